Context: an optimization exercise on an open-source flow, tuned for small area. The choices shown serve that exercise and are no tape-out recipe. Only simulation tests tie the RTL to the original design; equivalence was not proved. The runs stand in the order in which they began. Some may have run side by side, so a run need not build on the results above it, and the first need not be the original design. Not every run is shown, and edits may drop behaviour that the tests do not exercise. Power is estimated from default activity; no workload was simulated.

[flow/run.sh]
#!/bin/bash
# synth_recipe.tcl (not shown) runs the flow's synth.tcl, then flattens the netlist and writes it again
# the make line also repeats each setting of config.mk as NAME=value (left out here)
make -C /OpenROAD-flow-scripts/flow DESIGN_CONFIG=/design/flow/config.mk WORK_HOME=/design/flow/orfs CLKGATE_MAP_FILE= SYNTH_SCRIPT=/design/flow/synth_recipe.tcl finish
[flow/config.mk]
export PLATFORM = sky130hd
export DESIGN_NAME = gshare_bht
export DESIGN_NICKNAME = gshare_bht
export VERILOG_FILES = /design/flow/design.v
export SDC_FILE = /design/flow/constraint.sdc
export NUM_CORES = 4
export LEC_CHECK = 0
export CAP_MARGIN = 20
export CORE_MARGIN = 2
export CORE_UTILIZATION = 40
export SLEW_MARGIN = 20
export SYNTH_MEMORY_MAX_BITS = 8192
[flow/constraint.sdc]
create_clock -name core_clock -period 10.0 [get_ports {clk_i}]
set_input_delay 2.0000 -clock core_clock [delete_from_list [all_inputs] [get_ports {clk_i}]]
set_output_delay 2.0000 -clock core_clock [all_outputs]
set_load 0.01 [all_outputs]
[flow/design.v]
module gshare_bht #(
  parameter int unsigned NR_ENTRIES      = 1024,
  parameter int unsigned HIST_LEN        = 10,
  parameter int unsigned INSTR_PER_FETCH = 2,
  parameter int unsigned OFFSET          = 1,
  parameter int unsigned VLEN            = 39,
  parameter logic [1:0]  CTR_INIT        = 2'b01
) (
  input  logic                       clk_i,
  input  logic                       rst_ni,
  input  logic                       flush_i,
  input  logic                       debug_mode_i,
  input  logic [VLEN-1:0]            vpc_i,
  output logic [INSTR_PER_FETCH-1:0] pred_valid_o,
  output logic [INSTR_PER_FETCH-1:0] pred_taken_o,
  output logic [HIST_LEN-1:0]        ghr_o,
  input  logic                       spec_valid_i,
  input  logic                       spec_taken_i,
  input  logic                       upd_valid_i,
  input  logic [VLEN-1:0]            upd_pc_i,
  input  logic [HIST_LEN-1:0]        upd_ghr_i,
  input  logic                       upd_taken_i,
  input  logic                       upd_mispred_i,
  output logic                       init_busy_o
);
  localparam int unsigned IDX_BITS = $clog2(NR_ENTRIES);
  localparam int unsigned IPF_BITS = $clog2(INSTR_PER_FETCH);
  localparam logic [IDX_BITS-1:0] LAST_IDX = {IDX_BITS{1'b1}};
  localparam logic [VLEN-1:0] LOW_MASK = {{(VLEN-OFFSET-IPF_BITS){1'b0}}, {(OFFSET+IPF_BITS){1'b1}}};
  typedef enum logic {
    S_INIT,
    S_IDLE
  } state_e;
  function automatic logic [IDX_BITS-1:0] pht_idx(input logic [VLEN-1:0] pc,
                                                  input logic [HIST_LEN-1:0] h);
    logic [VLEN+IDX_BITS-1:0]     pcx;
    logic [HIST_LEN+IDX_BITS-1:0] hx;
    pcx = {{IDX_BITS{1'b0}}, pc} >> OFFSET;
    hx  = {{IDX_BITS{1'b0}}, h};
    pht_idx = pcx[IDX_BITS-1:0] ^ hx[IDX_BITS-1:0];
  endfunction
  function automatic logic [HIST_LEN-1:0] shift_in(input logic [HIST_LEN-1:0] h,
                                                   input logic b);
    logic [HIST_LEN:0] t;
    t = {h, b};
    shift_in = t[HIST_LEN-1:0];
  endfunction
  state_e                state_q, state_d;
  logic [IDX_BITS-1:0]   widx_q, widx_d;
  logic [HIST_LEN-1:0]   ghr_q, ghr_d;
  logic                  pht_valid [NR_ENTRIES];
  logic [1:0]            pht_ctr   [NR_ENTRIES];
  logic                  wr_en;
  logic [IDX_BITS-1:0]   wr_idx;
  logic                  wr_valid;
  logic [1:0]            wr_ctr;
  logic [IDX_BITS-1:0]   upd_idx;
  logic [1:0]            upd_ctr_old;
  logic [1:0]            upd_ctr_new;
  logic [IDX_BITS-1:0]   slot_idx [INSTR_PER_FETCH];
  assign init_busy_o = (state_q == S_INIT);
  assign ghr_o       = ghr_q;
  always_comb begin
    for (int i = 0; i < INSTR_PER_FETCH; i++) begin
      slot_idx[i] = pht_idx((vpc_i & ~LOW_MASK) | ({{(VLEN-32){1'b0}}, i} << OFFSET), ghr_q);
    end
  end
  always_comb begin
    pred_valid_o = '0;
    pred_taken_o = '0;
    for (int i = 0; i < INSTR_PER_FETCH; i++) begin
      pred_valid_o[i] = pht_valid[slot_idx[i]] & ~init_busy_o;
      pred_taken_o[i] = pht_ctr[slot_idx[i]][1];
    end
  end
  always_comb begin
    upd_idx     = pht_idx(upd_pc_i, upd_ghr_i);
    upd_ctr_old = pht_ctr[upd_idx];
    upd_ctr_new = upd_ctr_old;
    if (upd_taken_i) begin
      if (upd_ctr_old != 2'b11) upd_ctr_new = upd_ctr_old + 2'd1;
    end else begin
      if (upd_ctr_old != 2'b00) upd_ctr_new = upd_ctr_old - 2'd1;
    end
  end
  always_comb begin
    state_d  = state_q;
    widx_d   = widx_q;
    ghr_d    = ghr_q;
    wr_en    = 1'b0;
    wr_idx   = widx_q;
    wr_valid = 1'b0;
    wr_ctr   = CTR_INIT;
    if (flush_i) begin
      state_d = S_INIT;
      widx_d  = '0;
      ghr_d   = '0;
    end else begin
      case (state_q)
        S_INIT: begin
          wr_en  = 1'b1;
          widx_d = widx_q + {{(IDX_BITS-1){1'b0}}, 1'b1};
          ghr_d  = '0;
          if (widx_q == LAST_IDX) state_d = S_IDLE;
        end
        S_IDLE: begin
          if (!debug_mode_i) begin
            if (upd_valid_i) begin
              wr_en    = 1'b1;
              wr_idx   = upd_idx;
              wr_valid = 1'b1;
              wr_ctr   = upd_ctr_new;
            end
            if (upd_valid_i && upd_mispred_i) begin
              ghr_d = shift_in(upd_ghr_i, upd_taken_i);
            end else if (spec_valid_i) begin
              ghr_d = shift_in(ghr_q, spec_taken_i);
            end
          end
        end
        default: state_d = S_INIT;
      endcase
    end
  end
  always_ff @(posedge clk_i or negedge rst_ni) begin
    if (!rst_ni) begin
      state_q <= S_INIT;
      widx_q  <= '0;
      ghr_q   <= '0;
    end else begin
      state_q <= state_d;
      widx_q  <= widx_d;
      ghr_q   <= ghr_d;
    end
  end
  always_ff @(posedge clk_i) begin
    if (wr_en) begin
      pht_valid[wr_idx] <= wr_valid;
      pht_ctr[wr_idx]   <= wr_ctr;
    end
  end
endmodule
==> flow_summary.ini, run 1 <==
[die]
initial_core_util = 0.4019
pin_count = 112
rows = 222
die_h_um = 610.2
dieArea_sq_um = 372400
core_area_sq_um = 365800
die_width_um = 610.2

[final_layout]
final_core_util = 0.4537
nFillCells = 30535
regArea_sq_um = 92780
area_delta_synth_final_pct = 12.90
multi_input_area_sq_um = 51960
drive_above_1_share = 0.3506
fin_nets = 7778

[timing]
finalCritPeriodShare = 0.9620
slew-limit-headroom = 0.1224
finalHoldViolCount = 0
setup_slack_ns = 0.3799
slew_violations = 0
setup_violations = 0
rsz0062_at_grt = no
worst-slew-pin-transition_ns = 1.280
skew_ns = 0.06218
setup-tns-final_ns = 0
fmax_mhz = 103.9
fin_crit_ns = 9.620

[place]
gp_congestion = 0.9128
dp_slack_ns = 0.5991
dp_hpwl_um = 314700
numPortBuffers = 52

[synth]
synth-main-ff-cell = edfxtp_1
synth_area_sq_um = 147000
synth_edf_count = 3072
synth_cell_types = 50
postSynthAreaPerCell_sq_um = 19.23
synthCells = 7643
synth_warnings = 2
synth_most_common_cell = edfxtp_1
synthTopCellsByCount = edfxtp_1, mux4_2, nor2_1
yosys-top-cells-area = edfxtp_1, mux4_2, nor2_1
ys_ff_latch = 3093
synthArstFlopShare = 0.006790
yosysTopAreaCellShare = 0.6275
yosysSeqAreaShare = 0.6311
synth_top_cell_by_area = edfxtp_1
syn_nets = 7741

[setup_path]
crit_path_frequent_cell = buf_4
rrSetupSlack_ns = 4.46
critical_path_buf_inv_count = 5
path_class = in2out
worstSetupStartpointType = primary input
cp.required_ns = 8.00
cp.arrival_ns = 7.62
r2r-start = state_q
cp-end-kind = output port
slowest_delay_ns = 1.07
crit_slowest_cell = xnor2_2
cp_top_family = buffers and inverters
r2r_end = pht_ctr[606][0]
worstPathMaxFanout = 13
path_cells = clkdlybuf4s50_1, xnor2_2, buf_4, buf_4, mux4_2, nor2_1, nor2_1, buf_4, o21ai_0, nor4_1, a31oi_1, nand4_1, and3_1, clkdlybuf4s50_1
worstRegToRegCells = 7

[cts]
clk_path_buf_depth = 4
root_buffer = clkbuf_16
cts_tree = built
clk_pin_slew_ns = 0.07
cts_buffers = 325
cts_resized = 0
cts_max_level = 5
insertion_delay_ns = 0.96
cts_num_sinks = 3093
hold_buffers = 0
cts_setup_buffers = 0

[worst_hold_path]
hold_start = widx_q[9]
whs_path_depth = 2
hold_path_end = widx_q[9]
min_path_type = reg2reg

[flow_run]
maxCapViolCount = 0

[global_route]
grt_overflow = 0
grt_pass1_wl_um = 692900
antenna_found_initial = 30
grt_max_degree = 254
grt_pass1_vias = 85736
grt_usage = 0.2646

[power]
p_per_area_nw_per_um2 = 169.9
power.total_mw = 28.20
power_leakage_nw = 56.73
vdd_drop_max_v = 0.0001335

[outcome]
status = no timing/DRC/antenna violations

[drt]
drc = 0
wl_um = 497200
initialDrtViolationCount = 13791
ant_nets = 0
dr.pass1.iters = 6
vias = 87180
viasPerCell = 6.818
wl_per_cell_um = 38.88
state kept, by name (all words and copies together), names as in the netlist:
| name | flops |
|---|---|
| ghr_q | 10 |
| pht_ctr | 2048 |
| pht_valid | 1024 |
| widx_q | 10 |
| state_q | 1 |
power by group:
group	internal (mW)	leakage (nW)	total (mW)	switching, mW
Sequential	14.0	35.0	14.0	0.00254
Clock	7.04	5.24	12.4	5.37
Combinational	0.639	16.5	1.76	1.12
Total	21.7	56.7	28.2	6.49
worst max path at each step:
stage | from | end | slack (ns) | cells past startpoint
after floorplan | upd_pc_i[1] | pht_ctr[0][1] | -43.35 | 15
after global placement | vpc_i[2] | pred_taken_o[1] | 0.62 | 16
after detailed placement | vpc_i[2] | pred_valid_o[0] | 0.60 | 14
after CTS | vpc_i[2] | pred_valid_o[0] | 0.59 | 14
after global routing | vpc_i[2] | pred_taken_o[1] | 0.50 | 16
final | vpc_i[3] | pred_taken_o[1] | 0.38 | 14
cell type report:
cell class              instances  area share
repair buffers                390     0.02644
inverters                       3  0.00006785
flip-flops and latches       3093      0.5590
multi-input cells            3867      0.3131
clock inverters               228     0.01406
diodes                         22   0.0003317
well taps                    4816     0.03630
clock buffers                 368     0.05073
worst reg2reg max path, stage by stage (launching register included):
cell and delay, ns:
dfrtp_1 0.69, nand2b_1 0.52, nor2_4 0.75, o21ai_1 0.35, nor3_1 1.01, nand2_4 0.83
buf_4 0.61, nor2_1 0.41
cells in the final DEF, fill, tap and decap left out, types with 65 or more instances in the layout:
| cell | instances |
|---|---|
| a22oi_1 | 154 |
| mux4_2 | 1841 |
| nand2_1 | 259 |
| clkinv_2 | 65 |
| buf_12 | 101 |
| edfxtp_1 | 3072 |
| nand3_1 | 78 |
| nor2_1 | 1090 |
| buf_4 | 233 |
| clkbuf_16 | 330 |
logic make-up (layout without fill, tap and decap cells):
| logic type | after synthesis | after routing | synth area share |
|---|---|---|---|
| fa+ha+maj | 1 | 1 | 0.00008509 |
| buf+inv | 683 | 989 | 0.02188 |
| other cells | 0 | 22 | 0 |
| mux | 1864 | 1864 | 0.2836 |
| simple gates | 1620 | 1620 | 0.04435 |
| flops | 3093 | 3093 | 0.6311 |
| compound gates | 338 | 338 | 0.01625 |
| xor+xnor | 44 | 44 | 0.002775 |
stage by stage:
step                cells  cell area (sq um)  hold slack (ns)
floorplan            7643             147500           0.5144
global placement    12165             155000           0.5641
detailed placement  12168             155100           0.5640
CTS                 12764             165900           0.5826
global route        12767             165900           0.6202
finish              12787             166000           0.6011
per-layer routing:
metal  up-vias  wire length [um]  global-route usage
met3      1121             60820             0.07384
met5         -                78                   0
li1      32553                 -                   -
met2      6321            226300              0.3999
met1     47173            182900              0.3552
met4        12             27030              0.1263
==> run 2, diff against run 1 <==
==> flow/design.v (replaced) <==
module gshare_bht #(
  parameter int unsigned NR_ENTRIES      = 1024,
  parameter int unsigned HIST_LEN        = 10,
  parameter int unsigned INSTR_PER_FETCH = 2,
  parameter int unsigned OFFSET          = 1,
  parameter int unsigned VLEN            = 39,
  parameter logic [1:0]  CTR_INIT        = 2'b01
) (
  input  logic                       clk_i,
  input  logic                       rst_ni,
  input  logic                       flush_i,
  input  logic                       debug_mode_i,
  input  logic [VLEN-1:0]            vpc_i,
  output logic [INSTR_PER_FETCH-1:0] pred_valid_o,
  output logic [INSTR_PER_FETCH-1:0] pred_taken_o,
  output logic [HIST_LEN-1:0]        ghr_o,
  input  logic                       spec_valid_i,
  input  logic                       spec_taken_i,
  input  logic                       upd_valid_i,
  input  logic [VLEN-1:0]            upd_pc_i,
  input  logic [HIST_LEN-1:0]        upd_ghr_i,
  input  logic                       upd_taken_i,
  input  logic                       upd_mispred_i,
  output logic                       init_busy_o
);
  localparam int NP = 512;
  localparam logic [4:0] INV2 = 5'b01000;
  logic       idle_q;
  logic [9:0] widx_q;
  logic [9:0] ghr_q;
  logic [5*NP-1:0] st_q;
  assign init_busy_o = ~idle_q;
  assign ghr_o       = ghr_q;
  function automatic logic [7:0] dec3(input logic [2:0] a);
    dec3 = 8'b1 << a;
  endfunction
  logic [8:0] pk;
  assign pk = vpc_i[10:2] ^ ghr_q[9:1];
  logic [7:0] pa, pb, pc;
  assign pa = dec3(pk[2:0]);
  assign pb = dec3(pk[5:3]);
  assign pc = dec3(pk[8:6]);
  logic       upd_fire;
  logic [8:0] uk;
  logic       us;
  assign upd_fire = idle_q & ~flush_i & ~debug_mode_i & upd_valid_i;
  assign uk = upd_pc_i[10:2] ^ upd_ghr_i[9:1];
  assign us = upd_pc_i[1] ^ upd_ghr_i[0];
  logic [7:0] ua, ub, uc;
  assign ua = {8{~idle_q}} | ({8{upd_fire}} & dec3(uk[2:0]));
  assign ub = {8{~idle_q}} | dec3(uk[5:3]);
  assign uc = {8{~idle_q}} | dec3(uk[8:6]);
  logic [NP-1:0] psel, we;
  for (genvar p = 0; p < NP; p++) begin : g_sel
    assign psel[p] = pa[p%8] & pb[(p/8)%8] & pc[p/64];
    assign we[p]   = ua[p%8] & ub[(p/8)%8] & uc[p/64];
  end
  logic [3:0] prd;
  logic [4:0] urd;
  always_comb begin
    prd = '0;
    urd = '0;
    for (int p = 0; p < NP; p++) begin
      prd = prd | ({4{psel[p]}} & st_q[5*p+1 +: 4]);
      urd = urd | ({5{we[p]}}   & st_q[5*p   +: 5]);
    end
  end
  logic va, vb, ta, tb;
  assign va = prd[3] | (~prd[2] & prd[1]);
  assign vb = prd[3] | (~prd[2] & ~prd[1]);
  assign ta = va & (prd[3] ? prd[2] : prd[0]);
  assign tb = vb & prd[0];
  assign pred_valid_o[0] = idle_q & (ghr_q[0] ? vb : va);
  assign pred_valid_o[1] = idle_q & (ghr_q[0] ? va : vb);
  assign pred_taken_o[0] = ghr_q[0] ? tb : ta;
  assign pred_taken_o[1] = ghr_q[0] ? ta : tb;
  logic       ova, ovb;
  logic [1:0] oca, ocb, oc, nc;
  logic [4:0] wd;
  always_comb begin
    ova = urd[4] | (~urd[3] & urd[2]);
    ovb = urd[4] | (~urd[3] & ~urd[2]);
    oca = urd[4] ? urd[3:2] : (ova ? urd[1:0] : CTR_INIT);
    ocb = urd[4] ? urd[1:0] : (ovb ? urd[1:0] : CTR_INIT);
    oc  = us ? ocb : oca;
    nc  = oc;
    if (upd_taken_i) begin
      if (oc != 2'b11) nc = oc + 2'd1;
    end else begin
      if (oc != 2'b00) nc = oc - 2'd1;
    end
    if (!idle_q)      wd = INV2;
    else if (!us)     wd = ovb ? {1'b1, nc, ocb} : {3'b001, nc};
    else              wd = ova ? {1'b1, oca, nc} : {3'b000, nc};
  end
  for (genvar p = 0; p < NP; p++) begin : g_pht
    always_ff @(posedge clk_i) begin
      if (we[p]) st_q[5*p +: 5] <= wd;
    end
  end
  always_ff @(posedge clk_i or negedge rst_ni) begin
    if (!rst_ni) begin
      idle_q <= 1'b0;
      widx_q <= '0;
      ghr_q  <= '0;
    end else if (flush_i) begin
      idle_q <= 1'b0;
      widx_q <= '0;
      ghr_q  <= '0;
    end else if (!idle_q) begin
      widx_q <= widx_q + 10'd1;
      ghr_q  <= '0;
      if (widx_q == 10'h3ff) idle_q <= 1'b1;
    end else if (!debug_mode_i) begin
      if (upd_valid_i && upd_mispred_i) ghr_q <= {upd_ghr_i[8:0], upd_taken_i};
      else if (spec_valid_i)            ghr_q <= {ghr_q[8:0], spec_taken_i};
    end
  end
endmodule
==> flow_summary.ini, run 2 <==
[global_route]
grt_usage = 1.225
grt_pass1_wl_um = 2452000
grt_max_degree = 103
grt_pass1_vias = 176951
grt_overflow = 61227

[die]
pin_count = 112
initial_core_util = 0.4026
rows = 203
die_h_um = 559.2
die_width_um = 559.2

[synth]
synthAdderAreaFrac = 0.0001015
synth_comb_area_leader = compound AO/OA/AOI/OAI gates
syn_nets = 10219
yosys-top-cells-area = edfxtp_1, a22oi_1, nor4_1
synthArstFlopShare = 0.008136
synth-simple-area-share = 0.1605
synth_area_sq_um = 123300
synthCells = 10121
yosysSeqAreaShare = 0.6277
synth_most_common_cell = edfxtp_1
ys_ff_latch = 2581
synth_edf_count = 2560
synth_warnings = 1
synth_cell_types = 91
synthTopCellsByCount = edfxtp_1, a22oi_1, nand3_1
postSynthAreaPerCell_sq_um = 12.18
muxShareOfSynthArea = 0.002699
synth-main-ff-cell = edfxtp_1
synth_compound_area_frac = 0.1774
synth_top_cell_by_area = edfxtp_1
yosysTopAreaCellShare = 0.6234
yosys.area_share.xor_xnor = 0.004109

[outcome]
status = did not finish
haltStage = global routing (5_1_grt)
firstError = [ERROR GRT-0116] Global routing finished with congestion. Check the congestion regions in the DRC Viewer.

[place]
dp_hpwl_um = 1469000
post_dp_cell_area_sq_um = 151800
numPortBuffers = 52
dp_slack_ns = -0.5340
gp_congestion = 1.947

[cts]
cts_max_level = 5
hold_buffers = 0
cts_setup_buffers = 0
root_buffer = clkbuf_16
clk_path_buf_depth = 4
cts_buffers = 299
cts_num_sinks = 2581
[run 2: cell types whose count changed after synthesis, moves of 512 or more]
| cell | delta |
|---|---|
| mux4_2 | -1841 |
| nand3_1 | +665 |
| nand4_1 | +631 |
| nor2_1 | -687 |
| nor4_1 | +678 |
| a22oi_1 | +724 |
| o21ai_0 | +532 |
| edfxtp_1 | -512 |
[run 2: per-layer routing]
layer  GRT overflow  track usage
met2          29737        1.439
met5            903       0.9880
met3           8419        1.096
met4           5489        1.109
met1          16679        1.190
[run 2: kinds of logic after synthesis]
group           count (synthesis)
simple gates                 3646
compound gates               2997
flops                        2581
buf+inv                       816
xor+xnor                       48
mux                            32
fa+ha+maj                       1
[run 2: how the worst min path moves through the flow]
stage                     startpoint         to  slack (ns)  depth (start not counted)
after floorplan            widx_q[4]  widx_q[4]        0.50                          2
after global placement     widx_q[6]  widx_q[6]        0.53                          2
after detailed placement   widx_q[4]  widx_q[4]        0.53                          2
after CTS                  widx_q[4]  widx_q[4]        0.55                          2
[run 2: power groups by stage]
stage	Clock (mW)	Combinational, mW	Sequential (mW)
floorplan	0	0.499	11.9
global placement	0	1.90	11.9
detailed placement	0	1.90	11.9
CTS	11.2	1.91	11.7
[run 2: through the flow]
stage | TNS (ns) | instances
after CTS | 0 | 16464
after floorplan | -5497.62 | 10121
after global placement | -1272.90 | 15898
after detailed placement | -2.238 | 15925
[run 2: what timing repair did]
item                       CTS
pin swaps                    1
setup endpoints to repair    4
gates resized for setup      5
hold endpoints to repair     0
==> run 3, diff against run 2 <==
--- a/flow/design.v
+++ b/flow/design.v
@@ -34,36 +34,65 @@
   function automatic logic [7:0] dec3(input logic [2:0] a);
     dec3 = 8'b1 << a;
   endfunction
-  logic [8:0] pk;
+  function automatic logic [63:0] dec6(input logic [5:0] a);
+    dec6 = 64'b1 << a;
+  endfunction
+  logic [8:0]  pk;
+  logic [7:0]  pa;
+  logic [63:0] pg;
   assign pk = vpc_i[10:2] ^ ghr_q[9:1];
-  logic [7:0] pa, pb, pc;
   assign pa = dec3(pk[2:0]);
-  assign pb = dec3(pk[5:3]);
-  assign pc = dec3(pk[8:6]);
-  logic       upd_fire;
-  logic [8:0] uk;
-  logic       us;
+  assign pg = dec6(pk[8:3]);
+  logic        upd_fire;
+  logic [8:0]  uk;
+  logic        us;
+  logic [7:0]  ua, wa;
+  logic [63:0] ug, wg;
   assign upd_fire = idle_q & ~flush_i & ~debug_mode_i & upd_valid_i;
   assign uk = upd_pc_i[10:2] ^ upd_ghr_i[9:1];
   assign us = upd_pc_i[1] ^ upd_ghr_i[0];
-  logic [7:0] ua, ub, uc;
-  assign ua = {8{~idle_q}} | ({8{upd_fire}} & dec3(uk[2:0]));
-  assign ub = {8{~idle_q}} | dec3(uk[5:3]);
-  assign uc = {8{~idle_q}} | dec3(uk[8:6]);
-  logic [NP-1:0] psel, we;
-  for (genvar p = 0; p < NP; p++) begin : g_sel
-    assign psel[p] = pa[p%8] & pb[(p/8)%8] & pc[p/64];
-    assign we[p]   = ua[p%8] & ub[(p/8)%8] & uc[p/64];
+  assign ua = dec3(uk[2:0]);
+  assign ug = dec6(uk[8:3]);
+  assign wa = {8{~idle_q}} | ({8{upd_fire}} & ua);
+  assign wg = {64{~idle_q}} | ug;
+  logic [NP-1:0] we;
+  logic [7:0]    wa_n;
+  logic [63:0]   wg_n;
+  assign wa_n = ~wa;
+  assign wg_n = ~wg;
+  for (genvar p = 0; p < NP; p++) begin : g_we
+    gshare_bht_nor2 u_we (.a_i(wa_n[p%8]), .b_i(wg_n[p/8]), .y_o(we[p]));
   end
+  logic [7:0] pa_n, ua_n;
+  assign pa_n = ~pa;
+  assign ua_n = ~ua;
   logic [3:0] prd;
   logic [4:0] urd;
-  always_comb begin
-    prd = '0;
-    urd = '0;
-    for (int p = 0; p < NP; p++) begin
-      prd = prd | ({4{psel[p]}} & st_q[5*p+1 +: 4]);
-      urd = urd | ({5{we[p]}}   & st_q[5*p   +: 5]);
+  for (genvar b = 0; b < 4; b++) begin : g_prd
+    logic [255:0] x;
+    logic [15:0]  y;
+    for (genvar q = 0; q < 256; q++) begin : g_q
+      gshare_bht_oa22 u (.s_ni(pa_n[(2*q)%8 +: 2]),
+                         .d_ni({st_q[5*(2*q+1)+b+1], st_q[5*(2*q)+b+1]}),
+                         .y_o(x[q]));
     end
+    for (genvar m = 0; m < 16; m++) begin : g_m
+      gshare_bht_mid u (.x_i(x[16*m +: 16]), .g_i(pg[4*m +: 4]), .y_o(y[m]));
+    end
+    assign prd[b] = |y;
+  end
+  for (genvar b = 0; b < 5; b++) begin : g_urd
+    logic [255:0] x;
+    logic [15:0]  y;
+    for (genvar q = 0; q < 256; q++) begin : g_q
+      gshare_bht_oa22 u (.s_ni(ua_n[(2*q)%8 +: 2]),
+                         .d_ni({st_q[5*(2*q+1)+b], st_q[5*(2*q)+b]}),
+                         .y_o(x[q]));
+    end
+    for (genvar m = 0; m < 16; m++) begin : g_m
+      gshare_bht_mid u (.x_i(x[16*m +: 16]), .g_i(ug[4*m +: 4]), .y_o(y[m]));
+    end
+    assign urd[b] = |y;
   end
   logic va, vb, ta, tb;
   assign va = prd[3] | (~prd[2] & prd[1]);
@@ -95,7 +124,7 @@
   end
   for (genvar p = 0; p < NP; p++) begin : g_pht
     always_ff @(posedge clk_i) begin
-      if (we[p]) st_q[5*p +: 5] <= wd;
+      if (we[p]) st_q[5*p +: 5] <= ~wd;
     end
   end
   always_ff @(posedge clk_i or negedge rst_ni) begin
@@ -117,3 +146,28 @@
     end
   end
 endmodule
+module gshare_bht_nor2 (
+  input  logic a_i,
+  input  logic b_i,
+  output logic y_o
+);
+  assign y_o = ~(a_i | b_i);
+endmodule
+module gshare_bht_oa22 (
+  input  logic [1:0] s_ni,
+  input  logic [1:0] d_ni,
+  output logic       y_o
+);
+  assign y_o = ~((s_ni[0] | d_ni[0]) & (s_ni[1] | d_ni[1]));
+endmodule
+module gshare_bht_mid (
+  input  logic [15:0] x_i,
+  input  logic [3:0]  g_i,
+  output logic        y_o
+);
+  logic [3:0] m;
+  for (genvar j = 0; j < 4; j++) begin : g_j
+    assign m[j] = ~((|x_i[4*j +: 4]) & g_i[j]);
+  end
+  assign y_o = ~&m;
+endmodule
==> flow/flow/run.sh (new file) <==
#!/bin/bash
set -uo pipefail
export CTS_ARGS="-sink_clustering_enable -repair_clock_nets -dont_use_dummy_load -sink_clustering_size 20 -sink_clustering_max_diameter 45 -buf_list sky130_fd_sc_hd__clkbuf_8"
export BUFFER_PORTS_ARGS="-buffer_cell sky130_fd_sc_hd__buf_2"
bash standard.sh > flow_make.log 2>&1
==> flow/standard.sh (new file) <==
#!/bin/bash
# synth_recipe.tcl (not shown) runs the flow's synth.tcl, then flattens the netlist and writes it again
# the make line also repeats each setting of config.mk as NAME=value (left out here)
make -C /OpenROAD-flow-scripts/flow DESIGN_CONFIG=/design/flow/config.mk WORK_HOME=/design/flow/orfs CLKGATE_MAP_FILE= SYNTH_SCRIPT=/design/flow/synth_recipe.tcl "${@:-finish}"
--- a/flow/config.mk
+++ b/flow/config.mk
@@ -7,6 +7,7 @@
 export LEC_CHECK = 0
 export CAP_MARGIN = 20
 export CORE_MARGIN = 2
-export CORE_UTILIZATION = 40
+export CORE_UTILIZATION = 55
 export SLEW_MARGIN = 20
-export SYNTH_MEMORY_MAX_BITS = 8192
+export SYNTH_HIERARCHICAL = 1
+export SYNTH_MINIMUM_KEEP_SIZE = 0
removed: flow/run.sh
==> flow_summary.ini, run 3 <==
[setup_path]
rrSetupSlack_ns = 4.38
r2r_end = st_q[1451]
cp-end-kind = output port
worstRegToRegCells = 12
cp.arrival_ns = 7.74
crit_slowest_cell = nor4_1
path_cells = buf_2, xnor2_1, nor2_1, nand2_4, buf_12, buf_4, o22ai_1, o41ai_1, nand4_1, nor4_1, buf_4, nand4_1, or3b_2, nand2b_1, a31oi_1, buf_2
worstSetupStartpointType = primary input
r2r-start = st_q[1654]
path_class = in2out
slowest_delay_ns = 0.98
cp-startpoint = vpc_i[3]
worstPathMaxFanout = 44
cp.required_ns = 8.00

[power]
vdd_drop_max_v = 0.0001313
power.total_mw = 18.97
power_leakage_nw = 31.62
p_per_area_nw_per_um2 = 166.7

[drt]
vias = 75930
wl_per_cell_um = 37.68
wl_um = 368100
ant_nets = 0
drc = 0
viasPerCell = 7.773
dr.pass1.iters = 6
initialDrtViolationCount = 11959

[timing]
fin_crit_ns = 9.741
holdWs_ns = 0.5328
setup_violations = 0
finalHoldViolCount = 0
worst-slew-pin-transition_ns = 1.164
setup_slack_ns = 0.2594
setup-tns-final_ns = 0
skew_ns = 0.1021
fmax_mhz = 102.7
finalCritPeriodShare = 0.9741
slew_violations = 0
rsz0062_at_grt = no
slew-limit-headroom = 0.2242

[worst_hold_path]
hold_start = widx_q[7]
hold_path_end = widx_q[7]
min_path_type = reg2reg
whs_path_depth = 2

[synth]
synth_warnings = 7
synth-main-ff-cell = edfxtp_1
yosys-top-cells-area = edfxtp_1, o22ai_1, o41ai_1
ys_ff_latch = 2581
yosysTopAreaCellShare = 0.7511
synth_cell_types = 48
synth_most_common_cell = edfxtp_1
synth_area_sq_um = 102300
yosysSeqAreaShare = 0.7562
syn_nets = 6732
synthArstFlopShare = 0.008136
synth_edf_count = 2560
postSynthAreaPerCell_sq_um = 15.43
synth_top_cell_by_area = edfxtp_1
synthCells = 6634
synthTopCellsByCount = edfxtp_1, o22ai_1, nor2_1

[global_route]
grt_usage = 0.3772
grt_pass1_vias = 71979
grt_pass1_wl_um = 515100
grt_use_met3 = 0.08522
grt_overflow = 0
grtUsageMet2 = 0.5646
antenna_found_initial = 20
grt_util_met1 = 0.5150
busiest_layer = met2
grt_max_degree = 171

[final_layout]
layout_commonest_cell = edfxtp_1
area_delta_synth_final_pct = 11.13
nFillCells = 13997
fin_nets = 7361
regArea_sq_um = 77400
final_cell_mix = edfxtp_1, o22ai_1, nor2_1
drive_above_1_share = 0.09833
largest_register = st_q
fin_area_sq_um = 113700
multi_input_area_sq_um = 25390
largest_reg_flops = 2560
top_regs = st_q x2560, ghr_q x10, widx_q x10

[cts]
cts_setup_buffers = 0
cts_resized = 0
root_buffer = clkbuf_8
clk_pin_slew_ns = 0.05
cts_buffers = 301
insertion_delay_ns = 1.12
cts_tree = built
cts_num_sinks = 2581
clk_path_buf_depth = 4
hold_buffers = 0
cts_max_level = 5

[die]
die_width_um = 435.4
rows = 158
pin_count = 112
core_area_sq_um = 185200
dieArea_sq_um = 189600
die_h_um = 435.4
initial_core_util = 0.5525

[place]
numPortBuffers = 52
dp_slack_ns = 0.4441
post_dp_cell_area_sq_um = 109500
gp_congestion = 0.9675
dp_hpwl_um = 229400

[outcome]
status = no timing/DRC/antenna violations

[flow_run]
maxCapViolCount = 0
==> run 3: cell types whose count changed after synthesis, moves of 210 or more <==
cell | previous run | this run
nor4_1 | 705 | 28
o22ai_1 | 82 | 2304
nor3_1 | 350 | 0
nand2_1 | 407 | 72
o41ai_1 | 6 | 576
a21oi_1 | 227 | 7
a32oi_1 | 265 | 0
clkbuf_1 | 472 | 18
nand4_1 | 694 | 150
a22oi_1 | 878 | 0
o21ai_0 | 547 | 5
nand3_1 | 743 | 25
nor2_1 | 414 | 754
buf_2 | 211 | 1
==> run 3: cell families (layout without fill, tap and decap cells) <==
group | after synthesis | after routing | share of synthesized area
fa+ha+maj | 3 | 3 | 0.0003300
mux | 1 | 1 | 0.00009780
flops | 2581 | 2581 | 0.7562
buf+inv | 22 | 649 | 0.0008556
simple gates | 1057 | 1057 | 0.04515
xor+xnor | 49 | 49 | 0.004377
other cells | 0 | 28 | 0
compound gates | 2921 | 2921 | 0.1930
==> run 3: cell type report <==
class	count	area share
Multi-Input combinational cell	4031	0.2232
Inverter	2	0.0001100
Tap cell	2480	0.02728
Sequential cell	2581	0.6805
Antenna cell	28	0.0006160
Timing Repair Buffer	346	0.03181
Clock buffer	301	0.03642
==> run 3: worst max-delay path: cells and delay by family <==
family	cells	cell delay (ns)
simple gates	7	3.07
buf+inv	5	1.25
xor+xnor	1	0.46
compound gates	3	0.83
==> run 3: worst max path at each step <==
stage | end | depth (start not counted) | slack (ns)
floorplan | st_q[1001] | 13 | -11.39
global placement | pred_taken_o[0] | 16 | 0.23
detailed placement | pred_taken_o[1] | 16 | 0.44
CTS | pred_taken_o[1] | 16 | 0.42
global route | pred_taken_o[1] | 16 | 0.31
finish | pred_taken_o[1] | 16 | 0.26
==> run 3: modules after synthesis (local to each module, per instance) <==
module / cells inside / copies in the design
gshare_bht_mid: 5 / 144
gshare_bht_nor2: 1 / 512
gshare_bht: 3098 / 1
gshare_bht_oa22: 1 / 2304
==> run 3: metal layers <==
metal	routed length, um	vias to the layer above	share of wire
li1	-	30861	-
met1	135900	37876	0.37
met2	164200	6022	0.45
met3	44350	1157	0.12
met4	23560	14	0.064
met5	90	-	0.00024
==> run 3: power breakdown <==
group          internal (mW)  total [mW]  switching (mW)
sequential              11.7        11.7         0.00114
clock                   2.68        6.18            3.50
combinational          0.268        1.09           0.824
==> run 3: metrics by stage <==
| stage | util | cells |
|---|---|---|
| final | 0.6140 | 9769 |
| after global routing | 0.6139 | 9763 |
| after CTS | 0.6136 | 9741 |
| after detailed placement | 0.5913 | 9440 |
| after global placement | 0.5912 | 9440 |
| after floorplan | - | 6634 |
==> run 4, diff against run 3 <==
==> flow/flow/run.sh (replaced) <==
#!/bin/bash
set -uo pipefail
export CTS_ARGS="-sink_clustering_enable -repair_clock_nets -dont_use_dummy_load -sink_clustering_size 16 -sink_clustering_max_diameter 80 -buf_list sky130_fd_sc_hd__clkbuf_8"
export BUFFER_PORTS_ARGS="-buffer_cell sky130_fd_sc_hd__buf_2"
bash standard.sh > flow_make.log 2>&1
--- a/flow/config.mk
+++ b/flow/config.mk
@@ -5,9 +5,9 @@
 export SDC_FILE = /design/flow/constraint.sdc
 export NUM_CORES = 4
 export LEC_CHECK = 0
-export CAP_MARGIN = 20
+export CAP_MARGIN = 10
 export CORE_MARGIN = 2
 export CORE_UTILIZATION = 55
-export SLEW_MARGIN = 20
+export SLEW_MARGIN = 10
 export SYNTH_HIERARCHICAL = 1
 export SYNTH_MINIMUM_KEEP_SIZE = 0
==> flow_summary.ini, run 4 <==
[timing]
setup_slack_ns = 0.2420
holdWs_ns = 0.5426
rsz0062_at_grt = no
slew-limit-headroom = 0.1634
fmax_mhz = 102.5
fin_crit_ns = 9.758
worst-slew-pin-transition_ns = 1.250
finalCritPeriodShare = 0.9758
slew_violations = 0
setup-tns-final_ns = 0
finalHoldViolCount = 0
setup_violations = 0
skew_ns = 0.06114

[setup_path]
path_class = in2out
cp-end-kind = output port
crit_slowest_cell = nor4_1
cp.required_ns = 8.00
path_cells = buf_2, xnor2_1, nor2_1, nand2_4, buf_12, buf_4, o22ai_1, o41ai_1, nand4_1, nor4_1, buf_4, nand4_1, or3b_2, nand2b_1, a31oi_1, buf_2
worstRegToRegCells = 12
worstSetupStartpointType = primary input
slowest_delay_ns = 1.03
cp.arrival_ns = 7.76
worstPathMaxFanout = 44

[global_route]
grt_pass1_wl_um = 511400
antenna_found_initial = 23
grt_usage = 0.3743
grt_pass1_vias = 71140
grt_overflow = 0
grt_max_degree = 171

[final_layout]
area_delta_synth_final_pct = 9.496
largest_register = st_q
final_core_util = 0.6050
nFillCells = 14070
regArea_sq_um = 77400
fin_nets = 7241
final_cell_mix = edfxtp_1, o22ai_1, nor2_1
multi_input_area_sq_um = 25380
top_regs = st_q x2560, ghr_q x10, widx_q x10
layout_commonest_cell = edfxtp_1
largest_reg_flops = 2560
drive_above_1_share = 0.08290

[power]
power_leakage_nw = 30.75
vdd_drop_max_v = 0.0001243
p_per_area_nw_per_um2 = 157.2
power.total_mw = 17.62

[cts]
cts_num_sinks = 2581
insertion_delay_ns = 1.05
cts_buffers = 180
hold_buffers = 0
root_buffer = clkbuf_8
cts_tree = built
cts_max_level = 4
clk_pin_slew_ns = 0.09
cts_setup_buffers = 0
clk_path_buf_depth = 3
cts_resized = 0

[drt]
ant_nets = 0
wl_per_cell_um = 37.93
viasPerCell = 7.821
drc = 0
wl_um = 366000
dr.pass1.iters = 9
vias = 75466
initialDrtViolationCount = 11952

[synth]
synth_warnings = 7
synth_cell_types = 48
postSynthAreaPerCell_sq_um = 15.43
syn_nets = 6732
yosys-top-cells-area = edfxtp_1, o22ai_1, o41ai_1
synth-main-ff-cell = edfxtp_1
synth_area_sq_um = 102300
synthCells = 6634
yosysTopAreaCellShare = 0.7511
yosysSeqAreaShare = 0.7562
synthTopCellsByCount = edfxtp_1, o22ai_1, nor2_1
ys_ff_latch = 2581
synth_top_cell_by_area = edfxtp_1
synth_most_common_cell = edfxtp_1
synth_edf_count = 2560
synthArstFlopShare = 0.008136

[place]
dp_slack_ns = 0.4266
numPortBuffers = 52
dp_hpwl_um = 229300
gp_congestion = 0.9675

[die]
rows = 158
die_width_um = 435.4
initial_core_util = 0.5525
dieArea_sq_um = 189600
pin_count = 112
core_area_sq_um = 185200
die_h_um = 435.4

[flow_run]
maxCapViolCount = 0

[worst_hold_path]
whs_path_depth = 2
min_path_type = reg2reg

[outcome]
status = no timing/DRC/antenna violations
-- run 4: cell counts after synthesis --
No cell type changed its count.
-- run 4: metal layers --
metal / track usage / routed length (um) / up-vias
met3: 0.08272 / 45040 / 1130
met2: 0.5623 / 163200 / 6238
li1: - / - / 30602
met4: 0.1976 / 22470 / 16
met1: 0.5158 / 135200 / 37480
met5: 0 / 101 / -
-- run 4: Yosys stat by module (local to each module, per instance) --
| module | area, sq um | copies in the design | cells inside |
|---|---|---|---|
| gshare_bht_mid | 41.29 | 144 | 5 |
| gshare_bht | 80070 | 1 | 3098 |
| gshare_bht_oa22 | 6.256 | 2304 | 1 |
| gshare_bht_nor2 | 3.754 | 512 | 1 |
-- run 4: where the power goes --
group / internal (mW) / switching (mW) / total (mW)
logic: 0.268 / 0.823 / 1.09
registers: 11.7 / 0.00115 / 11.7
clock network: 1.61 / 3.23 / 4.84
-- run 4: metrics by stage --
| step | cells | instance area (sq um) |
|---|---|---|
| final | 9649 | 112100 |
| after global routing | 9637 | 112000 |
| after detailed placement | 9440 | 109500 |
| after CTS | 9620 | 112000 |
| after global placement | 9440 | 109500 |
| after floorplan | 6634 | 102600 |
-- run 4: path summary, 6_finish.rpt --
check | from | end | slack [ns]
min in group asynchronous | rst_ni | widx_q[0] | 0.94
min reg2reg | widx_q[7] | widx_q[7] | 0.54
max reg2reg | st_q[1654] | st_q[1761] | 4.27
max | vpc_i[3] | pred_taken_o[1] | 0.24
max in group asynchronous | rst_ni | ghr_q[7] | 8.71
min | widx_q[7] | widx_q[7] | 0.54
-- run 4: layout make-up --
type	count	share of cell area
antenna	28	0.0006252
clock buffer	180	0.02211
inverter	2	0.0001116
multi-input combinational	4031	0.2265
sequential	2581	0.6907
tap	2480	0.02769
timing repair buffer	347	0.03233
-- run 4: worst max-delay path, delay by kind of cell --
family / cells / cell delay [ns]
AOI/OAI and AO/OA: 3 / 0.83
xor gates and xnor gates: 1 / 0.45
buffers and inverters: 5 / 1.25
and+or+nand+nor: 7 / 3.10
-- run 4: kinds of logic (layout without fill, tap and decap cells) --
| family | count (synthesis) | after routing | synth area share |
|---|---|---|---|
| AO/OA/AOI/OAI | 2921 | 2921 | 0.1930 |
| XOR/XNOR | 49 | 49 | 0.004377 |
| adder cells (fa/ha/maj) | 3 | 3 | 0.0003300 |
| buffers and inverters | 22 | 529 | 0.0008556 |
| flip-flops | 2581 | 2581 | 0.7562 |
| multiplexers | 1 | 1 | 0.00009780 |
| other | 0 | 28 | 0 |
| AND/OR/NAND/NOR | 1057 | 1057 | 0.04515 |
==> run 5, diff against run 4 <==
--- a/flow/design.v
+++ b/flow/design.v
@@ -31,53 +31,46 @@
   logic [5*NP-1:0] st_q;
   assign init_busy_o = ~idle_q;
   assign ghr_o       = ghr_q;
-  function automatic logic [7:0] dec3(input logic [2:0] a);
-    dec3 = 8'b1 << a;
-  endfunction
-  function automatic logic [63:0] dec6(input logic [5:0] a);
-    dec6 = 64'b1 << a;
-  endfunction
   logic [8:0]  pk;
-  logic [7:0]  pa;
-  logic [63:0] pg;
   assign pk = vpc_i[10:2] ^ ghr_q[9:1];
-  assign pa = dec3(pk[2:0]);
-  assign pg = dec6(pk[8:3]);
   logic        upd_fire;
   logic [8:0]  uk;
   logic        us;
-  logic [7:0]  ua, wa;
-  logic [63:0] ug, wg;
   assign upd_fire = idle_q & ~flush_i & ~debug_mode_i & upd_valid_i;
   assign uk = upd_pc_i[10:2] ^ upd_ghr_i[9:1];
   assign us = upd_pc_i[1] ^ upd_ghr_i[0];
-  assign ua = dec3(uk[2:0]);
-  assign ug = dec6(uk[8:3]);
-  assign wa = {8{~idle_q}} | ({8{upd_fire}} & ua);
-  assign wg = {64{~idle_q}} | ug;
+  function automatic logic [31:0] dec5(input logic [4:0] a);
+    dec5 = 32'b1 << a;
+  endfunction
+  function automatic logic [15:0] dec4(input logic [3:0] a);
+    dec4 = 16'b1 << a;
+  endfunction
+  logic [31:0]   wa_n;
+  logic [15:0]   wg_n;
   logic [NP-1:0] we;
-  logic [7:0]    wa_n;
-  logic [63:0]   wg_n;
-  assign wa_n = ~wa;
-  assign wg_n = ~wg;
+  assign wa_n = ~({32{~idle_q}} | ({32{upd_fire}} & dec5(uk[4:0])));
+  assign wg_n = ~({16{~idle_q}} | dec4(uk[8:5]));
   for (genvar p = 0; p < NP; p++) begin : g_we
-    gshare_bht_nor2 u_we (.a_i(wa_n[p%8]), .b_i(wg_n[p/8]), .y_o(we[p]));
+    gshare_bht_nor2 u_we (.a_i(wa_n[p%32]), .b_i(wg_n[p/32]), .y_o(we[p]));
   end
-  logic [7:0] pa_n, ua_n;
-  assign pa_n = ~pa;
-  assign ua_n = ~ua;
+  logic [31:0] ps_n, us_n;
+  logic [15:0] pgs_n, ugs_n;
+  assign ps_n  = ~dec5(pk[4:0]);
+  assign us_n  = ~dec5(uk[4:0]);
+  assign pgs_n = ~dec4(pk[8:5]);
+  assign ugs_n = ~dec4(uk[8:5]);
   logic [3:0] prd;
   logic [4:0] urd;
   for (genvar b = 0; b < 4; b++) begin : g_prd
     logic [255:0] x;
     logic [15:0]  y;
     for (genvar q = 0; q < 256; q++) begin : g_q
-      gshare_bht_oa22 u (.s_ni(pa_n[(2*q)%8 +: 2]),
+      gshare_bht_oa22 u (.s_ni(ps_n[(2*q)%32 +: 2]),
                          .d_ni({st_q[5*(2*q+1)+b+1], st_q[5*(2*q)+b+1]}),
                          .y_o(x[q]));
     end
     for (genvar m = 0; m < 16; m++) begin : g_m
-      gshare_bht_mid u (.x_i(x[16*m +: 16]), .g_i(pg[4*m +: 4]), .y_o(y[m]));
+      gshare_bht_grp u (.x_i(x[16*m +: 16]), .g_ni(pgs_n[m]), .y_o(y[m]));
     end
     assign prd[b] = |y;
   end
@@ -85,12 +78,12 @@
     logic [255:0] x;
     logic [15:0]  y;
     for (genvar q = 0; q < 256; q++) begin : g_q
-      gshare_bht_oa22 u (.s_ni(ua_n[(2*q)%8 +: 2]),
+      gshare_bht_oa22 u (.s_ni(us_n[(2*q)%32 +: 2]),
                          .d_ni({st_q[5*(2*q+1)+b], st_q[5*(2*q)+b]}),
                          .y_o(x[q]));
     end
     for (genvar m = 0; m < 16; m++) begin : g_m
-      gshare_bht_mid u (.x_i(x[16*m +: 16]), .g_i(ug[4*m +: 4]), .y_o(y[m]));
+      gshare_bht_grp u (.x_i(x[16*m +: 16]), .g_ni(ugs_n[m]), .y_o(y[m]));
     end
     assign urd[b] = |y;
   end
@@ -160,14 +153,14 @@
 );
   assign y_o = ~((s_ni[0] | d_ni[0]) & (s_ni[1] | d_ni[1]));
 endmodule
-module gshare_bht_mid (
+module gshare_bht_grp (
   input  logic [15:0] x_i,
-  input  logic [3:0]  g_i,
+  input  logic        g_ni,
   output logic        y_o
 );
-  logic [3:0] m;
-  for (genvar j = 0; j < 4; j++) begin : g_j
-    assign m[j] = ~((|x_i[4*j +: 4]) & g_i[j]);
+  logic [3:0] n;
+  for (genvar k = 0; k < 4; k++) begin : g_k
+    assign n[k] = ~|x_i[4*k +: 4];
   end
-  assign y_o = ~&m;
+  assign y_o = ~((&n) | g_ni);
 endmodule
--- a/flow/config.mk
+++ b/flow/config.mk
@@ -5,9 +5,9 @@
 export SDC_FILE = /design/flow/constraint.sdc
 export NUM_CORES = 4
 export LEC_CHECK = 0
-export CAP_MARGIN = 10
+export CAP_MARGIN = 20
 export CORE_MARGIN = 2
 export CORE_UTILIZATION = 55
-export SLEW_MARGIN = 10
+export SLEW_MARGIN = 20
 export SYNTH_HIERARCHICAL = 1
 export SYNTH_MINIMUM_KEEP_SIZE = 0
==> flow_summary.ini, run 5 <==
[power]
combPwrFrac = 0.044
vdd_drop_max_v = 0.0001302
intPower_mw = 13.47
power_frac_seq = 0.675
switching_share = 0.2214
p_sw_mw = 3.831
p_clk_frac = 0.281
power_leakage_nw = 30.62
p_per_area_nw_per_um2 = 155.3

[final_layout]
final_cell_mix = edfxtp_1, o22ai_1, nor4_1
nFillCells = 13852
largest_register = st_q
drive_above_1_share = 0.09958
final_core_util = 0.6093
fin_nets = 7190
top_regs = st_q x2560, ghr_q x10, widx_q x10
layout_commonest_cell = edfxtp_1
largest_reg_flops = 2560
area_delta_synth_final_pct = 10.27

[synth]
synth_area_sq_um = 101100
yosysSeqAreaShare = 0.7659
synth_warnings = 7
synth_most_common_cell = edfxtp_1
postSynthAreaPerCell_sq_um = 15.38
yosys-top-cells-area = edfxtp_1, o22ai_1, nor4_1
ys_ff_latch = 2581
synth_cell_types = 43
synthCells = 6571
synthTopCellsByCount = edfxtp_1, o22ai_1, nor2_1
synthArstFlopShare = 0.008136
synth-main-ff-cell = edfxtp_1
synth_top_cell_by_area = edfxtp_1
syn_nets = 6669
synth_edf_count = 2560
yosysTopAreaCellShare = 0.7607

[global_route]
grt_pass1_wl_um = 551900
grt_pass1_vias = 71287
grt_overflow = 0
grt_max_degree = 183
grt_usage = 0.4288
antenna_found_initial = 15

[cts]
cts_max_level = 4
cts_setup_buffers = 0
cts_buffers = 180
cts_resized = 0
clk_pin_slew_ns = 0.08
cts_num_sinks = 2581
cts_tree = built
insertion_delay_ns = 1.03
root_buffer = clkbuf_8
hold_buffers = 0
clk_path_buf_depth = 3

[die]
die_h_um = 432.7
core_area_sq_um = 182900
rows = 157
initial_core_util = 0.5526
dieArea_sq_um = 187200
die_width_um = 432.7
pin_count = 112

[timing]
finalCritPeriodShare = 0.9592
slew_violations = 0
slew-limit-headroom = 0.1144
setup-tns-final_ns = 0
rsz0062_at_grt = no
fmax_mhz = 104.3
skew_ns = 0.07420
worst-slew-pin-transition_ns = 1.323
fin_crit_ns = 9.592
holdWs_ns = 0.5461
setup_violations = 0
finalHoldViolCount = 0

[drt]
wl_per_cell_um = 42.52
initialDrtViolationCount = 11986
viasPerCell = 7.920
dr.pass1.iters = 7
ant_nets = 0
wl_um = 406900
drc = 0
vias = 75797

[place]
numPortBuffers = 52
gp_congestion = 1.019
dp_hpwl_um = 258000

[setup_path]
path_class = in2out
worstSetupStartpointType = primary input
cp.required_ns = 8.00
cp.arrival_ns = 7.59
worstPathMaxFanout = 25
cp-end-kind = output port
worstRegToRegCells = 11

[worst_hold_path]
whs_path_depth = 2
min_path_type = reg2reg

[outcome]
status = no timing/DRC/antenna violations

[flow_run]
maxCapViolCount = 0
-- run 5: changes by cell type in the layout (fill, tap and decap cells not counted), moves of 12 or more --
cell     before  now
nor4_1       25  596
a21oi_4       0   18
buf_4       202  237
nand2_1      54   67
nand2_4       8   34
nand4_1     150    6
a41oi_1       0  144
nand3_4       0   18
o41ai_1     576    0
diode_2      28   16
nor2_4        4   22
buf_12       92   73
nor2_1      750  585
-- run 5: per-stage QoR --
stage          area [sq um]  setup slack, ns  total power, mW  instances
2_1_floorplan        101700           -11.09            12.27       6571
3_3_place_gp         108800           0.7780            12.64       9372
3_5_place_dp         108900           0.8560            12.65       9373
4_1_cts              111300           0.8314            17.27       9553
5_1_grt              111400           0.4407            17.64       9555
6_report             111400           0.4085            17.31       9570
-- run 5: path summary, 6_finish.rpt --
check / to / slack (ns) / startpoint
worst max-delay path: pred_taken_o[1] / 0.41 / vpc_i[5]
worst min-delay path: widx_q[4] / 0.55 / widx_q[4]
worst max register to register: st_q[1076] / 4.00 / st_q[1068]
worst min register to register: widx_q[4] / 0.55 / widx_q[4]
max in group asynchronous: widx_q[1] / 8.67 / rst_ni
min in group asynchronous: ghr_q[3] / 0.97 / rst_ni
-- run 5: worst max-delay path, stage by stage --
cell	delay, ns
buf_2	0.10
xor2_1	0.37
nand2b_1	0.19
nor2_1	0.16
nand2_4	0.57
buf_4	0.46
buf_4	0.25
o22ai_1	0.09
nor4_1	0.49
a41oi_1	0.33
nor4_1	0.49
buf_4	0.24
nand4_1	0.43
buf_4	0.34
or3b_2	0.47
nand2b_1	0.16
a31oi_1	0.20
buf_2	0.17
-- run 5: area by class of cell --
class	instances	area (sq um)	share of cell area
well taps	2464	3083	0.02767
diodes	16	40.04	0.0003593
flip-flops and latches	2581	77400	0.6946
clock buffers	180	2477	0.02223
multi-input cells	3961	24860	0.2231
repair buffers	364	3556	0.03191
inverters	4	17.52	0.0001572
-- run 5: cell families (layout without fill, tap and decap cells) --
group | after synthesis | count (layout) | share of synthesized area
and+or+nand+nor | 1405 | 1405 | 0.06979
DFF | 2581 | 2581 | 0.7659
adders and majority gates | 2 | 2 | 0.0002352
AOI/OAI and AO/OA | 2509 | 2509 | 0.1589
muxes | 1 | 1 | 0.00009905
other | 0 | 16 | 0
xor gates and xnor gates | 44 | 44 | 0.003999
buffers and inverters | 29 | 548 | 0.001102
-- run 5: modules after synthesis (local to each module, per instance) --
module,area (sq um),flops+latches,times used
gshare_bht,79860,2581,1
gshare_bht_grp,33.78,0,144
gshare_bht_nor2,3.754,0,512
gshare_bht_oa22,6.256,0,2304
-- run 5: power by group through the flow --
stage / Clock (mW) / Sequential, mW / Combinational, mW
after CTS: 4.87 / 11.7 / 0.711
final: 4.86 / 11.7 / 0.756
after global routing: 5.20 / 11.7 / 0.749
after detailed placement: 0 / 11.9 / 0.710
after floorplan: 0 / 11.9 / 0.338
after global placement: 0 / 11.9 / 0.705
-- run 5: per-layer routing --
layer / global-route usage / wire length [um] / share of wire
met5: 0 / 138 / 0.00034
met4: 0.3193 / 35710 / 0.088
met3: 0.1366 / 53980 / 0.13
met2: 0.6385 / 179900 / 0.44
met1: 0.5269 / 137200 / 0.34
==> run 6, diff against run 5 <==
--- a/flow/config.mk
+++ b/flow/config.mk
@@ -8,6 +8,7 @@
 export CAP_MARGIN = 20
 export CORE_MARGIN = 2
 export CORE_UTILIZATION = 55
+export GPL_TIMING_DRIVEN = 0
 export SLEW_MARGIN = 20
 export SYNTH_HIERARCHICAL = 1
 export SYNTH_MINIMUM_KEEP_SIZE = 0
==> flow_summary.ini, run 6 <==
[synth]
syn_nets = 6669
ys_ff_latch = 2581
synthArstFlopShare = 0.008136
synth_most_common_cell = edfxtp_1
synth_area_sq_um = 101100
synthCells = 6571
postSynthAreaPerCell_sq_um = 15.38
synth_edf_count = 2560
synthTopCellsByCount = edfxtp_1, o22ai_1, nor2_1
synth_warnings = 7
yosysTopAreaCellShare = 0.7607
yosys-top-cells-area = edfxtp_1, o22ai_1, nor4_1
synth_top_cell_by_area = edfxtp_1
synth-main-ff-cell = edfxtp_1
synth_cell_types = 43
yosysSeqAreaShare = 0.7659

[global_route]
grt_max_degree = 81
antenna_found_initial = 15
grt_pass1_wl_um = 545200
grt_usage = 0.4229
grt_overflow = 0
grt_pass1_vias = 72746

[final_layout]
drive_above_1_share = 0.1120
area_delta_synth_final_pct = 13.67
layout.cells.non_filler = 9654
largest_reg_flops = 2560
nFillCells = 13421
layout_commonest_cell = edfxtp_1
fin_nets = 7280
final_cell_mix = edfxtp_1, o22ai_1, nor4_1
final_core_util = 0.6281
largest_register = st_q
top_regs = st_q x2560, ghr_q x10, widx_q x10

[timing]
fmax_mhz = 103.3
worst-slew-pin-transition_ns = 1.340
setup-tns-final_ns = 0
finalCritPeriodShare = 0.9683
rsz0062_at_grt = no
slew-limit-headroom = 0.09847
slew_violations = 0
setup_violations = 0
fin_crit_ns = 9.683
finalHoldViolCount = 0
setup_slack_ns = 0.3174
skew_ns = 0.08029

[place]
place_inst = 9463
gp_congestion = 0.9353
dp_slack_ns = 0.2982
dp_hpwl_um = 277400
numPortBuffers = 52

[cts]
clk_path_buf_depth = 3
root_buffer = clkbuf_8
cts_buffers = 180
cts_tree = built
cts_max_level = 4
cts_resized = 0
clk_pin_slew_ns = 0.07
cts_setup_buffers = 0
cts_num_sinks = 2581
insertion_delay_ns = 1.07
hold_buffers = 0

[setup_path]
worstPathMaxFanout = 33
cp-end-kind = output port
cp.arrival_ns = 7.68
cp.required_ns = 8.00
r2r-start = st_q[1132]
r2r_end = st_q[767]
rrSetupSlack_ns = 3.35
worstSetupStartpointType = primary input
path_class = in2out
worstRegToRegCells = 18

[drt]
ant_nets = 0
initialDrtViolationCount = 12394
viasPerCell = 7.860
wl_um = 401800
drc = 0
dr.pass1.iters = 8
wl_per_cell_um = 41.62
vias = 75882

[die]
rows = 157
die_width_um = 432.7
dieArea_sq_um = 187200
initial_core_util = 0.5526
die_h_um = 432.7
pin_count = 112
core_area_sq_um = 182900

[power]
p_per_area_nw_per_um2 = 150.9
power_frac_seq = 0.674
vdd_drop_max_v = 0.0001507
power_leakage_nw = 31.94
p_sw_mw = 3.848
intPower_mw = 13.49
p_clk_frac = 0.281
combPwrFrac = 0.045
switching_share = 0.2220

[worst_hold_path]
whs_path_depth = 2
min_path_type = reg2reg
hold_start = widx_q[4]
hold_path_end = widx_q[4]

[flow_run]
maxCapViolCount = 0

[outcome]
status = no timing/DRC/antenna violations
==> run 6: changes by cell type in the layout (fill, tap and decap cells not counted), moves of 8 or more <==
cell | previous run | this run
nor2_4 | 22 | 30
a21oi_2 | 11 | 0
nor4_2 | 10 | 21
buf_4 | 237 | 117
buf_6 | 0 | 45
nor2_1 | 585 | 574
clkbuf_1 | 0 | 11
a21oi_4 | 18 | 29
buf_16 | 2 | 112
buf_8 | 0 | 31
nor4_1 | 596 | 587
==> run 6: how the worst max path moves through the flow <==
stage            startpoint  cells past startpoint               to
2_1_floorplan   upd_pc_i[3]                     15       st_q[1001]
3_3_place_gp   upd_ghr_i[5]                     16        st_q[712]
3_5_place_dp    upd_pc_i[6]                     25        st_q[712]
4_1_cts            vpc_i[6]                     15  pred_taken_o[1]
5_1_grt            vpc_i[6]                     15  pred_taken_o[1]
6_report           vpc_i[6]                     15  pred_taken_o[1]
==> run 6: area by class of cell <==
cell class | count | area (sq um) | share of cell area
multi-input cells | 3961 | 25070 | 0.2182
well taps | 2464 | 3083 | 0.02684
plain buffers | 25 | 214.0 | 0.001863
repair buffers | 429 | 6590 | 0.05737
inverters | 4 | 15.01 | 0.0001307
diodes | 10 | 25.02 | 0.0002178
clock buffers | 180 | 2477 | 0.02157
flip-flops and latches | 2581 | 77400 | 0.6738
==> run 6: per-stage QoR <==
stage,power [mW],hold WS (ns),cell area (sq um)
after floorplan,12.27,0.4978,101700
final,17.33,0.5425,114900
after global placement,12.58,0.5204,105100
after detailed placement,12.66,0.5263,112300
after CTS,17.30,0.5460,114800
after global routing,17.67,0.5849,114900
==> run 6: cell families (layout without fill, tap and decap cells) <==
kind of cell	count (synthesis)	count (layout)	share of synthesized area
flops	2581	2581	0.7659
compound gates	2509	2509	0.1589
simple gates	1405	1405	0.06979
xor+xnor	44	44	0.003999
buf+inv	29	638	0.001102
fa+ha+maj	2	2	0.0002352
mux	1	1	0.00009905
other cells	0	10	0
==> run 6: layer usage <==
layer	wire length (um)	track usage	up-vias	part of all wire
met5	52	0	-	0.00013
met3	53010	0.1270	1606	0.13
met4	36430	0.3172	8	0.091
li1	-	-	30209	-
met2	179600	0.6440	6322	0.45
met1	132700	0.5109	37737	0.33
==> run 6: power groups by stage <==
stage	Sequential, mW	Combinational, mW	Clock (mW)
final	11.7	0.774	4.87
after global routing	11.7	0.761	5.22
after CTS	11.7	0.728	4.88
after detailed placement	11.9	0.726	0
after global placement	11.9	0.643	0
after floorplan	11.9	0.338	0
==> run 6: Yosys stat by module (local to each module, per instance) <==
module | cell area (sq um) | cells | copies in the design | flops+latches
gshare_bht | 79860 | 3035 | 1 | 2581
gshare_bht_nor2 | 3.754 | 1 | 512 | 0
gshare_bht_oa22 | 6.256 | 1 | 2304 | 0
gshare_bht_grp | 33.78 | 5 | 144 | 0
==> run 6: critical path, stage by stage <==
cell	delay, ns
buf_2	0.10
xor2_1	0.40
nand2b_1	0.20
nor2_1	0.17
nand2_4	0.59
buf_16	0.33
o22ai_1	0.20
nor4_1	0.60
a41oi_1	0.46
nor4_2	0.93
nand4_1	0.47
or3b_2	0.59
nand2b_1	0.16
a31oi_1	0.18
buf_2	0.17
==> run 7, diff against run 6 <==
--- a/flow/design.v
+++ b/flow/design.v
@@ -62,28 +62,28 @@
   logic [3:0] prd;
   logic [4:0] urd;
   for (genvar b = 0; b < 4; b++) begin : g_prd
-    logic [255:0] x;
-    logic [15:0]  y;
-    for (genvar q = 0; q < 256; q++) begin : g_q
-      gshare_bht_oa22 u (.s_ni(ps_n[(2*q)%32 +: 2]),
-                         .d_ni({st_q[5*(2*q+1)+b+1], st_q[5*(2*q)+b+1]}),
-                         .y_o(x[q]));
-    end
-    for (genvar m = 0; m < 16; m++) begin : g_m
-      gshare_bht_grp u (.x_i(x[16*m +: 16]), .g_ni(pgs_n[m]), .y_o(y[m]));
+    logic [31:0] y;
+    for (genvar i = 0; i < 32; i++) begin : g_c
+      logic [7:0] x;
+      for (genvar m = 0; m < 8; m++) begin : g_m
+        gshare_bht_oa22 u (.s_ni(pgs_n[2*m +: 2]),
+                           .d_ni({st_q[5*(32*(2*m+1)+i)+b+1], st_q[5*(32*(2*m)+i)+b+1]}),
+                           .y_o(x[m]));
+      end
+      gshare_bht_col u (.x_i(x), .a_ni(ps_n[i]), .y_o(y[i]));
     end
     assign prd[b] = |y;
   end
   for (genvar b = 0; b < 5; b++) begin : g_urd
-    logic [255:0] x;
-    logic [15:0]  y;
-    for (genvar q = 0; q < 256; q++) begin : g_q
-      gshare_bht_oa22 u (.s_ni(us_n[(2*q)%32 +: 2]),
-                         .d_ni({st_q[5*(2*q+1)+b], st_q[5*(2*q)+b]}),
-                         .y_o(x[q]));
-    end
-    for (genvar m = 0; m < 16; m++) begin : g_m
-      gshare_bht_grp u (.x_i(x[16*m +: 16]), .g_ni(ugs_n[m]), .y_o(y[m]));
+    logic [31:0] y;
+    for (genvar i = 0; i < 32; i++) begin : g_c
+      logic [7:0] x;
+      for (genvar m = 0; m < 8; m++) begin : g_m
+        gshare_bht_oa22 u (.s_ni(ugs_n[2*m +: 2]),
+                           .d_ni({st_q[5*(32*(2*m+1)+i)+b], st_q[5*(32*(2*m)+i)+b]}),
+                           .y_o(x[m]));
+      end
+      gshare_bht_col u (.x_i(x), .a_ni(us_n[i]), .y_o(y[i]));
     end
     assign urd[b] = |y;
   end
@@ -153,14 +153,13 @@
 );
   assign y_o = ~((s_ni[0] | d_ni[0]) & (s_ni[1] | d_ni[1]));
 endmodule
-module gshare_bht_grp (
-  input  logic [15:0] x_i,
-  input  logic        g_ni,
-  output logic        y_o
+module gshare_bht_col (
+  input  logic [7:0] x_i,
+  input  logic       a_ni,
+  output logic       y_o
 );
-  logic [3:0] n;
-  for (genvar k = 0; k < 4; k++) begin : g_k
-    assign n[k] = ~|x_i[4*k +: 4];
-  end
-  assign y_o = ~((&n) | g_ni);
+  logic [1:0] n;
+  assign n[0] = ~|x_i[3:0];
+  assign n[1] = ~|x_i[7:4];
+  assign y_o = ~((&n) | a_ni);
 endmodule
--- a/flow/config.mk
+++ b/flow/config.mk
@@ -8,7 +8,6 @@
 export CAP_MARGIN = 20
 export CORE_MARGIN = 2
 export CORE_UTILIZATION = 55
-export GPL_TIMING_DRIVEN = 0
 export SLEW_MARGIN = 20
 export SYNTH_HIERARCHICAL = 1
 export SYNTH_MINIMUM_KEEP_SIZE = 0
==> flow_summary.ini, run 7 <==
[drt]
wl_per_cell_um = 37.95
ant_nets = 0
m1WireLength_um = 129400
wl_um = 369200
initialDrtViolationCount = 10512
dr.pass1.iters = 6
wl_met2_um = 170600
routed.top_layer = met5
vias = 74223
wl_met3_um = 42500
viasPerCell = 7.629
drc = 0

[cts]
cts_resized = 0
cts_setup_buffers = 0
clk_pin_slew_ns = 0.10
clk_path_buf_depth = 3
cts_tree = built
root_buffer = clkbuf_8
cts_num_sinks = 2581
hold_buffers = 0
cts_max_level = 4
insertion_delay_ns = 1.00
cts_buffers = 179

[timing]
holdWs_ns = 0.5471
fmax_mhz = 102.8
finalHoldViolCount = 0
rsz0062_at_grt = no
worst-slew-pin-transition_ns = 1.292
slew_violations = 0
setup_violations = 0
slew-limit-headroom = 0.1384
fin_crit_ns = 9.723
skew_ns = 0.05606
finalCritPeriodShare = 0.9723

[global_route]
grt_max_degree = 183
grt_pass1_vias = 71037
grt_usage = 0.3856
antenna_found_initial = 10
grt_pass1_wl_um = 512900
grt_overflow = 0

[power]
power_frac_seq = 0.670
intPower_mw = 13.52
power_leakage_nw = 30.45
p_sw_mw = 3.929
vdd_drop_max_v = 0.0001278
p_clk_frac = 0.276
combPwrFrac = 0.054
power.total_mw = 17.45
switching_share = 0.2252
p_per_area_nw_per_um2 = 157.1

[die]
dieArea_sq_um = 188100
pin_count = 112
rows = 157
core_area_sq_um = 183300
die_h_um = 433.7
initial_core_util = 0.5541
die_width_um = 433.7

[setup_path]
cp.arrival_ns = 7.72
critical_path_buf_inv_count = 6
crit_slowest_cell = nor2_1
path_cells = buf_2, xnor2_1, nor2_1, nand2_4, buf_12, buf_4, o22ai_1, nor4_1, a21oi_1, nor4_1, buf_4, nand4_1, nor2_1, buf_4, a21boi_0, mux2_2, o22ai_1, buf_2
crit_path_frequent_cell = buf_4
cp-end-kind = output port
path_class = in2out
worstSetupStartpointType = primary input
worstPathMaxFanout = 38
cp.required_ns = 8.00
slowest_delay_ns = 0.81
cp_top_family = simple AND/OR/NAND/NOR gates

[synth]
yosysSeqAreaShare = 0.7621
synthTopCellsByCount = edfxtp_1, o22ai_1, nor4_1
postSynthAreaPerCell_sq_um = 14.98
synth_warnings = 7
synth-main-ff-cell = edfxtp_1
synth_area_sq_um = 101600
synthCells = 6780
synthArstFlopShare = 0.008136
synth_edf_count = 2560
synth_most_common_cell = edfxtp_1
yosysTopAreaCellShare = 0.7570
syn_nets = 6878
synth_cell_types = 46
yosys-top-cells-area = edfxtp_1, o22ai_1, nor4_1
ys_ff_latch = 2581
synth_top_cell_by_area = edfxtp_1

[worst_hold_path]
min_path_type = reg2reg

[final_layout]
final_cell_mix = edfxtp_1, o22ai_1, nor4_1
layout_commonest_cell = edfxtp_1
final_core_util = 0.6061
largest_reg_flops = 2560
largest_register = st_q
fin_nets = 7357
top_regs = st_q x2560, ghr_q x10, widx_q x10
layout.cells.non_filler = 9729
area_delta_synth_final_pct = 9.381
drive_above_1_share = 0.08488

[place]
dp_hpwl_um = 227500
numPortBuffers = 52
gp_congestion = 1.033
place_inst = 9542

[outcome]
status = no timing/DRC/antenna violations

[flow_run]
maxCapViolCount = 0
-- run 7: cell families (layout without fill, tap and decap cells) --
kind of cell	after synthesis	in the layout	synth area share
AOI/OAI and AO/OA	2662	2662	0.1608
xor gates and xnor gates	47	47	0.004053
adders and majority gates	1	1	0.0001232
buffers and inverters	30	507	0.001380
DFF	2581	2581	0.7621
muxes	2	2	0.0002094
other	0	8	0
and+or+nand+nor	1457	1457	0.07134
-- run 7: worst paths after layout --
path	cells after the start	to	slack, ns	from
worst max-delay path	18	pred_taken_o[0]	0.28	vpc_i[8]
worst min-delay path	2	widx_q[4]	0.55	widx_q[4]
worst max register to register	10	st_q[908]	4.42	st_q[329]
worst min register to register	2	widx_q[4]	0.55	widx_q[4]
max in group asynchronous	1	idle_q	8.65	rst_ni
min in group asynchronous	1	ghr_q[2]	0.97	rst_ni
-- run 7: area by class of cell --
class	instances	area, sq um
repair buffers	326	3105
multi-input cells	4169	25000
flip-flops and latches	2581	77400
inverters	2	10.01
diodes	8	20.02
well taps	2464	3083
clock buffers	179	2464
fillers	14009	72200
-- run 7: per-module statistics from Yosys, one instance, submodules excluded --
module	flip-flops and latches	copies in the design	area, sq um
gshare_bht_oa22	0	2304	6.256
gshare_bht	2581	1	80170
gshare_bht_nor2	0	512	3.754
gshare_bht_col	0	288	17.52
-- run 7: routing by layer --
metal / global-route usage / vias up
met5: 0 / -
met4: 0.2356 / 2
met3: 0.09057 / 1218
met2: 0.6068 / 5697
met1: 0.4878 / 36779
li1: - / 30527
-- run 7: worst min-delay path, cell delays in order, from the launching register on --
cell and delay (ns):
dfrtp_1 0.36, xor2_1 0.07, nor2_1 0.08
-- run 7: stage by stage --
step                      worst slack (ns)  TNS [ns]  cell area, sq um
final                               0.2767         0            111100
after global placement              0.9157         0            108600
after global routing                0.3448         0            111100
after floorplan                     -3.288  -4861.52            102100
after detailed placement            0.8846         0            108600
after CTS                           0.8536         0            111000
-- run 7: power groups by stage --
stage / registers [mW] / clock network [mW] / logic (mW)
CTS: 11.7 / 4.86 / 0.902
detailed placement: 11.9 / 0 / 0.902
global route: 11.7 / 5.21 / 0.946
finish: 11.7 / 4.82 / 0.943
global placement: 11.9 / 0 / 0.895
floorplan: 11.9 / 0 / 0.446

-- re-timing with driven ports --
In the flow no input, the clock included, has a driving cell. The finished layouts below were timed again as built, in two steps. Step 1 sets driving cells, clkbuf_16 on the clock port and buf_2 on the other inputs (assumed; they add their load-dependent delay and slew). Step 2 moves the port delays by t, midway between the first and last clock arrival at a register: inputs arrive t later, outputs are due t later. That takes back most of the time a late clock gives input paths. Three values: ideal, step 1, step 2; two values: the first two.
run | t, ns | setup WS [ns] | worst setup path after step 2 | latest minus earliest clock arrival (ns) | slew at the worst register clock pin (ns)
run 1 | 1.043 | 0.380 / 0.351 / 0.351 | input to output | 0.062 / 0.062 | 0.07 / 0.07
run 3 | 1.150 | 0.259 / 0.215 / 0.215 | input to output | 0.102 / 0.103 | 0.11 / 0.11
run 4 | 1.107 | 0.242 / 0.217 / 0.217 | input to output | 0.061 / 0.061 | 0.11 / 0.11
run 5 | 1.076 | 0.408 / 0.387 / 0.387 | input to output | 0.074 / 0.074 | 0.11 / 0.11
run 6 | 1.119 | 0.317 / 0.295 / -0.217 | input to register | 0.080 / 0.080 | 0.11 / 0.11
run 7 | 1.052 | 0.277 / 0.254 / 0.254 | input to output | 0.056 / 0.056 | 0.12 / 0.12
With both steps, setup timing fails in run 6, where it was met with ideal ports. The setup slack of run 6, which loses most, moves by -0.022 ns with the drivers and by -0.534 ns with both steps.
